What follows belongs to an exercise in optimizing a design on an open flow for small area and a short achievable clock period; a production flow would make more cautious choices. At most, simulation tests tie the RTL to the original design; equivalence was not proved. Order is by start time. A run may have started before the one above it ended, and the first run may already hold edits. Some runs may be left out. An edit can pass the tests and still lose a function that they never use. Function not checked in runs 3 and 4: the RTL went through the layout flow alone. Power and IR drop assume default switching activity.

## flow/design.v

```verilog
module stage1_top (
	input logic clk,
	input logic arst_n,
	input logic ins_new_en, ins_new_1_vld, ins_new_2_vld,
	input logic [4-1:0] ins_1_des, ins_1_s1, ins_1_s2,
	input logic [4-1:0] ins_1_op,
	input logic [4-1:0] ins_1_ime,
	input logic [4-1:0] ins_2_des, ins_2_s1, ins_2_s2,
	input logic [4-1:0] ins_2_op,
	input logic [4-1:0] ins_2_ime,
	input logic ins_back_1, ins_back_2, ins_back_3, ins_back_4,
	input logic [4-1:0] ins_back_1_des, ins_back_2_des, ins_back_3_des, ins_back_4_des,
	input logic flush_en,
	input logic [3-1:0] flush_id,
	input logic [16-1:0] flush_reg,
	output logic entry_full, entry_empty, branch_full,
	output logic out_1_vld,
	output logic [4-1:0] out_1_des, out_1_s1, out_1_s2,
	output logic [4-1:0] out_1_op,
	output logic [3-1:0] out_1_branch,
	output logic [4-1:0] out_1_ime,
	output logic out_2_vld,
	output logic [4-1:0] out_2_des, out_2_s1, out_2_s2,
	output logic [4-1:0] out_2_op,
	output logic [3-1:0] out_2_branch,
	output logic [4-1:0] out_2_ime,
	output logic out_3_vld,
	output logic [4-1:0] out_3_des, out_3_s1, out_3_s2,
	output logic [4-1:0] out_3_op,
	output logic [3-1:0] out_3_branch,
	output logic [4-1:0] out_3_ime,
	output logic out_4_vld,
	output logic [4-1:0] out_4_des, out_4_s1, out_4_s2,
	output logic [4-1:0] out_4_op,
	output logic [3-1:0] out_4_branch,
	output logic [4-1:0] out_4_ime
);
	localparam int EW = 4 + 3 * 4 + 4 + 3;
	logic [EW-1:0] m [8];       
	logic [7:0] st;             
	logic [3:0] pm;             
	logic [3-1:0] tag_ctr;
	logic [16-1:0] busy;
	logic [4:0] pc [5];
	always_comb begin
		pc[0] = 5'b00001;
		for (int i = 0; i < 4; i++)
			pc[i + 1] = pm[i] ? {pc[i][3:0], 1'b0} : pc[i];
	end
	logic [4:0] sel [8];
	always_comb begin
		for (int j = 0; j < 8; j++) begin
			for (int k = 0; k <= 4; k++) begin
				if (j + k >= 8)
					sel[j][k] = 1'b0;
				else if (j + k >= 4)
					sel[j][k] = pc[4][k];
				else
					sel[j][k] = !pm[(j + k) & 3] && pc[(j + k) & 7][k];
			end
		end
	end
	logic [EW-1:0] l [8];
	logic [7:0] lv;             
	always_comb begin
		for (int j = 0; j < 8; j++) begin
			l[j] = '0;
			lv[j] = 1'b0;
			for (int k = 0; k <= 4; k++) begin
				if (j + k < 8 && sel[j][k]) begin
					l[j] = l[j] | m[j + k];
					lv[j] = lv[j] | st[j + k];
				end
			end
		end
	end
	logic [3:0] w_vld, elig, im, w_wr;
	logic [4-1:0] w_des [4], w_s1 [4], w_s2 [4];
	always_comb begin
		for (int k = 0; k < 4; k++) begin
			w_vld[k] = lv[k];
			{w_des[k], w_s1[k], w_s2[k]} = l[k][EW-4-1 -: 3 * 4];
			w_wr[k] = l[k][EW-1 -: 4] != 4'h0;
		end
	end
	always_comb begin
		for (int k = 0; k < 4; k++) begin
			elig[k] = w_vld[k] && !busy[w_s1[k]] && !busy[w_s2[k]] && !busy[w_des[k]];
			for (int j = 0; j < k; j++) begin
				if (w_vld[j] && w_wr[j] &&
				    (w_des[j] == w_s1[k] || w_des[j] == w_s2[k] || w_des[j] == w_des[k]))
					elig[k] = 1'b0;
			end
		end
	end
	assign im = flush_en ? '0 : elig;
	logic [16-1:0] busy_nxt;
	always_comb begin
		for (int r = 0; r < 16; r++) begin
			logic clr, set;
			clr = (ins_back_1 && ins_back_1_des == 4'(r)) || (ins_back_2 && ins_back_2_des == 4'(r)) ||
			      (ins_back_3 && ins_back_3_des == 4'(r)) || (ins_back_4 && ins_back_4_des == 4'(r)) ||
			      (flush_en && flush_reg[r]);
			set = 1'b0;
			for (int k = 0; k < 4; k++)
				set = set || (im[k] && w_wr[k] && w_des[k] == 4'(r));
			busy_nxt[r] = set || (busy[r] && !clr);
		end
	end
	logic br_1, br_2, accept;
	logic [3-1:0] tag_inc1, tag_inc2;
	logic [EW-1:0] e_1, e_2;
	assign br_1 = ins_new_1_vld && ins_1_op == 4'hf;
	assign br_2 = ins_new_2_vld && ins_2_op == 4'hf;
	assign accept = ins_new_en && !flush_en && !entry_full && !((br_1 || br_2) && branch_full);
	assign tag_inc1 = {tag_ctr[2] ^ (tag_ctr[1] & tag_ctr[0]), tag_ctr[1] ^ tag_ctr[0], !tag_ctr[0]};
	assign tag_inc2 = {tag_ctr[2] ^ tag_ctr[1], !tag_ctr[1], tag_ctr[0]};
	assign e_1 = {ins_1_op, ins_1_des, ins_1_s1, ins_1_s2, ins_1_ime, tag_ctr};
	assign e_2 = {ins_2_op, ins_2_des, ins_2_s1, ins_2_s2, ins_2_ime, br_1 ? tag_inc1 : tag_ctr};
	logic [7:0] keep;
	always_comb begin
		logic hit;
		hit = 1'b0;
		for (int j = 0; j < 8; j++) begin
			hit = hit || l[j][3-1:0] == flush_id;
			keep[j] = lv[j] && !hit;
		end
	end
	logic [7:0] st_nxt;
	logic [3-1:0] tag_nxt;
	always_comb begin
		if (flush_en) begin
			st_nxt = keep;
			tag_nxt = flush_id;
		end else if (accept && ins_new_1_vld && ins_new_2_vld) begin
			st_nxt = {lv[5:0], 2'b11};
			tag_nxt = br_1 && br_2 ? tag_inc2 : br_1 || br_2 ? tag_inc1 : tag_ctr;
		end else if (accept && (ins_new_1_vld || ins_new_2_vld)) begin
			st_nxt = {lv[6:0], 1'b1};
			tag_nxt = br_1 || br_2 ? tag_inc1 : tag_ctr;
		end else begin
			st_nxt = lv;
			tag_nxt = tag_ctr;
		end
	end
	always_ff @(posedge clk or negedge arst_n) begin
		if (!arst_n) begin
			st <= '0;
			pm <= '0;
			tag_ctr <= '0;
			busy <= '0;
		end else begin
			st <= st_nxt;
			pm <= im;
			tag_ctr <= tag_nxt;
			busy <= busy_nxt;
		end
	end
	always_ff @(posedge clk) begin
		for (int j = 0; j < 8; j++) begin
			if (lv[j])
				m[j] <= l[j];
			else if ((j == 0 || lv[(j + 7) & 7]) && ins_new_1_vld)
				m[j] <= e_1;
			else
				m[j] <= e_2;
		end
	end
	logic [7:0] sbr;
	logic [2:0] ca, cb;         
	always_comb begin
		for (int j = 0; j < 8; j++)
			sbr[j] = st[j] && m[j][EW-1 -: 4] == 4'hf && !(j < 4 && pm[j & 3]);
	end
	function automatic logic [3:0] therm4(input logic [3:0] b);
		therm4[0] = |b;
		therm4[1] = (b[0] & b[1]) | (b[0] & b[2]) | (b[0] & b[3]) | (b[1] & b[2]) | (b[1] & b[3]) | (b[2] & b[3]);
		therm4[2] = (b[0] & b[1] & b[2]) | (b[0] & b[1] & b[3]) | (b[0] & b[2] & b[3]) | (b[1] & b[2] & b[3]);
		therm4[3] = &b;
	endfunction
	logic [3:0] ta, tb;
	assign ta = therm4(sbr[3:0]);
	assign tb = therm4(sbr[7:4]);
	assign branch_full = ta[3] | tb[3] | (ta[0] & tb[2]) | (ta[1] & tb[1]) | (ta[2] & tb[0]);
	assign entry_empty = !lv[0];
	assign entry_full = lv[6];
	logic [EW-1:0] o [4];
	always_comb begin
		for (int k = 0; k < 4; k++) begin
			o[k] = '0;
			for (int i = k; i < 4; i++)
				if (pm[i] && pc[i][k])
					o[k] = o[k] | m[i];
		end
	end
	assign out_1_vld = !pc[4][0];
	assign out_2_vld = !pc[4][0] && !pc[4][1];
	assign out_3_vld = pc[4][3] || pc[4][4];
	assign out_4_vld = pc[4][4];
	assign {out_1_op, out_1_des, out_1_s1, out_1_s2, out_1_ime, out_1_branch} = o[0];
	assign {out_2_op, out_2_des, out_2_s1, out_2_s2, out_2_ime, out_2_branch} = o[1];
	assign {out_3_op, out_3_des, out_3_s1, out_3_s2, out_3_ime, out_3_branch} = o[2];
	assign {out_4_op, out_4_des, out_4_s1, out_4_s2, out_4_ime, out_4_branch} = o[3];
endmodule
```

## flow/run.sh

```bash
#!/bin/bash
# synth_recipe.tcl (not shown) runs the flow's synth.tcl, then flattens the netlist and writes it again
# the make line also repeats each setting of config.mk as NAME=value (left out here)
make -C /OpenROAD-flow-scripts/flow DESIGN_CONFIG=/design/flow/config.mk WORK_HOME=/design/flow/orfs CLKGATE_MAP_FILE= SYNTH_SCRIPT=/design/flow/synth_recipe.tcl finish
```

## flow/constraint.sdc

```tcl
create_clock -name core_clock -period 22.0 [get_ports {clk}]
set_input_delay 4.4000 -clock core_clock [delete_from_list [all_inputs] [get_ports {clk}]]
set_output_delay 4.4000 -clock core_clock [all_outputs]
set_load 0.01 [all_outputs]
```

## flow/config.mk

```make
export PLATFORM = sky130hd
export DESIGN_NAME = stage1_top
export DESIGN_NICKNAME = stage1_top
export VERILOG_FILES = /design/flow/design.v
export SDC_FILE = /design/flow/constraint.sdc
export NUM_CORES = 4
export LEC_CHECK = 0
export CAP_MARGIN = 20
export CORE_MARGIN = 2
export CORE_UTILIZATION = 25
export PLACE_DENSITY = 0.35
export SLEW_MARGIN = 20
```

==> results of run 1 <==
area by class of cell:
| class | instances | area, um2 | area share (%) |
|---|---|---|---|
| timing repair buffer | 264 | 2430 | 10.23 |
| sequential | 215 | 4667 | 19.65 |
| tap | 1060 | 1326 | 5.584 |
| clock buffer | 47 | 895.9 | 3.772 |
| multi-input combinational | 2125 | 14120 | 59.45 |
| inverter | 44 | 165.2 | 0.6954 |
| clock inverter | 11 | 147.6 | 0.6216 |
cell families (layout without fill, tap and decap cells):
group / Yosys count / count (layout) / synth area share, %
xor gates and xnor gates: 107 / 107 / 4.847
AOI/OAI and AO/OA: 817 / 817 / 31.31
and+or+nand+nor: 1030 / 1030 / 24.27
muxes: 165 / 165 / 8.643
buffers and inverters: 348 / 366 / 7.398
DFF: 215 / 215 / 23.17
adders and majority gates: 6 / 6 / 0.3609
stage by stage:
stage	instance area (um2)	hold slack (ns)	total power [mW]
6_report	23750	0.5755	4.903
3_5_place_dp	22710	0.5559	4.292
4_1_cts	23750	0.5600	4.837
2_1_floorplan	20110	0.4869	2.998
5_1_grt	23750	0.5740	5.139
3_3_place_gp	22690	0.5513	4.275
where the power goes:
| part | leakage [nW] | internal, mW | switching [mW] | total [mW] |
|---|---|---|---|---|
| clock network | 0.513 | 0.315 | 0.217 | 0.531 |
| registers | 2.01 | 0.574 | 0.428 | 1.00 |
| logic | 6.23 | 1.22 | 2.15 | 3.37 |
cells in the final DEF (no fill, tap or decap), drive strengths merged, types with 29 or more instances in the layout:
master / instances
nand4: 36
o211ai: 44
a22o: 49
and3: 62
xnor2: 94
a21oi: 98
dfrtp: 31
nor2: 130
a222oi: 82
dfxtp: 164
a221oi: 49
o21ai: 72
mux2i: 148
buf: 83
clkdlybuf4s50: 181
nand2b: 29
inv: 44
and2: 54
a22oi: 86
clkbuf: 47
nand3: 59
nor3: 44
nand2: 509
a211oi: 60
a31oi: 105
critical path, cell delays in order, from the launching register on:
cell             delay (ns)
dfrtp_1                0.88
buf_4                  0.37
ha_2                   0.62
buf_4                  0.61
mux2i_1                0.14
buf_4                  0.24
nor2_2                 0.60
buf_4                  0.39
a22o_1                 0.19
clkdlybuf4s50_1        0.63
registers in the layout, summed over array words and instances (netlist names):
| name | count |
|---|---|
| m | 184 |
| tag_ctr | 3 |
| st | 8 |
| pm | 4 |
| busy | 16 |
final timing paths:
path | start | end
hold / removal | m[7][1]$_DFF_P_ | m[7][1]$_DFF_P_
setup reg to reg | pm[0]$_DFF_PN0_ | busy[5]$_DFF_PN0_
hold reg to reg | m[7][1]$_DFF_P_ | m[7][1]$_DFF_P_
min in group asynchronous | arst_n | tag_ctr[1]$_DFFE_PN0P_
setup / recovery | pm[0]$_DFF_PN0_ | out_3_s2[1]
max in group asynchronous | arst_n | pm[3]$_DFF_PN0_
per-layer routing:
metal	GRT usage, %	vias up
met5	0	-
met4	6.211	0
met3	4.422	152
met2	42.83	1177
met1	39.82	11550
li1	-	10150
==> summary.txt, run 1 <==
max layer used=met4; Post-Place Cells=3708; routed wire length=118400 um; clock sink count=215; largest net degree at the start of global routing=70; R2R depth=16; Resized cells post-CTS=0; CTS root buf=clkbuf_16; WP data arrival=5.32 ns; Core Area=80030 um2; Primary FF master, synth=dfxtp_1; Antenna diodes=0; setup TNS=0 ns; die height=287.6 um; Syn Nets=2778; Max VDD drop=0.00009618 V; CTS tree=done; number of routed nets with antenna violations=0; post-CTS setup buffer count=0; Post-CTS Hold Fix Bufs=0; vias in the first global route=21840; Leak=8.753 nW; non-filler cells, final=3766; # DRC=0; clk_skew=0.03263 ns; pre-CTS setup slack=12.97 ns; site row count=104; RD Place Congestion=0.8930; Crit path required time=17.60 ns; reg2reg setup slack=14.87 ns; Initial DRC Count=2745; met2 WL=52030 um; first-pass GRT wire length=167900 um; Top-Level Pins=184; clock slew at reported path FFs=0.06 ns; Post-DP HPWL=83350 um; starting density of the core=25.13%; Nets=2771; Worst setup EP type=output port; Setup violations, final=0; routed wl met3=9344 um; antenna violations before repair=2; share of cells above drive strength 1=8.167%; # port buffers=183; Critical Path Source Type=register; grt total ovfl=0; Worst Tran Pin Value=1.079 ns; period utilization=44.20%; number of flops mapped to enable cells by yosys=20; die area=82720 um2; f_max=102.8 MHz; setup ws final=12.28 ns; die width=287.6 um; Synthesis Warnings=19; post-synth top area share=16.33%; Hold Crit Depth=2; status=complete, no violations; wire length on met1=54460 um; power per cell area=206.4 nW/um2; post-layout util=29.68%; Clk Latency, worst-skew pair=0.63 ns; sequential element share of the synthesized area=23.17%; Mapped Avg Cell Area=7.481 um2; area grow syn2layout=18.12%; Synth Instances=2688; most frequent cell after synthesis=nand2_1; HP Class=reg2reg; RSZ-0062 raised after global routing=false; total CTS buffers=31; library cell with the largest summed area after synthesis=dfxtp_1; CTS Buffer Depth=3; Netlist Area Pre-Place=20110 um2; final hold vios=0; H-tree levels=1; most frequent cells after synthesis=nand2_1, clkbuf_1, dfxtp_1, mux2i_1, nor2_1; Synth async-reset ratio=14.42%; synthesis-stage register bit count=215; Slew HR=27.73%; worst-path fanout max=48; top cells by area, synth=dfxtp_1, nand2_1, mux2i_1; vias per inst=6.115; Netlist cell types=103; CP Class=reg2out; Tmin final=9.723 ns; maxcap violations=0; GRT Util Overall=27.63%; fin. max-slew vios=0; via count=23030; WL/cell=31.44 um; Pre-Repair DR Iteration Count=7; Fillers=8652
==> run 2, diff against run 1 <==
--- a/flow/design.v
+++ b/flow/design.v
@@ -39,26 +39,21 @@
 	logic [EW-1:0] m [8];       
 	logic [7:0] st;             
 	logic [3:0] pm;             
+	logic [4:0] sa;             
+	logic [9:0] sw;             
+	logic [9:0] os;             
+	logic [3:0] ov;             
+	logic ef, ee, bf;           
 	logic [3-1:0] tag_ctr;
 	logic [16-1:0] busy;
-	logic [4:0] pc [5];
-	always_comb begin
-		pc[0] = 5'b00001;
-		for (int i = 0; i < 4; i++)
-			pc[i + 1] = pm[i] ? {pc[i][3:0], 1'b0} : pc[i];
-	end
+	function automatic int widx(input int j, input int k);
+		widx = (j == 0) ? k : (j == 1) ? 4 + k : (j == 2) ? 7 + k : 9;
+	endfunction
 	logic [4:0] sel [8];
 	always_comb begin
-		for (int j = 0; j < 8; j++) begin
-			for (int k = 0; k <= 4; k++) begin
-				if (j + k >= 8)
-					sel[j][k] = 1'b0;
-				else if (j + k >= 4)
-					sel[j][k] = pc[4][k];
-				else
-					sel[j][k] = !pm[(j + k) & 3] && pc[(j + k) & 7][k];
-			end
-		end
+		for (int j = 0; j < 8; j++)
+			for (int k = 0; k <= 4; k++)
+				sel[j][k] = (j + k >= 8) ? 1'b0 : (j + k >= 4) ? sa[k] : sw[widx(j, k) % 10];
 	end
 	logic [EW-1:0] l [8];
 	logic [7:0] lv;             
@@ -103,100 +98,171 @@
 			      (flush_en && flush_reg[r]);
 			set = 1'b0;
 			for (int k = 0; k < 4; k++)
-				set = set || (im[k] && w_wr[k] && w_des[k] == 4'(r));
-			busy_nxt[r] = set || (busy[r] && !clr);
-		end
+				set = set || (elig[k] && w_wr[k] && w_des[k] == 4'(r));
+			busy_nxt[r] = (set && !flush_en) || (busy[r] && !clr);
+		end
+	end
+	logic [4:0] pc [5];         
+	logic [4:0] sa_e, sa_nxt;
+	logic [9:0] sw_e, os_e, sw_nxt, os_nxt;
+	logic [3:0] ov_e, ov_nxt;
+	always_comb begin
+		pc[0] = 5'b00001;
+		for (int i = 0; i < 4; i++)
+			pc[i + 1] = elig[i] ? {pc[i][3:0], 1'b0} : pc[i];
+		sa_e = pc[4];
+		for (int j = 0; j < 4; j++)
+			for (int k = 0; j + k < 4; k++) begin
+				sw_e[widx(j, k)] = !elig[j + k] && pc[j + k][k];
+				os_e[widx(k, j)] = elig[j + k] && pc[j + k][k];
+			end
+		ov_e = {pc[4][4], pc[4][4] | pc[4][3], !(pc[4][0] | pc[4][1]), !pc[4][0]};
+		sa_nxt = flush_en ? 5'b00001 : sa_e;
+		sw_nxt = flush_en ? 10'b1010010001 : sw_e;
+		os_nxt = flush_en ? 10'b0 : os_e;
+		ov_nxt = flush_en ? 4'b0 : ov_e;
 	end
 	logic br_1, br_2, accept;
 	logic [3-1:0] tag_inc1, tag_inc2;
 	logic [EW-1:0] e_1, e_2;
 	assign br_1 = ins_new_1_vld && ins_1_op == 4'hf;
 	assign br_2 = ins_new_2_vld && ins_2_op == 4'hf;
-	assign accept = ins_new_en && !flush_en && !entry_full && !((br_1 || br_2) && branch_full);
+	assign accept = ins_new_en && !flush_en && !ef && !((br_1 || br_2) && bf);
 	assign tag_inc1 = {tag_ctr[2] ^ (tag_ctr[1] & tag_ctr[0]), tag_ctr[1] ^ tag_ctr[0], !tag_ctr[0]};
 	assign tag_inc2 = {tag_ctr[2] ^ tag_ctr[1], !tag_ctr[1], tag_ctr[0]};
 	assign e_1 = {ins_1_op, ins_1_des, ins_1_s1, ins_1_s2, ins_1_ime, tag_ctr};
 	assign e_2 = {ins_2_op, ins_2_des, ins_2_s1, ins_2_s2, ins_2_ime, br_1 ? tag_inc1 : tag_ctr};
-	logic [7:0] keep;
-	always_comb begin
-		logic hit;
-		hit = 1'b0;
+	logic [7:0] hit, keep;
+	always_comb begin
+		logic h;
+		h = 1'b0;
 		for (int j = 0; j < 8; j++) begin
-			hit = hit || l[j][3-1:0] == flush_id;
-			keep[j] = lv[j] && !hit;
-		end
-	end
+			hit[j] = lv[j] && l[j][3-1:0] == flush_id;
+			h = h || hit[j];
+			keep[j] = lv[j] && !h;
+		end
+	end
+	logic a1, a2, b1, b2;
+	assign a1 = accept && (ins_new_1_vld || ins_new_2_vld);
+	assign a2 = accept && ins_new_1_vld && ins_new_2_vld;
+	assign b1 = accept && (br_1 || br_2);
+	assign b2 = accept && br_1 && br_2;
 	logic [7:0] st_nxt;
 	logic [3-1:0] tag_nxt;
-	always_comb begin
+	logic [EW-1:0] m_nxt [8];
+	always_comb begin
+		for (int j = 0; j < 8; j++) begin
+			if (lv[j])
+				m_nxt[j] = l[j];
+			else if ((j == 0 || lv[(j + 7) & 7]) && ins_new_1_vld)
+				m_nxt[j] = e_1;
+			else
+				m_nxt[j] = e_2;
+		end
+		if (flush_en)
+			st_nxt = keep;
+		else if (a2)
+			st_nxt = {lv[5:0], 2'b11};
+		else if (a1)
+			st_nxt = {lv[6:0], 1'b1};
+		else
+			st_nxt = lv;
+		if (flush_en)
+			tag_nxt = flush_id;
+		else if (b2)
+			tag_nxt = tag_inc2;
+		else if (b1)
+			tag_nxt = tag_inc1;
+		else
+			tag_nxt = tag_ctr;
+	end
+	function automatic logic [4:0] therm4(input logic [3:0] b);
+		therm4[0] = 1'b1;
+		therm4[1] = |b;
+		therm4[2] = (b[0] & b[1]) | (b[0] & b[2]) | (b[0] & b[3]) | (b[1] & b[2]) | (b[1] & b[3]) | (b[2] & b[3]);
+		therm4[3] = (b[0] & b[1] & b[2]) | (b[0] & b[1] & b[3]) | (b[0] & b[2] & b[3]) | (b[1] & b[2] & b[3]);
+		therm4[4] = &b;
+	endfunction
+	logic [7:0] lbv;            
+	logic [4:0] tx, ty, tz;     
+	logic [7:0] pi;             
+	logic [8:0] p4;             
+	logic bge2, bge3, bge4;
+	logic ef_nxt, ee_nxt, bf_nxt;
+	always_comb begin
+		for (int j = 0; j < 8; j++)
+			lbv[j] = lv[j] && l[j][EW-1 -: 4] == 4'hf;
+		tx = therm4(lbv[7:4]);
+		ty = therm4(lbv[3:0] & ~elig);
+		tz = therm4(lbv[3:0]);
+		bge2 = tx[2] | (tx[1] & ty[1]) | ty[2];
+		bge3 = tx[3] | (tx[2] & ty[1]) | (tx[1] & ty[2]) | ty[3];
+		bge4 = tx[4] | (tx[3] & ty[1]) | (tx[2] & ty[2]) | (tx[1] & ty[3]) | ty[4];
+		p4 = '0;
+		p4[4] = tz[4];
+		p4[5] = tz[4] | (tz[3] & lbv[4]);
+		p4[6] = p4[5] | (tz[2] & lbv[4] & lbv[5]) | (tz[3] & lbv[5]);
+		for (int j = 7; j <= 8; j++) begin
+			logic [4:0] tp;
+			tp = therm4(lbv[7:4] & 4'((1 << (j - 4)) - 1));
+			p4[j] = tz[4] | (tz[3] & tp[1]) | (tz[2] & tp[2]) | (tz[1] & tp[3]) | tp[4];
+		end
+		for (int j = 0; j < 8; j++)
+			pi[j] = 1'b0;
+		for (int j = 0; j < 8; j++)
+			for (int k = 0; k <= 4; k++)
+				if (j + k < 8 && sa_e[k])
+					pi[j] = pi[j] | lv[j + k];
 		if (flush_en) begin
-			st_nxt = keep;
-			tag_nxt = flush_id;
-		end else if (accept && ins_new_1_vld && ins_new_2_vld) begin
-			st_nxt = {lv[5:0], 2'b11};
-			tag_nxt = br_1 && br_2 ? tag_inc2 : br_1 || br_2 ? tag_inc1 : tag_ctr;
-		end else if (accept && (ins_new_1_vld || ins_new_2_vld)) begin
-			st_nxt = {lv[6:0], 1'b1};
-			tag_nxt = br_1 || br_2 ? tag_inc1 : tag_ctr;
+			ef_nxt = keep[6];
+			ee_nxt = !keep[0];
+			bf_nxt = p4[8] && !(|(hit & ~p4[7:0]));
 		end else begin
-			st_nxt = lv;
-			tag_nxt = tag_ctr;
+			ef_nxt = pi[6] || (a1 && pi[5]) || (a2 && pi[4]);
+			ee_nxt = !pi[0] && !a1;
+			bf_nxt = bge4 || (b1 && bge3) || (b2 && bge2);
 		end
 	end
 	always_ff @(posedge clk or negedge arst_n) begin
 		if (!arst_n) begin
 			st <= '0;
-			pm <= '0;
+			ov <= '0;
+			ef <= 1'b0;
+			ee <= 1'b1;
+			bf <= 1'b0;
 			tag_ctr <= '0;
 			busy <= '0;
 		end else begin
 			st <= st_nxt;
-			pm <= im;
+			ov <= ov_nxt;
+			ef <= ef_nxt;
+			ee <= ee_nxt;
+			bf <= bf_nxt;
 			tag_ctr <= tag_nxt;
 			busy <= busy_nxt;
 		end
 	end
 	always_ff @(posedge clk) begin
-		for (int j = 0; j < 8; j++) begin
-			if (lv[j])
-				m[j] <= l[j];
-			else if ((j == 0 || lv[(j + 7) & 7]) && ins_new_1_vld)
-				m[j] <= e_1;
-			else
-				m[j] <= e_2;
-		end
-	end
-	logic [7:0] sbr;
-	logic [2:0] ca, cb;         
-	always_comb begin
-		for (int j = 0; j < 8; j++)
-			sbr[j] = st[j] && m[j][EW-1 -: 4] == 4'hf && !(j < 4 && pm[j & 3]);
-	end
-	function automatic logic [3:0] therm4(input logic [3:0] b);
-		therm4[0] = |b;
-		therm4[1] = (b[0] & b[1]) | (b[0] & b[2]) | (b[0] & b[3]) | (b[1] & b[2]) | (b[1] & b[3]) | (b[2] & b[3]);
-		therm4[2] = (b[0] & b[1] & b[2]) | (b[0] & b[1] & b[3]) | (b[0] & b[2] & b[3]) | (b[1] & b[2] & b[3]);
-		therm4[3] = &b;
-	endfunction
-	logic [3:0] ta, tb;
-	assign ta = therm4(sbr[3:0]);
-	assign tb = therm4(sbr[7:4]);
-	assign branch_full = ta[3] | tb[3] | (ta[0] & tb[2]) | (ta[1] & tb[1]) | (ta[2] & tb[0]);
-	assign entry_empty = !lv[0];
-	assign entry_full = lv[6];
+		pm <= im;
+		sa <= sa_nxt;
+		sw <= sw_nxt;
+		os <= os_nxt;
+		for (int j = 0; j < 8; j++)
+			m[j] <= m_nxt[j];
+	end
+	assign entry_empty = ee;
+	assign entry_full = ef;
+	assign branch_full = bf;
 	logic [EW-1:0] o [4];
 	always_comb begin
 		for (int k = 0; k < 4; k++) begin
 			o[k] = '0;
 			for (int i = k; i < 4; i++)
-				if (pm[i] && pc[i][k])
+				if (os[widx(k, i - k)])
 					o[k] = o[k] | m[i];
 		end
 	end
-	assign out_1_vld = !pc[4][0];
-	assign out_2_vld = !pc[4][0] && !pc[4][1];
-	assign out_3_vld = pc[4][3] || pc[4][4];
-	assign out_4_vld = pc[4][4];
+	assign {out_4_vld, out_3_vld, out_2_vld, out_1_vld} = ov;
 	assign {out_1_op, out_1_des, out_1_s1, out_1_s2, out_1_ime, out_1_branch} = o[0];
 	assign {out_2_op, out_2_des, out_2_s1, out_2_s2, out_2_ime, out_2_branch} = o[1];
 	assign {out_3_op, out_3_des, out_3_s1, out_3_s2, out_3_ime, out_3_branch} = o[2];
==> summary.txt, run 2 <==
die area=80440 um2; largest net degree at the start of global routing=62; Fillers=8366; Buf/Inv on CP=2; number of routed nets with antenna violations=0; status=complete, no violations; Max VDD drop=0.00007427 V; routed wire length=118300 um; Crit-path slowest cell=a21oi_1; power per cell area=179.9 nW/um2; Nets=2657; # DRC=0; top cells by area, synth=dfxtp_1, nand2_1, a22oi_1; Hold Crit Depth=2; CP Class=in2reg; CTS root buf=clkbuf_16; total CTS buffers=35; final hold vios=0; Initial DRC Count=2933; Synth async-reset ratio=14.11%; WL/cell=32.58 um; clock slew at reported path FFs=0.06 ns; R2R depth=15; max reg flops=184; Synthesis Warnings=30; HP Class=reg2reg; number of flops mapped to enable cells by yosys=16; most frequent cells in the layout=nand2_1, a22oi_1, clkdlybuf4s50_1; Top-Level Pins=184; area grow syn2layout=17.70%; CP Cell Sequence=clkdlybuf4s50_1 -> nand3_1 -> nor2_1 -> buf_4 -> or2_2 -> a21oi_1 -> o21ai_0 -> nor2_1 -> nor4b_1 -> mux2_2 -> a31oi_1 -> o221a_1 -> o221ai_1; final total power=4.139 mW; WP data arrival=7.94 ns; period utilization=34.02%; worst-path fanout max=12; library cell with the largest summed area after synthesis=dfxtp_1; Worst setup EP type=register; Syn Nets=2681; Largest stage delay, worst path=0.70 ns; die height=283.6 um; cell seen most often among critical-path stages=nor2_1; clock sink count=241; most frequent cell after synthesis=nand2_1; GRT Util Overall=28.16%; starting density of the core=25.23%; Pre-Repair DR Iteration Count=8; # port buffers=183; Netlist Area Pre-Place=19550 um2; setup TNS=0 ns; Antenna diodes=0; synthesis-stage register bit count=241; Post-DP HPWL=76510 um; Top Family by Delay on Critical Path=compound AO/OA/AOI/OAI gates; fin. max-slew vios=0; Netlist cell types=87; CTS tree=done; critical path depth in cells=13; clk_skew=0.03164 ns; vias per inst=6.207; Primary FF master, synth=dfxtp_1; Core Area=77470 um2; H-tree levels=2; Worst Tran Pin Value=1.117 ns; Tmin final=7.485 ns; CTS Buffer Depth=3; die width=283.6 um; via count=22540; Setup violations, final=0; f_max=133.6 MHz; post-CTS setup buffer count=0; RSZ-0062 raised after global routing=false; grt total ovfl=0; share of cells above drive strength 1=6.289%; Critical Path Source Type=primary input; RD Place Congestion=0.8849; Leak=8.787 nW; Mapped Avg Cell Area=7.544 um2; maxcap violations=0; Resized cells post-CTS=0; Post-CTS Hold Fix Bufs=0; most frequent cells after synthesis=nand2_1, clkbuf_1, a22oi_1, dfxtp_1, nor2_1; Crit path required time=22.46 ns; Synth Instances=2591; post-synth top area share=19.56%; antenna violations before repair=2; Top reg by flops=m; Clk Latency, worst-skew pair=0.57 ns; Largest regs=m x184, busy x16; first-pass GRT wire length=166500 um; sequential element share of the synthesized area=26.38%; site row count=102; vias in the first global route=21740; Slew HR=25.53%; commonest non-fill, non-tap cell in the layout=nand2_1
[run 2: changes by cell type in the layout (fill, tap and decap cells not counted), sizes merged, moves of 23 or more]
| cell | delta |
|---|---|
| a221o | -23 |
| xnor2 | -29 |
| xor2 | +33 |
| buf | -32 |
| dfxtp | +27 |
| a211oi | -39 |
| nand2 | -29 |
| o211ai | -29 |
| a222oi | +54 |
| a22oi | +109 |
| nor2 | +32 |
[run 2: path summary, 6_finish.rpt]
kind                       slack [ns]                 end             start
min reg2reg                      0.56     m[7][1]$_DFF_P_   m[7][1]$_DFF_P_
max reg2reg                     16.22        ee$_DFF_PN1_  os[9]$_SDFF_PP0_
max in group asynchronous       17.38  busy[12]$_DFF_PN0_            arst_n
min in group asynchronous        4.01     ov[0]$_DFF_PN0_            arst_n
min                              0.56     m[7][1]$_DFF_P_   m[7][1]$_DFF_P_
max                             14.51        ef$_DFF_PN0_       ins_1_op[3]
[run 2: stage by stage]
step | setup slack [ns] | hold WS, ns | util (%) | std cells | instance area [um2]
floorplan | 15.37 | 0.4978 | - | 2591 | 19550
global placement | 13.94 | 0.5513 | 28.26 | 3569 | 21890
detailed placement | 13.94 | 0.5509 | 28.26 | 3570 | 21890
CTS | 14.52 | 0.5614 | 29.70 | 3632 | 23010
global route | 14.19 | 0.6156 | 29.70 | 3632 | 23010
finish | 14.51 | 0.5584 | 29.70 | 3632 | 23010
[run 2: power breakdown]
part	total, mW	switching (mW)	internal [mW]
clock	0.570	0.241	0.330
sequential	1.13	0.460	0.667
combinational	2.44	1.60	0.847
[run 2: layer usage]
| layer | GRT usage, % | up-vias | routed length [um] |
|---|---|---|---|
| li1 | - | 9763 | - |
| met1 | 37.67 | 11300 | 50310 |
| met2 | 45.63 | 1267 | 54220 |
| met3 | 4.068 | 207 | 9145 |
| met4 | 10.83 | 4 | 4632 |
| met5 | 0 | - | 27 |
[run 2: worst min-delay path: stages (launching register included)]
cell and delay [ns]:
dfxtp_1 0.36, nor2_1 0.12, a21oi_1 0.04
[run 2: area by class of cell]
| cell class | instances | area [um2] | share of cell area (%) |
|---|---|---|---|
| well taps | 1040 | 1301 | 5.656 |
| clock buffers | 55 | 1011 | 4.394 |
| repair buffers | 231 | 2175 | 9.452 |
| inverters | 40 | 150.1 | 0.6526 |
| multi-input cells | 2018 | 13080 | 56.86 |
| flip-flops and latches | 241 | 5189 | 22.55 |
| clock inverters | 7 | 100.1 | 0.4351 |
[run 2: logic make-up after synthesis]
kind of cell | share of synthesized area [%]
compound gates | 31.23
xor+xnor | 4.974
fa+ha+maj | 0.4737
buf+inv | 6.965
flops | 26.38
mux | 7.713
simple gates | 22.26
==> run 3, diff against run 2 <==
--- a/flow/design.v
+++ b/flow/design.v
@@ -62,9 +62,9 @@
 			l[j] = '0;
 			lv[j] = 1'b0;
 			for (int k = 0; k <= 4; k++) begin
-				if (j + k < 8 && sel[j][k]) begin
+				if (j + k < 8 && sel[j][k] && st[j + k]) begin
 					l[j] = l[j] | m[j + k];
-					lv[j] = lv[j] | st[j + k];
+					lv[j] = 1'b1;
 				end
 			end
 		end
@@ -152,12 +152,11 @@
 	logic [EW-1:0] m_nxt [8];
 	always_comb begin
 		for (int j = 0; j < 8; j++) begin
-			if (lv[j])
-				m_nxt[j] = l[j];
-			else if ((j == 0 || lv[(j + 7) & 7]) && ins_new_1_vld)
-				m_nxt[j] = e_1;
-			else
-				m_nxt[j] = e_2;
+			m_nxt[j] = l[j];
+			if (!lv[j] && (j == 0 || lv[(j + 7) & 7]) && ins_new_1_vld)
+				m_nxt[j] = m_nxt[j] | e_1;
+			else if (!lv[j])
+				m_nxt[j] = m_nxt[j] | e_2;
 		end
 		if (flush_en)
 			st_nxt = keep;
==> flow/flow/run.sh (new file) <==
#!/bin/bash
# The standard layout with two changes: synthesis maps with an ABC script
# that recovers area (flow/abc_speed.script, in a copy of the ORFS scripts),
# and the port buffers are buf_2 cells.
set -euo pipefail
here=$(pwd)
rm -rf "$here/scripts"
cp -r "$FLOW_HOME/scripts" "$here/scripts"
cp "$here/flow/abc_speed.script" "$here/scripts/abc_speed.script"
bash standard.sh SCRIPTS_DIR="$here/scripts" \
	BUFFER_PORTS_ARGS="-buffer_cell sky130_fd_sc_hd__buf_2" > "$here/standard.log" 2>&1
==> flow/flow/abc_speed.script (new file) <==
&get -n; &st; &syn2; &dch; &nf -R 1000; &put; topo; stime -c
==> flow/standard.sh (new file) <==
#!/bin/bash
# synth_recipe.tcl (not shown) runs the flow's synth.tcl, then flattens the netlist and writes it again
# the make line also repeats each setting of config.mk as NAME=value (left out here)
make -C /OpenROAD-flow-scripts/flow DESIGN_CONFIG=/design/flow/config.mk WORK_HOME=/design/flow/orfs CLKGATE_MAP_FILE= SYNTH_SCRIPT=/design/flow/synth_recipe.tcl "${@:-finish}"
removed: flow/run.sh
==> summary.txt, run 3 <==
status=complete, no violations; WL/cell=31.35 um; maxcap violations=0; most frequent cells after synthesis=nand2_1, dfxtp_1, a22oi_1, a222oi_1, nor2_1; site row count=95; Clk Latency, worst-skew pair=0.62 ns; clock slew at reported path FFs=0.07 ns; Critical Path Source Type=register; routed wire length=103000 um; top cells by area, synth=dfxtp_1, nand2_1, a222oi_1; vias in the first global route=19740; f_max=143.7 MHz; Synthesis Warnings=30; number of routed nets with antenna violations=0; library cell with the largest summed area after synthesis=dfxtp_1; Worst setup EP type=output port; Post-DP HPWL=68510 um; setup TNS=0 ns; period utilization=31.64%; Crit path required time=17.60 ns; clock sink count=241; Top-Level Pins=184; total CTS buffers=31; RD Place Congestion=0.8754; # port buffers=183; Synth Instances=2114; Worst Tran Pin Value=1.181 ns; die height=263.2 um; synthesis-stage register bit count=241; first-pass GRT wire length=146900 um; Core Area=66800 um2; most frequent cells in the layout=nand2_1, buf_2, dfxtp_1; Top reg by flops=m; Pre-Repair DR Iteration Count=7; commonest non-fill, non-tap cell in the layout=nand2_1; busiest layer in global routing=met2; final hold vios=0; fin. max-slew vios=0; Initial DRC Count=2784; Setup violations, final=0; Syn Nets=2204; CP Class=reg2out; post-synth top area share=21.93%; Cell Area, Placed=19310 um2; via count=20650; Netlist Area Pre-Place=16800 um2; Resized cells post-CTS=0; sequential element share of the synthesized area=31.11%; clk_skew=0.03243 ns; RSZ-0062 raised after global routing=false; Largest regs=m x161, busy x16, os x10; vias per inst=6.285; area grow syn2layout=20.82%; Leak=8.070 nW; CTS tree=done; CTS Buffer Depth=3; Netlist cell types=60; worst-path fanout max=14; post-route cell area=20300 um2; Tmin final=6.961 ns; share of cells above drive strength 1=12.60%; Primary FF master, synth=dfxtp_1; H-tree levels=1; WP data arrival=2.56 ns; starting density of the core=25.15%; antenna violations before repair=3; largest net degree at the start of global routing=39; HP Class=reg2reg; power per cell area=143.4 nW/um2; most frequent cell after synthesis=nand2_1; Nets=2478; GR Util met3=4.976%; grt total ovfl=0; met1 Resource Use GR=39.75%; Slew HR=21.27%; GRT Util Overall=28.50%; CTS root buf=clkbuf_16; Post-CTS Hold Fix Bufs=0; met2 global-route usage=45.37%; Synth async-reset ratio=14.11%; Max VDD drop=0.00006415 V; die width=263.2 um; die area=69290 um2; max reg flops=161; post-CTS setup buffer count=0; number of flops mapped to enable cells by yosys=23; # DRC=0; Mapped Avg Cell Area=7.947 um2
==> run 3: cell count changes in the layout (fill, tap and decap cells not counted), moves of 43 or more <==
cell / before / now
a221o_1: 1 / 58
mux2i_1: 145 / 35
a31oi_1: 118 / 22
and2_0: 1 / 47
clkinv_1: 0 / 43
buf_2: 4 / 183
clkdlybuf4s50_1: 180 / 0
nand3_1: 55 / 106
nor2_1: 162 / 113
==> run 3: kinds of logic (layout without fill, tap and decap cells) <==
group / Yosys count / in the layout / share of synthesized area, %
AO/OA/AOI/OAI: 741 / 741 / 33.82
multiplexers: 47 / 47 / 2.890
buffers and inverters: 41 / 339 / 0.9161
flip-flops: 241 / 241 / 31.11
AND/OR/NAND/NOR: 943 / 943 / 25.89
other: 0 / 1 / 0
XOR/XNOR: 96 / 96 / 5.005
adder cells (fa/ha/maj): 5 / 5 / 0.3724
==> run 3: area by class of cell <==
type	count	area [um2]
fillers	7215	46500
multi-input cells	1832	11480
flip-flops and latches	241	5233
repair buffers	241	1351
well taps	873	1092
clock buffers	47	897.1
inverters	41	153.9
clock inverters	10	91.34
diodes	1	2.502
==> run 3: stage by stage <==
stage	instances	utilization, %	hold slack [ns]	total power, mW	worst slack (ns)
2_1_floorplan	2114	-	0.4481	1.694	15.88
3_3_place_gp	3228	28.87	0.4761	2.345	14.63
3_5_place_dp	3228	28.90	0.4795	2.358	14.85
4_1_cts	3285	30.38	0.5001	2.880	14.95
5_1_grt	3285	30.38	0.5179	3.055	14.96
6_report	3286	30.39	0.5080	2.911	15.04
==> run 3: per-layer routing <==
layer,share of wire (%),up-vias
met5,0.022,-
met4,2.2,4
met3,8.2,149
met2,45,1126
met1,45,10340
li1,-,9039
==> run 3: critical path: stages (launching register included) <==
cell and delay (ns):
dfxtp_1 0.68, buf_4 0.42, a222oi_1 0.55, clkinv_1 0.13, buf_2 0.16
==> run 3: worst paths after layout <==
| check | to | cells past startpoint | from | slack (ns) |
|---|---|---|---|---|
| worst max register to register | ef$_DFF_PN0_ | 19 | os[9]$_SDFF_PP0_ | 15.74 |
| min in group asynchronous | st[3]$_DFF_PN0_ | 1 | arst_n | 3.94 |
| worst min register to register | m[0][5]$_DFF_P_ | 2 | m[0][5]$_DFF_P_ | 0.51 |
| max in group asynchronous | busy[2]$_DFF_PN0_ | 1 | arst_n | 17.44 |
| worst max-delay path | out_2_s2[3] | 4 | os[5]$_SDFF_PP0_ | 15.04 |
| worst min-delay path | m[0][5]$_DFF_P_ | 2 | m[0][5]$_DFF_P_ | 0.51 |
==> run 3: power by group <==
group | leakage [nW] | switching, mW | internal [mW]
logic | 5.34 | 0.918 | 0.491
registers | 2.24 | 0.337 | 0.652
clock network | 0.487 | 0.221 | 0.292
==> run 4, diff against run 3 <==
==> flow/flow/run.sh (replaced) <==
#!/bin/bash
# The standard layout with three changes: synthesis maps with an ABC script
# that recovers area (flow/abc_speed.script, in a copy of the ORFS scripts),
# the port buffers are buf_2 cells, and timing repair aims at a setup slack
# margin well above zero (the clock and constraints are the design's).
set -euo pipefail
here=$(pwd)
rm -rf "$here/scripts"
cp -r "$FLOW_HOME/scripts" "$here/scripts"
cp "$here/flow/abc_speed.script" "$here/scripts/abc_speed.script"
bash standard.sh SCRIPTS_DIR="$here/scripts" \
	BUFFER_PORTS_ARGS="-buffer_cell sky130_fd_sc_hd__buf_2" \
	SETUP_SLACK_MARGIN=15.5 > "$here/standard.log" 2>&1
==> summary.txt, run 4 <==
most frequent cells after synthesis=nand2_1, dfxtp_1, a22oi_1, a222oi_1, nor2_1; top cells by area, synth=dfxtp_1, nand2_1, a222oi_1; number of flops mapped to enable cells by yosys=23; CP Cell Sequence=buf_6 -> a222oi_1 -> clkinv_1 -> buf_2; net switching power=1.474 mW; Pint=1.435 mW; clock slew at reported path FFs=0.06 ns; Top-Level Pins=184; status=complete, no violations; H-tree levels=1; Antenna diodes=0; Synth async-reset ratio=14.11%; Syn Nets=2204; Core Area=66800 um2; Leak=8.082 nW; Post-Place Cells=3228; Post-CTS Hold Fix Bufs=0; via count=20680; Worst Tran Pin Value=1.176 ns; # DRC=0; most frequent cells in the layout=nand2_1, buf_2, dfxtp_1; Pre-Repair DR Iteration Count=7; WL/cell=31.27 um; site row count=95; Clk Latency, worst-skew pair=0.62 ns; die area=69290 um2; clock sink count=241; commonest non-fill, non-tap cell in the layout=nand2_1; number of routed nets with antenna violations=0; share of cells above drive strength 1=12.81%; Seq pwr share=33.9%; Tmin final=6.459 ns; Combinational Power Share=48.4%; non-filler cells, final=3286; Slew HR=21.58%; GRT Util Overall=28.50%; final hold vios=0; post-synth top area share=21.93%; Worst setup EP type=output port; routed wire length=102700 um; RSZ-0062 raised after global routing=false; # port buffers=183; Mapped Avg Cell Area=7.947 um2; Largest regs=m x161, busy x16, os x10; Synthesis Warnings=30; vias in the first global route=19740; maxcap violations=0; area grow syn2layout=21.03%; CP Class=reg2out; Top reg by flops=m; Setup violations, final=0; fin. max-slew vios=0; final total power=2.909 mW; HP Class=reg2reg; Post-DP HPWL=68510 um; Synth Instances=2114; grt total ovfl=0; f_max=154.8 MHz; max reg flops=161; Nets=2479; Netlist Area Pre-Place=16800 um2; Initial DRC Count=2645; Netlist cell types=60; antenna violations before repair=3; setup TNS=0 ns; die width=263.2 um; RD Place Congestion=0.8754; clock power share=17.6%; synthesis-stage register bit count=241; vias per inst=6.294; Critical Path Source Type=register; Switching Share=50.66%; Max VDD drop=0.00006394 V; most frequent cell after synthesis=nand2_1; Largest stage delay, worst path=0.60 ns; largest net degree at the start of global routing=39; library cell with the largest summed area after synthesis=dfxtp_1; CTS tree=done; worst-path fanout max=10; die height=263.2 um; Crit-path slowest cell=a222oi_1; starting density of the core=25.15%; total CTS buffers=31; first-pass GRT wire length=146900 um; WP data arrival=2.06 ns; Primary FF master, synth=dfxtp_1; CTS Buffer Depth=3; power per cell area=143.1 nW/um2; period utilization=29.36%; sequential element share of the synthesized area=31.11%; CTS root buf=clkbuf_16; clk_skew=0.03096 ns; Crit path required time=17.60 ns
-- run 4: cell counts after synthesis --
Identical to the previous run, type by type.
-- run 4: critical path, delay by kind of cell, from the launching register on --
kind	cells	cell delay, ns
compound gates	1	0.60
buf+inv	3	0.46
flops	1	0.37
-- run 4: timing repair --
action                                  4_1_cts  5_1_grt
endpoints found under the hold margin         0        0
endpoints found under the setup margin       46        5
gates resized for setup                      13        2
setup buffers                                 1        0
pin swaps                                     2        0
-- run 4: through the flow --
stage	instance area [um2]	util, %	setup WS, ns	hold slack, ns
final	20330	30.44	15.54	0.5024
after floorplan	16800	-	15.88	0.4481
after global placement	19280	28.87	14.63	0.4761
after CTS	20330	30.43	15.49	0.5001
after global routing	20330	30.44	15.51	0.5179
after detailed placement	19310	28.90	14.85	0.4795
-- run 4: cells by family (layout without fill, tap and decap cells) --
| group | after synthesis | count (layout) | share of synthesized area [%] |
|---|---|---|---|
| DFF | 241 | 241 | 31.11 |
| and+or+nand+nor | 943 | 943 | 25.89 |
| adders and majority gates | 5 | 5 | 0.3724 |
| AOI/OAI and AO/OA | 741 | 741 | 33.82 |
| buffers and inverters | 41 | 340 | 0.9161 |
| xor gates and xnor gates | 96 | 96 | 5.005 |
| muxes | 47 | 47 | 2.890 |
-- run 4: final timing paths --
check	startpoint	cells after the start	end	slack (ns)
min in group asynchronous	arst_n	1	ov[0]$_DFF_PN0_	3.94
worst max register to register	os[9]$_SDFF_PP0_	19	ef$_DFF_PN0_	15.77
worst min register to register	m[0][5]$_DFF_P_	2	m[0][5]$_DFF_P_	0.50
worst max-delay path	os[5]$_SDFF_PP0_	4	out_2_s1[0]	15.54
max in group asynchronous	arst_n	1	busy[2]$_DFF_PN0_	17.43
worst min-delay path	m[0][5]$_DFF_P_	2	m[0][5]$_DFF_P_	0.50
-- run 4: final cells by class --
type	count	area, um2
sequential	241	5255
tap	873	1092
timing repair buffer	242	1366
fill	7211	46470
clock inverter	10	91.34
inverter	41	153.9
clock buffer	47	897.1
multi-input combinational	1832	11480
-- run 4: routing by layer --
metal | routed length [um] | global-route usage [%] | vias to the layer above
li1 | - | - | 9033
met4 | 2095 | 6.888 | 4
met1 | 45410 | 39.78 | 10340
met3 | 8941 | 4.976 | 135
met5 | 23 | 0 | -
met2 | 46280 | 45.46 | 1170
-- run 4: power groups by stage --
| stage | clock network (mW) | logic [mW] | registers [mW] |
|---|---|---|---|
| 3_5_place_dp | 0 | 1.38 | 0.978 |
| 6_report | 0.513 | 1.41 | 0.987 |
| 3_3_place_gp | 0 | 1.36 | 0.982 |
| 5_1_grt | 0.536 | 1.51 | 1.01 |
| 4_1_cts | 0.523 | 1.39 | 0.970 |
| 2_1_floorplan | 0 | 0.859 | 0.835 |
==> run 5, diff against run 4 <==
--- a/flow/design.v
+++ b/flow/design.v
@@ -49,6 +49,13 @@
 	function automatic int widx(input int j, input int k);
 		widx = (j == 0) ? k : (j == 1) ? 4 + k : (j == 2) ? 7 + k : 9;
 	endfunction
+	function automatic logic [4:0] therm4(input logic [3:0] b);
+		therm4[0] = 1'b1;
+		therm4[1] = |b;
+		therm4[2] = (b[0] & b[1]) | (b[0] & b[2]) | (b[0] & b[3]) | (b[1] & b[2]) | (b[1] & b[3]) | (b[2] & b[3]);
+		therm4[3] = (b[0] & b[1] & b[2]) | (b[0] & b[1] & b[3]) | (b[0] & b[2] & b[3]) | (b[1] & b[2] & b[3]);
+		therm4[4] = &b;
+	endfunction
 	logic [4:0] sel [8];
 	always_comb begin
 		for (int j = 0; j < 8; j++)
@@ -62,9 +69,9 @@
 			l[j] = '0;
 			lv[j] = 1'b0;
 			for (int k = 0; k <= 4; k++) begin
-				if (j + k < 8 && sel[j][k] && st[j + k]) begin
+				if (j + k < 8 && sel[j][k]) begin
 					l[j] = l[j] | m[j + k];
-					lv[j] = 1'b1;
+					lv[j] = lv[j] | st[j + k];
 				end
 			end
 		end
@@ -103,6 +110,7 @@
 		end
 	end
 	logic [4:0] pc [5];         
+	logic [4:0] ne;             
 	logic [4:0] sa_e, sa_nxt;
 	logic [9:0] sw_e, os_e, sw_nxt, os_nxt;
 	logic [3:0] ov_e, ov_nxt;
@@ -110,13 +118,14 @@
 		pc[0] = 5'b00001;
 		for (int i = 0; i < 4; i++)
 			pc[i + 1] = elig[i] ? {pc[i][3:0], 1'b0} : pc[i];
-		sa_e = pc[4];
+		ne = therm4(elig);
+		sa_e = ne & ~{1'b0, ne[4:1]};
 		for (int j = 0; j < 4; j++)
 			for (int k = 0; j + k < 4; k++) begin
 				sw_e[widx(j, k)] = !elig[j + k] && pc[j + k][k];
 				os_e[widx(k, j)] = elig[j + k] && pc[j + k][k];
 			end
-		ov_e = {pc[4][4], pc[4][4] | pc[4][3], !(pc[4][0] | pc[4][1]), !pc[4][0]};
+		ov_e = ne[4:1];
 		sa_nxt = flush_en ? 5'b00001 : sa_e;
 		sw_nxt = flush_en ? 10'b1010010001 : sw_e;
 		os_nxt = flush_en ? 10'b0 : os_e;
@@ -152,11 +161,12 @@
 	logic [EW-1:0] m_nxt [8];
 	always_comb begin
 		for (int j = 0; j < 8; j++) begin
-			m_nxt[j] = l[j];
-			if (!lv[j] && (j == 0 || lv[(j + 7) & 7]) && ins_new_1_vld)
-				m_nxt[j] = m_nxt[j] | e_1;
-			else if (!lv[j])
-				m_nxt[j] = m_nxt[j] | e_2;
+			if (lv[j])
+				m_nxt[j] = l[j];
+			else if ((j == 0 || lv[(j + 7) & 7]) && ins_new_1_vld)
+				m_nxt[j] = e_1;
+			else
+				m_nxt[j] = e_2;
 		end
 		if (flush_en)
 			st_nxt = keep;
@@ -175,16 +185,8 @@
 		else
 			tag_nxt = tag_ctr;
 	end
-	function automatic logic [4:0] therm4(input logic [3:0] b);
-		therm4[0] = 1'b1;
-		therm4[1] = |b;
-		therm4[2] = (b[0] & b[1]) | (b[0] & b[2]) | (b[0] & b[3]) | (b[1] & b[2]) | (b[1] & b[3]) | (b[2] & b[3]);
-		therm4[3] = (b[0] & b[1] & b[2]) | (b[0] & b[1] & b[3]) | (b[0] & b[2] & b[3]) | (b[1] & b[2] & b[3]);
-		therm4[4] = &b;
-	endfunction
 	logic [7:0] lbv;            
 	logic [4:0] tx, ty, tz;     
-	logic [7:0] pi;             
 	logic [8:0] p4;             
 	logic bge2, bge3, bge4;
 	logic ef_nxt, ee_nxt, bf_nxt;
@@ -206,19 +208,15 @@
 			tp = therm4(lbv[7:4] & 4'((1 << (j - 4)) - 1));
 			p4[j] = tz[4] | (tz[3] & tp[1]) | (tz[2] & tp[2]) | (tz[1] & tp[3]) | tp[4];
 		end
-		for (int j = 0; j < 8; j++)
-			pi[j] = 1'b0;
-		for (int j = 0; j < 8; j++)
-			for (int k = 0; k <= 4; k++)
-				if (j + k < 8 && sa_e[k])
-					pi[j] = pi[j] | lv[j + k];
 		if (flush_en) begin
 			ef_nxt = keep[6];
 			ee_nxt = !keep[0];
 			bf_nxt = p4[8] && !(|(hit & ~p4[7:0]));
 		end else begin
-			ef_nxt = pi[6] || (a1 && pi[5]) || (a2 && pi[4]);
-			ee_nxt = !pi[0] && !a1;
+			ef_nxt = (lv[7] && !ne[2]) || (lv[6] && !lv[7] && !ne[1]) ||
+			         (lv[5] && !lv[6] && ((a1 && !ne[1]) || (a2 && !ne[2]))) ||
+			         (lv[4] && !lv[5] && a2 && !ne[1]);
+			ee_nxt = !a1 && !lv[4] && elig == lv[3:0];
 			bf_nxt = bge4 || (b1 && bge3) || (b2 && bge2);
 		end
 	end
--- a/flow/config.mk
+++ b/flow/config.mk
@@ -8,5 +8,8 @@
 export CAP_MARGIN = 20
 export CORE_MARGIN = 2
 export CORE_UTILIZATION = 25
+export CTS_BUF_LIST = sky130_fd_sc_hd__clkbuf_8
+export CTS_CLUSTER_DIAMETER = 60
+export CTS_CLUSTER_SIZE = 20
 export PLACE_DENSITY = 0.35
 export SLEW_MARGIN = 20
==> summary.txt, run 5 <==
vias per inst=6.328; clk_skew=0.06110 ns; Netlist Area Pre-Place=17370 um2; RSZ-0062 raised after global routing=true; routed wire length=113400 um; Slew HR=27.67%; Setup violations, final=0; clock slew at reported path FFs=0.09 ns; Syn Nets=2333; grt total ovfl=0; sequential element share of the synthesized area=29.91%; Buf/Inv on CP=2; Tmin final=6.632 ns; Top-Level Pins=184; die area=71610 um2; reg2reg setup slack=16.18 ns; Critical Path Source Type=register; WL/cell=32.26 um; Largest regs=m x184, busy x16; Primary FF master, synth=dfxtp_1; R2R depth=15; via count=22240; die width=267.6 um; Top Family by Delay on Critical Path=compound AO/OA/AOI/OAI gates; Crit path required time=17.60 ns; post-route cell area=21290 um2; die height=267.6 um; net switching power=1.838 mW; register area=5241 um2; Combinational Power Share=56.0%; most frequent cells after synthesis=nand2_1, a21oi_1, dfxtp_1, nor2_1, a222oi_1; total CTS buffers=39; number of routed nets with antenna violations=0; period utilization=30.15%; Seq pwr share=28.8%; library cell with the largest summed area after synthesis=dfxtp_1; number of flops mapped to enable cells by yosys=16; Worst Hold Launch=m[7][1]$_DFF_P_; site row count=96; Largest stage delay, worst path=0.87 ns; vias in the first global route=20980; # DRC=0; CTS root buf=clkbuf_8; area grow syn2layout=22.53%; most frequent cell after synthesis=nand2_1; starting density of the core=25.28%; max reg flops=184; CP Class=reg2out; Leak=8.083 nW; antenna violations before repair=8; worst-path fanout max=2; setup ws final=15.37 ns; Initial DRC Count=3725; CP Cell Sequence=a222oi_1 -> clkinv_1 -> buf_2; Switching Share=54.43%; Mapped Avg Cell Area=7.745 um2; Worst setup EP type=output port; H-tree levels=2; Max VDD drop=0.00005481 V; Worst Tran Pin Value=1.085 ns; Core Area=68710 um2; CTS tree=done; Multi-input gate area=12090 um2; Netlist cell types=55; Crit-path slowest cell=a222oi_1; synthesis-stage register bit count=243; CTS Buffer Depth=3; HP Class=reg2reg; Synthesis Warnings=20; RR Endpoint=bf$_DFF_PN0_; Synth Instances=2243; commonest non-fill, non-tap cell in the layout=nand2_1; Hold Crit Depth=2; Top reg by flops=m; Clk Latency, worst-skew pair=0.66 ns; power per cell area=158.6 nW/um2; Hold EP=m[7][1]$_DFF_P_; share of cells above drive strength 1=13.96%; Cell Area, Placed=19990 um2; fin. max-slew vios=0; maxcap violations=0; # port buffers=183; status=complete, no violations; RD Place Congestion=0.8745; Nets=2637; post-layout util=30.98%; post-synth top area share=22.24%; Pint=1.539 mW; clock sink count=243; setup TNS=0 ns; Post-CTS Hold Fix Bufs=0; Reg-to-Reg Start=sw[0]$_SDFF_PP1_; f_max=150.8 MHz; Post-DP HPWL=70730 um; Pre-Repair DR Iteration Count=10; first-pass GRT wire length=158500 um; WP data arrival=2.23 ns; pre-CTS setup slack=14.85 ns; largest net degree at the start of global routing=71; final hold vios=0; Fillers=7599; Synth async-reset ratio=13.99%; top cells by area, synth=dfxtp_1, nand2_1, a222oi_1; most frequent cells in the layout=nand2_1, a21oi_1, buf_2; final total power=3.376 mW; GRT Util Overall=30.69%; clock power share=15.2%
-- run 5: timing repair --
item	in CTS	in global routing
endpoints found under the setup margin	57	16
cloned	1	1
pin swaps	3	7
setup buffers	16	0
gates resized for setup	17	10
-- run 5: power groups by stage --
stage / Combinational, mW / Clock (mW) / Sequential [mW]
2_1_floorplan: 1.13 / 0 / 0.864
3_3_place_gp: 1.82 / 0 / 0.968
3_5_place_dp: 1.84 / 0 / 0.965
4_1_cts: 1.86 / 0.522 / 0.953
5_1_grt: 2.02 / 0.540 / 0.991
6_report: 1.89 / 0.514 / 0.971
-- run 5: logic make-up (layout without fill, tap and decap cells) --
kind of cell	after synthesis	in the layout	synth area share, %
compound gates	931	931	37.75
xor+xnor	92	92	4.638
fa+ha+maj	6	6	0.4177
other cells	0	5	0
simple gates	844	844	21.25
buf+inv	39	374	0.8427
flops	243	243	29.91
mux	88	88	5.186
-- run 5: per-layer routing --
metal | global-route usage [%] | vias up | routed length, um | part of all wire [%]
met4 | 12.64 | 6 | 4537 | 4.0
met2 | 45.54 | 1342 | 48510 | 43
met3 | 7.089 | 215 | 11360 | 10
met5 | 0 | - | 37 | 0.033
met1 | 42.47 | 11060 | 48930 | 43
li1 | - | 9617 | - | -
-- run 5: tightest hold or removal path: cells and delay by family (launching register included) --
family | cells | cell delay [ns]
simple gates | 2 | 0.13
flops | 1 | 0.39
-- run 5: metrics by stage --
stage	hold slack, ns	instances
6_report	0.5620	3514
5_1_grt	0.5974	3511
4_1_cts	0.5579	3508
3_5_place_dp	0.5468	3419
3_3_place_gp	0.5430	3418
2_1_floorplan	0.4800	2243
-- run 5: final cells by class --
cell class	instances	share of cell area [%]
multi-input cells	1961	56.80
flip-flops and latches	243	24.62
repair buffers	263	7.924
well taps	931	5.473
clock buffers	42	2.716
clock inverters	30	1.716
inverters	39	0.6877
diodes	5	0.05878
-- run 5: how the worst max path moves through the flow --
stage	end	cells after the start	from	slack, ns
after floorplan	st[5]$_DFF_PN0_	8	ins_1_op[3]	15.92
after global placement	st[5]$_DFF_PN0_	10	ins_new_1_vld	14.74
after detailed placement	st[5]$_DFF_PN0_	10	ins_new_1_vld	14.85
after CTS	out_2_des[1]	3	os[4]$_SDFF_PP0_	15.44
after global routing	out_2_des[1]	3	m[1][16]$_DFF_P_	15.35
final	out_2_des[1]	3	os[4]$_SDFF_PP0_	15.37
==> run 6, diff against run 5 <==
--- a/flow/config.mk
+++ b/flow/config.mk
@@ -8,8 +8,5 @@
 export CAP_MARGIN = 20
 export CORE_MARGIN = 2
 export CORE_UTILIZATION = 25
-export CTS_BUF_LIST = sky130_fd_sc_hd__clkbuf_8
-export CTS_CLUSTER_DIAMETER = 60
-export CTS_CLUSTER_SIZE = 20
 export PLACE_DENSITY = 0.35
 export SLEW_MARGIN = 20
==> summary.txt, run 6 <==
Top Family by Delay on Critical Path=compound AO/OA/AOI/OAI gates; Synthesis Warnings=20; HP Class=reg2reg; most frequent cells after synthesis=nand2_1, a21oi_1, dfxtp_1, nor2_1, a222oi_1; site row count=96; status=complete, no violations; WL/cell=32.03 um; Critical Path Source Type=register; setup TNS=0 ns; library cell with the largest summed area after synthesis=dfxtp_1; synthesis-stage register bit count=243; CP Class=reg2out; routed wire length=112100 um; Netlist cell types=55; clock slew at reported path FFs=0.06 ns; sequential element share of the synthesized area=29.91%; f_max=152.3 MHz; RD Place Congestion=0.8745; Buf/Inv on CP=2; die width=267.6 um; total CTS buffers=35; largest net degree at the start of global routing=71; clock power share=16.6%; top cells by area, synth=dfxtp_1, nand2_1, a222oi_1; final total power=3.432 mW; Slew HR=26.10%; Tmin final=6.564 ns; CTS Buffer Depth=3; adder-cell share of the synthesized area=0.4177%; Leak=8.106 nW; max reg flops=184; Primary FF master, synth=dfxtp_1; most frequent cells in the layout=nand2_1, a21oi_1, buf_2; largest family of logic cells by synthesized area=compound AO/OA/AOI/OAI gates; grt total ovfl=0; CP Cell Sequence=a222oi_1 -> clkinv_1 -> buf_2; Core Area=68710 um2; CTS root buf=clkbuf_16; Worst Tran Pin Value=1.081 ns; period utilization=29.84%; Mapped Avg Cell Area=7.745 um2; Switching Share=53.42%; setup ws final=15.44 ns; non-filler cells, final=3498; starting density of the core=25.28%; vias per inst=6.327; fin. max-slew vios=0; Compound-Gate Fraction of Synth Area=37.75%; CTS tree=done; Top-Level Pins=184; die height=267.6 um; # DRC=0; Nets=2630; RSZ-0062 raised after global routing=true; Simple-Gate Fraction of Synth Area=21.25%; xor/xnor share of the synthesized area=4.638%; net switching power=1.833 mW; post-synth top area share=22.24%; mux cell area share after synthesis=5.186%; WP data arrival=2.16 ns; Netlist Area Pre-Place=17370 um2; Largest regs=m x184, busy x16; maxcap violations=0; Seq pwr share=28.4%; via count=22130; # port buffers=183; Syn Nets=2333; post-layout util=31.08%; antenna violations before repair=7; hold_ws=0.5630 ns; Crit-path slowest cell=a222oi_1; H-tree levels=2; Synth Instances=2243; vias in the first global route=20950; Pint=1.598 mW; post-route cell area=21360 um2; Crit path required time=17.60 ns; Combinational Power Share=55.0%; clk_skew=0.04601 ns; area grow syn2layout=22.94%; die area=71610 um2; Setup violations, final=0; Post-Place Cells=3419; Post-CTS Hold Fix Bufs=0; Post-DP HPWL=70730 um; GRT Util Overall=30.39%; Synth async-reset ratio=13.99%; pre-CTS setup slack=14.85 ns; Pre-Repair DR Iteration Count=8; first-pass GRT wire length=157600 um; Max VDD drop=0.00005651 V; Initial DRC Count=3530; share of cells above drive strength 1=13.21%; final hold vios=0; clock sink count=243; worst-path fanout max=6; most frequent cell after synthesis=nand2_1; Top reg by flops=m; power per cell area=160.7 nW/um2; commonest non-fill, non-tap cell in the layout=nand2_1; number of routed nets with antenna violations=0; number of flops mapped to enable cells by yosys=16; Cell Area, Placed=19990 um2; Worst setup EP type=output port; Largest stage delay, worst path=0.89 ns; Clk Latency, worst-skew pair=0.57 ns
run 6: kinds of logic after synthesis:
group                    count (synthesis)
buffers and inverters                   39
adder cells (fa/ha/maj)                  6
multiplexers                            88
AND/OR/NAND/NOR                        844
flip-flops                             243
AO/OA/AOI/OAI                          931
XOR/XNOR                                92
run 6: metal layers:
metal / vias up / GRT usage (%) / wire, um
li1: 9625 / - / -
met1: 11000 / 42.68 / 49360
met2: 1296 / 45.69 / 47740
met3: 204 / 5.802 / 10600
met4: 8 / 11.57 / 4301
met5: - / 0 / 46
run 6: what timing repair did:
action | 4_1_cts | 5_1_grt
cloned | 1 | 0
setup endpoints to repair | 23 | 5
setup buffers | 11 | 2
endpoints found under the hold margin | 0 | 0
pin swaps | 3 | 1
gates resized for setup | 15 | 1
run 6: final timing paths:
path / slack, ns / end / startpoint / depth (start not counted)
min in group asynchronous: 3.77 / ef$_DFF_PN0_ / arst_n / 1
worst min register to register: 0.56 / m[7][1]$_DFF_P_ / m[7][1]$_DFF_P_ / 2
worst min-delay path: 0.56 / m[7][1]$_DFF_P_ / m[7][1]$_DFF_P_ / 2
max in group asynchronous: 17.70 / busy[0]$_DFF_PN0_ / arst_n / 2
worst max register to register: 16.14 / ef$_DFF_PN0_ / sw[0]$_SDFF_PP1_ / 13
worst max-delay path: 15.44 / out_2_des[1] / m[2][16]$_DFF_P_ / 3
run 6: power groups by stage:
stage / registers [mW] / logic (mW) / clock network (mW)
2_1_floorplan: 0.864 / 1.13 / 0
3_3_place_gp: 0.968 / 1.82 / 0
3_5_place_dp: 0.965 / 1.84 / 0
4_1_cts: 0.956 / 1.85 / 0.580
5_1_grt: 0.994 / 2.02 / 0.599
6_report: 0.975 / 1.89 / 0.571
run 6: area by class of cell:
| type | instances | area, um2 |
|---|---|---|
| diodes | 1 | 2.502 |
| clock buffers | 51 | 996.0 |
| clock inverters | 12 | 122.6 |
| fillers | 7571 | 47350 |
| inverters | 39 | 146.4 |
| multi-input cells | 1961 | 12090 |
| flip-flops and latches | 243 | 5238 |
| well taps | 931 | 1165 |
| repair buffers | 260 | 1597 |
run 6: worst reg2reg max path: cells and delay by family (launching register included):
| kind | cells | cell delay [ns] |
|---|---|---|
| AOI/OAI and AO/OA | 7 | 2.51 |
| and+or+nand+nor | 3 | 1.28 |
| DFF | 1 | 0.94 |
| buffers and inverters | 2 | 0.73 |
| adders and majority gates | 1 | 0.34 |
==> run 7, diff against run 6 <==
--- a/flow/design.v
+++ b/flow/design.v
@@ -69,10 +69,10 @@
 			l[j] = '0;
 			lv[j] = 1'b0;
 			for (int k = 0; k <= 4; k++) begin
-				if (j + k < 8 && sel[j][k]) begin
+				if (j + k < 8 && sel[j][k] && (j == 7 || st[j + k]))
 					l[j] = l[j] | m[j + k];
+				if (j + k < 8 && sel[j][k])
 					lv[j] = lv[j] | st[j + k];
-				end
 			end
 		end
 	end
@@ -161,12 +161,20 @@
 	logic [EW-1:0] m_nxt [8];
 	always_comb begin
 		for (int j = 0; j < 8; j++) begin
-			if (lv[j])
+			if (j == 7) begin
+				if (lv[j])
+					m_nxt[j] = l[j];
+				else if (lv[j - 1] && ins_new_1_vld)
+					m_nxt[j] = e_1;
+				else
+					m_nxt[j] = e_2;
+			end else begin
 				m_nxt[j] = l[j];
-			else if ((j == 0 || lv[(j + 7) & 7]) && ins_new_1_vld)
-				m_nxt[j] = e_1;
-			else
-				m_nxt[j] = e_2;
+				if (!lv[j] && (j == 0 || lv[(j + 7) & 7]) && ins_new_1_vld)
+					m_nxt[j] = m_nxt[j] | e_1;
+				else if (!lv[j])
+					m_nxt[j] = m_nxt[j] | e_2;
+			end
 		end
 		if (flush_en)
 			st_nxt = keep;
==> summary.txt, run 7 <==
status=complete, no violations; die area=69920 um2; Crit path required time=17.60 ns; Crit-path slowest cell=a222oi_1; worst-path fanout max=23; Buf/Inv on CP=3; CP Cell Sequence=buf_6 -> a222oi_1 -> clkinv_1 -> buf_2; GRT Util Overall=30.51%; Cell Area, Placed=19500 um2; post-route cell area=20770 um2; Pint=1.455 mW; Post-CTS Hold Fix Bufs=0; Primary FF master, synth=dfxtp_1; Netlist Area Pre-Place=16950 um2; Critical Path Source Type=register; HP Class=reg2reg; Synth Instances=2187; # port buffers=183; Clk Latency, worst-skew pair=0.58 ns; WP data arrival=2.00 ns; post-synth top area share=22.79%; Initial DRC Count=3757; Leak=8.236 nW; synthesis-stage register bit count=243; maxcap violations=0; clock power share=20.4%; share of cells above drive strength 1=13.29%; RD Place Congestion=0.8610; RSZ-0062 raised after global routing=false; Combinational Power Share=46.4%; die height=264.4 um; Multi-input gate area=11730 um2; grt total ovfl=0; Fillers=7260; power per cell area=142.0 nW/um2; Top reg by flops=m; Netlist cell types=57; die width=264.4 um; area grow syn2layout=22.52%; H-tree levels=2; clk_skew=0.02851 ns; Core Area=67160 um2; Switching Share=50.68%; Pre-Repair DR Iteration Count=9; setup TNS=0 ns; number of routed nets with antenna violations=0; Largest stage delay, worst path=0.59 ns; WL/cell=32.99 um; library cell with the largest summed area after synthesis=dfxtp_1; Worst Tran Pin Value=1.195 ns; Largest regs=m x184, busy x16; Synthesis Warnings=30; largest net degree at the start of global routing=48; final hold vios=0; number of flops mapped to enable cells by yosys=16; CTS tree=done; most frequent cells in the layout=nand2_1, dfxtp_1, buf_2; period utilization=29.07%; Antenna diodes=0; top cells by area, synth=dfxtp_1, nand2_1, a222oi_1; most frequent cells after synthesis=nand2_1, dfxtp_1, a22oi_1, nor2_1, a222oi_1; CTS root buf=clkbuf_16; Tmin final=6.396 ns; sequential element share of the synthesized area=30.65%; Mapped Avg Cell Area=7.752 um2; Post-DP HPWL=69900 um; Setup violations, final=0; fin. max-slew vios=0; starting density of the core=25.24%; net switching power=1.495 mW; register area=5209 um2; most frequent cell after synthesis=nand2_1; first-pass GRT wire length=155800 um; vias in the first global route=20220; Seq pwr share=33.3%; Nets=2561; antenna violations before repair=3; max reg flops=184; Syn Nets=2277; # DRC=0; via count=21520; commonest non-fill, non-tap cell in the layout=nand2_1; total CTS buffers=36; clock slew at reported path FFs=0.05 ns; Worst setup EP type=output port; Top Family by Delay on Critical Path=compound AO/OA/AOI/OAI gates; Top-Level Pins=184; site row count=95; CTS Buffer Depth=3; routed wire length=111200 um; clock sink count=243; Slew HR=20.34%; CP Class=reg2out; Max VDD drop=0.00005609 V; vias per inst=6.381; f_max=156.4 MHz; Synth async-reset ratio=13.99%
==> run 7: changes by cell type after synthesis, moves of 20 or more <==
cell,change
a21oi_1,-170
a221o_1,+20
a221oi_1,-54
a22oi_1,+38
and2_0,+23
and3_1,+37
mux2i_1,-31
nand2_1,+39
nand3_1,+64
o21ai_0,-31
==> run 7: layout make-up <==
cell class / instances / area share, %
inverters: 39 / 0.7047
clock buffers: 55 / 5.174
repair buffers: 246 / 6.770
clock inverters: 11 / 0.5481
well taps: 873 / 5.258
flip-flops and latches: 243 / 25.08
multi-input cells: 1905 / 56.47
==> run 7: worst paths after layout <==
check                            startpoint                  to  cells after the start  slack (ns)
hold reg to reg             m[0][5]$_DFF_P_     m[0][5]$_DFF_P_                      2        0.50
min in group asynchronous            arst_n     ov[0]$_DFF_PN0_                      1        4.01
setup / recovery           os[5]$_SDFF_PP0_         out_2_s1[3]                      4       15.60
max in group asynchronous            arst_n  busy[10]$_DFF_PN0_                      1       17.32
hold / removal              m[0][5]$_DFF_P_     m[0][5]$_DFF_P_                      2        0.50
setup reg to reg            st[1]$_DFF_PN0_   busy[9]$_DFF_PN0_                     17       16.37
==> run 7: stage by stage <==
step	power, mW	utilization [%]	setup WS [ns]	std cells	hold WS [ns]
3_3_place_gp	2.300	29.02	14.90	3300	0.4803
3_5_place_dp	2.301	29.03	14.78	3301	0.4768
5_1_grt	3.086	30.93	15.52	3372	0.5295
6_report	2.950	30.93	15.60	3372	0.5009
2_1_floorplan	1.622	-	15.59	2187	0.4483
4_1_cts	2.911	30.83	15.49	3367	0.4982
==> run 7: worst register-to-register path, stage by stage, from the launching register on <==
cell      delay [ns]
dfrtp_1         0.35
and2_1          0.93
buf_4           0.50
a222oi_1        0.15
and3_1          0.52
or2_0           0.52
o22ai_1         0.22
nor3_1          0.06
nor3_1          0.20
a21oi_1         0.13
nor4_4          0.32
buf_4           0.28
clkinv_1        0.23
nor2_1          0.36
nand3_1         0.23
o22ai_1         0.20
a211oi_1        0.10
o21ai_0         0.21
==> run 7: cells by family (layout without fill, tap and decap cells) <==
kind of cell	Yosys count	count (layout)	synth area share [%]
xor+xnor	95	95	4.908
simple gates	1018	1018	27.18
compound gates	728	728	32.41
flops	243	243	30.65
mux	59	59	3.616
fa+ha+maj	5	5	0.3690
buf+inv	39	351	0.8635
==> run 7: what timing repair did <==
item,4_1_cts,5_1_grt
pin swaps,1,2
gates resized for setup,5,4
endpoints found under the setup margin,17,30
setup buffers,0,5
==> run 7: power groups by stage <==
stage | sequential (mW) | combinational, mW | clock (mW)
finish | 0.981 | 1.37 | 0.601
global route | 1.01 | 1.45 | 0.628
CTS | 0.965 | 1.34 | 0.611
detailed placement | 0.972 | 1.33 | 0
global placement | 0.978 | 1.32 | 0
floorplan | 0.837 | 0.784 | 0
==> run 7: routing by layer <==
metal / vias to the layer above / track usage [%] / routed length (um)
li1: 9228 / - / -
met1: 10700 / 44.43 / 49510
met2: 1392 / 44.70 / 46860
met3: 195 / 6.512 / 11620
met4: 4 / 9.137 / 3235
met5: - / 0 / 23
==> run 8, diff against run 7 <==
--- a/flow/config.mk
+++ b/flow/config.mk
@@ -7,6 +7,6 @@
 export LEC_CHECK = 0
 export CAP_MARGIN = 20
 export CORE_MARGIN = 2
-export CORE_UTILIZATION = 25
-export PLACE_DENSITY = 0.35
+export CORE_UTILIZATION = 35
+export PLACE_DENSITY = 0.5
 export SLEW_MARGIN = 20
==> summary.txt, run 8 <==
largest net degree at the start of global routing=78; top cells by area, synth=dfxtp_1, nand2_1, a222oi_1; Worst setup EP type=output port; Compound-Gate Fraction of Synth Area=32.41%; Switching Share=49.78%; Post-DP HPWL=61520 um; Largest regs=m x184, busy x16; RR Endpoint=busy[3]$_DFF_PN0_; CTS Buffer Depth=3; maxcap violations=0; Top-Level Pins=184; Critical Path Source Type=register; R2R depth=16; reg2reg setup slack=16.21 ns; Synthesis Warnings=30; Hold EP=m[0][3]$_DFF_P_; clock sink count=243; most frequent cells in the layout=nand2_1, dfxtp_1, buf_2; first-pass GRT wire length=138600 um; Largest stage delay, worst path=0.55 ns; Netlist cell types=57; status=complete, no violations; Initial DRC Count=3755; WP data arrival=2.10 ns; Post-Place Cells=3047; Max VDD drop=0.00007450 V; power per cell area=138.4 nW/um2; xor/xnor share of the synthesized area=4.908%; # port buffers=183; sequential element share of the synthesized area=30.65%; Cell Area, Placed=19180 um2; Combinational Power Share=47.1%; routed wire length=96600 um; adder-cell share of the synthesized area=0.3690%; hold_ws=0.5012 ns; die height=224.1 um; Slew HR=14.61%; Setup violations, final=0; Hold Crit Depth=2; vias per inst=6.968; CP Class=reg2out; Leak=8.136 nW; share of cells above drive strength 1=12.85%; # DRC=0; Pre-Repair DR Iteration Count=13; max reg flops=184; clk_skew=0.01228 ns; HP Class=reg2reg; antenna violations before repair=1; number of flops mapped to enable cells by yosys=16; Simple-Gate Fraction of Synth Area=27.18%; vias in the first global route=20010; grt total ovfl=0; Synth Instances=2187; Primary FF master, synth=dfxtp_1; post-route cell area=20300 um2; commonest non-fill, non-tap cell in the layout=nand2_1; most frequent cells after synthesis=nand2_1, dfxtp_1, a22oi_1, nor2_1, a222oi_1; Crit-path slowest cell=dfxtp_2; fin. max-slew vios=0; Synth async-reset ratio=13.99%; largest family of logic cells by synthesized area=compound AO/OA/AOI/OAI gates; worst-path fanout max=16; total CTS buffers=30; RD Place Congestion=0.9578; number of routed nets with antenna violations=0; Crit path required time=17.60 ns; mux cell area share after synthesis=3.616%; non-filler cells, final=3107; Syn Nets=2277; setup TNS=0 ns; Worst Tran Pin Value=1.264 ns; CP Cell Sequence=buf_4 -> a222oi_1 -> nand2_1 -> buf_2; Worst Hold Launch=m[0][3]$_DFF_P_; Mapped Avg Cell Area=7.752 um2; WL/cell=31.09 um; final hold vios=0; post-synth top area share=22.79%; CTS root buf=clkbuf_16; period utilization=29.54%; library cell with the largest summed area after synthesis=dfxtp_1; final total power=2.808 mW; CTS tree=done; setup ws final=15.50 ns; Pint=1.410 mW; GRT Util Overall=37.01%; Crit. Startpoint=os[1]$_SDFF_PP0_; Seq pwr share=34.3%; Netlist Area Pre-Place=16950 um2; post-layout util=42.51%; die width=224.1 um; Clk Latency, worst-skew pair=0.58 ns; synthesis-stage register bit count=243; Nets=2557; net switching power=1.398 mW; clock power share=18.7%; Reg-to-Reg Start=st[0]$_DFF_PN0_; die area=50220 um2; f_max=153.9 MHz; pre-CTS setup slack=14.53 ns; via count=21650; clock slew at reported path FFs=0.06 ns; Tmin final=6.499 ns; Top reg by flops=m; Core Area=47750 um2; area grow syn2layout=19.72%; H-tree levels=1; starting density of the core=35.51%; site row count=80; RSZ-0062 raised after global routing=false; most frequent cell after synthesis=nand2_1
[run 8: cell counts after synthesis]
No cell type changed its count.
[run 8: kinds of logic (layout without fill, tap and decap cells)]
kind of cell | count (synthesis) | in the layout
compound gates | 728 | 728
other cells | 0 | 1
mux | 59 | 59
flops | 243 | 243
xor+xnor | 95 | 95
simple gates | 1018 | 1018
fa+ha+maj | 5 | 5
buf+inv | 39 | 343
[run 8: what timing repair did]
| action | CTS | global route |
|---|---|---|
| resized for setup | 12 | 5 |
| pin swaps | 2 | 1 |
| setup buffers | 2 | 1 |
| hold buffers | 0 | 0 |
| setup endpoints to repair | 55 | 8 |
[run 8: worst max-delay path by stage]
stage                                         to  slack (ns)  depth (start not counted)
after floorplan                  m[5][0]$_DFF_P_       15.59                          4
after global placement    tag_ctr[2]$_DFFE_PN0P_       14.57                         11
after detailed placement  tag_ctr[2]$_DFFE_PN0P_       14.53                         11
after CTS                           out_2_des[1]       15.50                          4
after global routing                out_2_des[0]       15.50                          4
final                               out_1_des[1]       15.50                          4
[run 8: power groups by stage]
stage,clock network (mW),registers (mW),logic (mW)
detailed placement,0,0.947,1.27
CTS,0.526,0.940,1.28
global placement,0,0.947,1.25
floorplan,0,0.837,0.784
finish,0.524,0.962,1.32
global route,0.542,0.981,1.40
[run 8: worst max-delay path, delay by kind of cell (launching register included)]
| kind | cells | cell delay [ns] |
|---|---|---|
| compound gates | 1 | 0.19 |
| buf+inv | 2 | 0.57 |
| flops | 1 | 0.55 |
| simple gates | 1 | 0.19 |
[run 8: final cells by class]
cell class	count	area, um2
flip-flops and latches	243	5211
repair buffers	248	1425
clock inverters	10	112.6
inverters	39	146.4
clock buffers	46	922.1
well taps	615	769.5
fillers	4925	27450
diodes	1	2.502
multi-input cells	1905	11710
[run 8: per-layer routing]
metal / track usage (%) / vias up / share of wire, %
li1: - / 9209 / -
met1: 51.73 / 10490 / 41
met2: 54.53 / 1715 / 42
met3: 9.877 / 235 / 14
met4: 13.10 / 0 / 3.5
met5: 0 / - / 0
==> run 9, diff against run 8 <==
--- a/flow/flow/run.sh
+++ b/flow/flow/run.sh
@@ -10,4 +10,4 @@
 cp "$here/flow/abc_speed.script" "$here/scripts/abc_speed.script"
 bash standard.sh SCRIPTS_DIR="$here/scripts" \
 	BUFFER_PORTS_ARGS="-buffer_cell sky130_fd_sc_hd__buf_2" \
-	SETUP_SLACK_MARGIN=15.5 > "$here/standard.log" 2>&1
+	SETUP_SLACK_MARGIN=15.8 > "$here/standard.log" 2>&1
--- a/flow/config.mk
+++ b/flow/config.mk
@@ -7,6 +7,6 @@
 export LEC_CHECK = 0
 export CAP_MARGIN = 20
 export CORE_MARGIN = 2
-export CORE_UTILIZATION = 35
-export PLACE_DENSITY = 0.5
+export CORE_UTILIZATION = 25
+export PLACE_DENSITY = 0.35
 export SLEW_MARGIN = 20
==> summary.txt, run 9 <==
max reg flops=184; Initial DRC Count=2952; Slew HR=17.92%; worst-path fanout max=7; vias per inst=6.333; Pre-Repair DR Iteration Count=7; WL/cell=32.60 um; commonest non-fill, non-tap cell in the layout=nand2_1; status=complete, no violations; Critical Path Source Type=register; first-pass GRT wire length=154600 um; R2R depth=17; RSZ-0062 raised after global routing=true; sequential element share of the synthesized area=30.65%; H-tree levels=2; final hold vios=0; period utilization=28.85%; via count=21490; total CTS buffers=35; maxcap violations=0; met1 Resource Use GR=40.69%; Reg-to-Reg Start=st[2]$_DFF_PN0_; Syn Nets=2277; Leak=8.443 nW; die width=264.4 um; register area=5219 um2; most frequent cells after synthesis=nand2_1, dfxtp_1, a22oi_1, nor2_1, a222oi_1; Top-Level Pins=184; Mapped Avg Cell Area=7.752 um2; Post-CTS Hold Fix Bufs=0; setup TNS=0 ns; pre-CTS setup slack=14.48 ns; # DRC=0; die area=69920 um2; post-synth top area share=22.79%; Worst Hold Launch=m[0][3]$_DFF_P_; CP Cell Sequence=buf_6 -> clkbuf_16 -> a222oi_1 -> clkinv_1 -> buf_2; Netlist Area Pre-Place=16950 um2; Crit-path slowest cell=dfxtp_4; busiest layer in global routing=met2; CTS Buffer Depth=3; share of cells above drive strength 1=14.22%; RD Place Congestion=0.8765; WP data arrival=1.95 ns; Largest stage delay, worst path=0.41 ns; CTS root buf=clkbuf_16; number of routed nets with antenna violations=0; GRT Util Overall=30.21%; # port buffers=183; CP Class=reg2out; met2 global-route usage=46.56%; Primary FF master, synth=dfxtp_1; CTS tree=done; top cells by area, synth=dfxtp_1, nand2_1, a222oi_1; Synth async-reset ratio=13.99%; fin. max-slew vios=0; Crit path required time=17.60 ns; library cell with the largest summed area after synthesis=dfxtp_1; setup ws final=15.65 ns; HP Class=reg2reg; Clk Latency, worst-skew pair=0.56 ns; site row count=95; Buf/Inv on CP=4; Worst setup EP type=output port; reg2reg setup slack=16.35 ns; Fillers=7162; vias in the first global route=20610; synthesis-stage register bit count=243; Nets=2582; GR Util met3=7.664%; RR Endpoint=busy[2]$_DFF_PN0_; Tmin final=6.347 ns; largest net degree at the start of global routing=54; Synth Instances=2187; Core Area=67160 um2; clock slew at reported path FFs=0.06 ns; Synthesis Warnings=30; Largest regs=m x184, busy x16; Multi-input gate area=11770 um2; starting density of the core=25.24%; Netlist cell types=57; Worst Tran Pin Value=1.200 ns; power per cell area=140.2 nW/um2; most frequent cell after synthesis=nand2_1; clock sink count=243; number of flops mapped to enable cells by yosys=16; die height=264.4 um; clk_skew=0.02545 ns; routed wire length=110600 um; f_max=157.5 MHz; Top reg by flops=m; final total power=2.979 mW; antenna violations before repair=5; Hold Crit Depth=2; Crit. Startpoint=os[4]$_SDFF_PP0_; Post-DP HPWL=70200 um; Top Family by Delay on Critical Path=buffers and inverters; Setup violations, final=0; area grow syn2layout=25.30%; most frequent cells in the layout=nand2_1, dfxtp_1, buf_2; Hold EP=m[0][3]$_DFF_P_; Max VDD drop=0.00005430 V; grt total ovfl=0
-- run 9: report_power, final --
part / total [mW] / switching (mW) / internal (mW)
logic: 1.39 / 0.921 / 0.472
clock network: 0.613 / 0.237 / 0.376
registers: 0.973 / 0.322 / 0.650
total: 2.98 / 1.48 / 1.50
-- run 9: metrics by stage --
step                cell area [um2]  utilization [%]  instances  hold WS (ns)
detailed placement            19570            29.13       3309        0.4700
finish                        21240            31.63       3393        0.4862
global placement              19550            29.12       3309        0.4653
floorplan                     16990                -       2187        0.4483
global route                  21240            31.62       3391        0.5185
CTS                           21040            31.33       3384        0.4857
-- run 9: layout make-up --
type / count / share of cell area [%]
diodes: 2 / 0.02356
inverters: 39 / 0.7421
multi-input cells: 1905 / 55.39
clock buffers: 53 / 5.107
flip-flops and latches: 243 / 24.57
repair buffers: 268 / 8.364
clock inverters: 10 / 0.6656
well taps: 873 / 5.142
-- run 9: kinds of logic (layout without fill, tap and decap cells) --
kind of cell               after synthesis  in the layout  synth area share, %
DFF                                    243            243                30.65
and+or+nand+nor                       1018           1018                27.18
buffers and inverters                   39            370               0.8635
other                                    0              2                    0
adders and majority gates                5              5               0.3690
muxes                                   59             59                3.616
xor gates and xnor gates                95             95                4.908
AOI/OAI and AO/OA                      728            728                32.41
-- run 9: what timing repair did --
action	4_1_cts	5_1_grt
gates cloned	0	2
setup buffers	12	5
gates resized for setup	32	18
setup endpoints to repair	195	96
pin swaps	26	15
-- run 9: per-layer routing --
| metal | wire length, um | part of all wire, % |
|---|---|---|
| met5 | 41 | 0.037 |
| met4 | 3910 | 3.5 |
| met3 | 11210 | 10 |
| met2 | 48230 | 44 |
| met1 | 47210 | 43 |
-- run 9: worst max path at each step --
stage / slack (ns) / cells after the start / end
after detailed placement: 14.48 / 11 / ee$_DFF_PN1_
after global routing: 15.60 / 5 / out_2_s1[2]
final: 15.65 / 5 / out_2_s1[1]
after floorplan: 15.65 / 5 / m[6][2]$_DFF_P_
after CTS: 15.62 / 3 / out_2_s1[3]
after global placement: 14.57 / 11 / tag_ctr[2]$_DFFE_PN0P_
-- run 9: worst reg2reg max path: stages, from the launching register on --
cell	delay, ns
dfrtp_1	0.42
and2_1	0.78
buf_4	0.48
nand2_1	0.09
and3_1	0.43
or2_0	0.56
o22ai_1	0.25
nor3_1	0.07
nor3_1	0.20
a21oi_1	0.13
nor4_4	0.34
buf_4	0.30
clkinv_1	0.33
nor2_1	0.40
nand3_1	0.25
o221ai_1	0.29
nor2_1	0.08
o21ai_0	0.17
==> run 10, diff against run 9 <==
--- a/flow/flow/run.sh
+++ b/flow/flow/run.sh
@@ -10,4 +10,4 @@
 cp "$here/flow/abc_speed.script" "$here/scripts/abc_speed.script"
 bash standard.sh SCRIPTS_DIR="$here/scripts" \
 	BUFFER_PORTS_ARGS="-buffer_cell sky130_fd_sc_hd__buf_2" \
-	SETUP_SLACK_MARGIN=15.8 > "$here/standard.log" 2>&1
+	SETUP_SLACK_MARGIN=15.5 > "$here/standard.log" 2>&1
==> flow/flow/abc_speed.script (replaced) <==
&get -n; &st; &dch; &nf -R 1000; &dch; &nf -R 1000; &put; topo; stime -c
==> summary.txt, run 10 <==
Primary FF master, synth=dfxtp_1; Setup violations, final=0; final total power=3.021 mW; vias per inst=6.374; Post-Place Cells=3250; H-tree levels=2; via count=21090; clock sink count=243; Worst setup EP type=output port; f_max=154.3 MHz; Antenna diodes=0; Core Area=65750 um2; post-layout util=30.71%; RSZ-0062 raised after global routing=true; GRT Util Overall=30.22%; most frequent cells after synthesis=nand2_1, nor2_1, dfxtp_1, a222oi_1, o21ai_0; number of flops mapped to enable cells by yosys=16; Synth async-reset ratio=13.99%; Worst Tran Pin Value=1.161 ns; Hold Crit Depth=2; post-CTS setup buffer count=0; power per cell area=149.6 nW/um2; vias in the first global route=20330; starting density of the core=25.28%; CTS Buffer Depth=3; # DRC=0; die area=68570 um2; sequential element share of the synthesized area=31.26%; Crit. Startpoint=os[0]$_SDFF_PP0_; die width=261.9 um; non-filler cells, final=3309; post-synth top area share=23.24%; library cell with the largest summed area after synthesis=dfxtp_1; largest net degree at the start of global routing=42; Top reg by flops=m; setup TNS=0 ns; Reg-to-Reg Start=st[6]$_DFF_PN0_; synthesis-stage register bit count=243; die height=261.9 um; number of routed nets with antenna violations=0; HP Class=reg2reg; Synth Instances=2142; clock slew at reported path FFs=0.06 ns; Synthesis Warnings=30; Netlist Area Pre-Place=16620 um2; CTS root buf=clkbuf_16; Largest regs=m x184, busy x16; final hold vios=0; Post-DP HPWL=67610 um; area grow syn2layout=21.46%; routed wire length=106400 um; most frequent cells in the layout=nand2_1, nor2_1, dfxtp_1; Critical Path Source Type=register; first-pass GRT wire length=150200 um; top cells by area, synth=dfxtp_1, a222oi_1, nand2_1; Initial DRC Count=3172; reg2reg setup slack=16.38 ns; site row count=94; Clk Latency, worst-skew pair=0.55 ns; CP Class=reg2out; fin. max-slew vios=0; # port buffers=183; maxcap violations=0; clk_skew=0.02360 ns; WL/cell=32.14 um; most frequent cell after synthesis=nand2_1; Leak=7.978 nW; worst-path fanout max=12; RD Place Congestion=0.8843; max reg flops=184; Slew HR=22.50%; Pre-Repair DR Iteration Count=10; Top-Level Pins=184; Tmin final=6.481 ns; period utilization=29.46%; Nets=2512; share of cells above drive strength 1=12.60%; Mapped Avg Cell Area=7.761 um2; Syn Nets=2232; Max VDD drop=0.00005641 V; status=complete, no violations; Crit path required time=17.60 ns; WP data arrival=2.08 ns; CTS tree=done; antenna violations before repair=1; commonest non-fill, non-tap cell in the layout=nand2_1; total CTS buffers=34; grt total ovfl=0; Post-CTS Hold Fix Bufs=0; RR Endpoint=bf$_DFF_PN0_; Netlist cell types=53; R2R depth=16; CP Capture Point=out_1_branch[0]
[run 10: cell count changes after synthesis, moves of 18 or more]
cell,previous run,this run
a222oi_1,153,183
a22oi_1,177,113
nor2_1,161,231
mux2i_1,41,6
nand3_1,106,78
a21oi_1,88,46
a221o_1,34,86
o21ai_0,95,124
mux2_1,18,0
nand2_1,488,457
[run 10: area by class of cell]
| class | count | area (um2) |
|---|---|---|
| Fill cell | 7079 | 45550 |
| Multi-Input combinational cell | 1859 | 11340 |
| Sequential cell | 243 | 5201 |
| Timing Repair Buffer | 244 | 1389 |
| Tap cell | 864 | 1081 |
| Clock buffer | 55 | 980.9 |
| Inverter | 40 | 150.1 |
| Clock inverter | 4 | 47.55 |
[run 10: through the flow]
step           setup WS [ns]  instance area [um2]  hold slack [ns]
2_1_floorplan          15.85                16620           0.4836
3_3_place_gp           15.32                19140           0.5114
3_5_place_dp           15.26                19140           0.5172
4_1_cts                15.50                20180           0.5314
5_1_grt                15.49                20190           0.5614
6_report               15.52                20190           0.5306
[run 10: worst max-delay path, stage by stage, from the launching register on]
cell and delay [ns]:
dfxtp_2 0.46, buf_6 0.25, a222oi_1 0.52, nand2_1 0.11, buf_2 0.16
[run 10: metal layers]
layer	GRT usage [%]	vias up	part of all wire [%]
met5	0	-	0.0094
met4	14.03	2	4.9
met3	5.700	275	9.2
met2	47.75	1311	44
met1	39.75	10390	41
li1	-	9112	-
[run 10: how the worst min path moves through the flow]
stage                      start           endpoint  slack, ns
2_1_floorplan   m[5][13]$_DFF_P_   m[5][13]$_DFF_P_       0.48
3_3_place_gp   busy[1]$_DFF_PN0_  busy[1]$_DFF_PN0_       0.51
3_5_place_dp   busy[1]$_DFF_PN0_  busy[1]$_DFF_PN0_       0.52
4_1_cts        busy[1]$_DFF_PN0_  busy[1]$_DFF_PN0_       0.53
5_1_grt          m[6][6]$_DFF_P_    m[5][6]$_DFF_P_       0.56
6_report         m[5][3]$_DFF_P_    m[5][3]$_DFF_P_       0.53
[run 10: cells by family after synthesis]
kind of cell,after synthesis,share of synthesized area [%]
buffers and inverters,40,0.9032
DFF,243,31.26
xor gates and xnor gates,88,4.636
adders and majority gates,5,0.3763
AOI/OAI and AO/OA,725,34.36
muxes,6,0.3613
and+or+nand+nor,1035,28.10
[run 10: report_power, final]
group	internal (mW)	switching, mW	leakage [nW]
Clock	0.316	0.226	0.497
Sequential	0.654	0.311	2.25
Combinational	0.495	1.02	5.23
Total	1.46	1.56	7.98
[run 10: timing repair]
action | CTS | global route
setup endpoints to repair | 15 | 4
pin swaps | 1 | 3
gates resized for setup | 2 | 5
==> run 11, diff against run 10 <==
--- a/flow/design.v
+++ b/flow/design.v
@@ -260,12 +260,14 @@
 	assign branch_full = bf;
 	logic [EW-1:0] o [4];
 	always_comb begin
-		for (int k = 0; k < 4; k++) begin
+		for (int k = 0; k < 2; k++) begin
 			o[k] = '0;
 			for (int i = k; i < 4; i++)
 				if (os[widx(k, i - k)])
 					o[k] = o[k] | m[i];
 		end
+		o[2] = os[widx(2, 0)] ? m[2] : m[3];
+		o[3] = m[3];
 	end
 	assign {out_4_vld, out_3_vld, out_2_vld, out_1_vld} = ov;
 	assign {out_1_op, out_1_des, out_1_s1, out_1_s2, out_1_ime, out_1_branch} = o[0];
==> summary.txt, run 11 <==
setup ws final=15.53 ns; Tmin final=6.472 ns; Post-DP HPWL=65450 um; Buf/Inv on CP=3; area grow syn2layout=21.87%; first-pass GRT wire length=146800 um; share of cells above drive strength 1=13.16%; Leak=7.852 nW; total CTS buffers=35; CTS root buf=clkbuf_16; Netlist Area Pre-Place=16490 um2; post-synth top area share=23.19%; Seq pwr share=31.7%; clk_skew=0.02219 ns; pre-CTS setup slack=14.78 ns; # DRC=0; Nets=2443; die height=260.8 um; post-layout util=30.67%; Switching Share=50.61%; routed wire length=104500 um; Crit path required time=17.60 ns; Post-Place Cells=3180; Top Family by Delay on Critical Path=compound AO/OA/AOI/OAI gates; wire length on met1=44310 um; routed wl met3=9293 um; RSZ-0062 raised after global routing=false; vias in the first global route=19660; site row count=94; setup TNS=0 ns; Setup violations, final=0; GRT Util Overall=29.68%; number of flops mapped to enable cells by yosys=16; Core Area=65510 um2; Critical Path Source Type=register; Initial DRC Count=3169; HP Class=reg2reg; status=complete, no violations; die area=68010 um2; CP Class=reg2out; Largest regs=m x184, busy x16, sw x10; Synth async-reset ratio=14.11%; grt total ovfl=0; CP Cell Sequence=buf_6 -> a222oi_1 -> clkinv_1 -> buf_2; WP data arrival=2.07 ns; Primary FF master, synth=dfxtp_1; Mapped Avg Cell Area=7.907 um2; via count=20810; Largest stage delay, worst path=0.68 ns; maxcap violations=0; number of routed nets with antenna violations=0; most frequent cell after synthesis=nand2_1; die width=260.8 um; CTS Buffer Depth=3; Pre-Repair DR Iteration Count=8; starting density of the core=25.17%; CTS tree=done; Top-Level Pins=184; hold_ws=0.5459 ns; period utilization=29.42%; Pint=1.508 mW; H-tree levels=2; Synthesis Warnings=30; Syn Nets=2175; final hold vios=0; RD Place Congestion=0.9255; max reg flops=184; worst-path fanout max=23; vias per inst=6.414; met2 WL=45890 um; Clk Latency, worst-skew pair=0.55 ns; sequential element share of the synthesized area=31.28%; non-filler cells, final=3244; post-route cell area=20090 um2; WL/cell=32.20 um; Worst Tran Pin Value=1.193 ns; final total power=3.053 mW; Netlist cell types=54; net switching power=1.545 mW; f_max=154.5 MHz; max layer used=met4; clock sink count=241; top cells by area, synth=dfxtp_1, nand2_1, a222oi_1; Synth Instances=2085; Crit-path slowest cell=a222oi_1; clock power share=19.2%; largest net degree at the start of global routing=60; Max VDD drop=0.00005807 V; Top reg by flops=m; Worst setup EP type=output port; clock slew at reported path FFs=0.06 ns; synthesis-stage register bit count=241; Combinational Power Share=49.1%; Post-CTS Hold Fix Bufs=0; commonest non-fill, non-tap cell in the layout=nand2_1; most frequent cells in the layout=nand2_1, dfxtp_1, buf_2; Slew HR=20.30%; # port buffers=183; Cell Area, Placed=18900 um2; fin. max-slew vios=0; library cell with the largest summed area after synthesis=dfxtp_1; antenna violations before repair=0; most frequent cells after synthesis=nand2_1, dfxtp_1, a222oi_1, nor2_1, a22oi_1; power per cell area=152.0 nW/um2
## run 11: changes by cell type after synthesis, moves of 20 or more
cell	delta
a21oi_1	+29
a22o_1	-23
a22oi_1	+26
and2_0	-20
mux2_1	+28
nand2_1	+28
nor2_1	-71
## run 11: logic make-up after synthesis
group	after synthesis	share of synthesized area, %
buf+inv	45	1.025
fa+ha+maj	5	0.3795
simple gates	940	25.37
compound gates	727	34.62
xor+xnor	88	4.675
flops	241	31.28
mux	39	2.656
## run 11: final cells by class
type,count,area (um2)
diodes,2,5.005
clock buffers,57,1084
clock inverters,5,75.07
fillers,7023,45420
inverters,45,168.9
multi-input cells,1799,11220
flip-flops and latches,241,5175
well taps,864,1081
repair buffers,231,1280
## run 11: worst register-to-register path: stages, from the launching register on
cell,delay [ns]
dfrtp_1,0.41
and2_1,0.17
buf_4,0.27
a22oi_1,0.31
and4_1,0.61
nor2_1,0.30
a222oi_1,0.42
nor3_1,0.07
a2111oi_0,0.51
nand3_1,0.21
nor3_1,0.21
nand2_1,0.40
or2_0,0.43
nor3_1,0.51
a32oi_1,0.17
nand2_1,0.12
a21oi_1,0.05
o22ai_1,0.18
## run 11: power groups by stage
stage	logic, mW	clock network [mW]	registers, mW
3_5_place_dp	1.46	0	0.961
4_1_cts	1.47	0.600	0.953
5_1_grt	1.59	0.612	0.989
6_report	1.50	0.588	0.968
2_1_floorplan	0.839	0	0.845
3_3_place_gp	1.45	0	0.965
## run 11: routing by layer
metal / GRT usage, % / up-vias
met5: 0.2849 / -
li1: - / 8923
met2: 46.49 / 1325
met3: 5.245 / 279
met4: 12.81 / 0
met1: 39.86 / 10280
## run 11: what timing repair did
item	CTS	global route
gates resized for setup	4	5
pin swaps	1	2
setup buffers	0	0
endpoints found under the setup margin	19	13
## run 11: worst paths after layout
check                      depth (start not counted)                 end  slack [ns]        startpoint
hold / removal                                     2     m[5][3]$_DFF_P_        0.55   m[6][3]$_DFF_P_
max in group asynchronous                          1   busy[4]$_DFF_PN0_       17.46            arst_n
setup / recovery                                   4        out_2_des[1]       15.53  os[4]$_SDFF_PP0_
min in group asynchronous                          1     ov[0]$_DFF_PN0_        3.98            arst_n
setup reg to reg                                  17  busy[12]$_DFF_PN0_       16.55   st[5]$_DFF_PN0_
hold reg to reg                                    2     m[5][3]$_DFF_P_        0.55   m[6][3]$_DFF_P_
==> run 12, diff against run 11 <==
--- a/flow/config.mk
+++ b/flow/config.mk
@@ -8,5 +8,7 @@
 export CAP_MARGIN = 20
 export CORE_MARGIN = 2
 export CORE_UTILIZATION = 25
+export CTS_CLUSTER_DIAMETER = 100
+export CTS_CLUSTER_SIZE = 30
 export PLACE_DENSITY = 0.35
 export SLEW_MARGIN = 20
==> summary.txt, run 12 <==
H-tree levels=1; Top reg by flops=m; CTS tree=done; Crit-path slowest cell=a222oi_1; clock slew at reported path FFs=0.10 ns; worst-path fanout max=23; WP data arrival=2.10 ns; Netlist cell types=54; most frequent cell after synthesis=nand2_1; number of routed nets with antenna violations=0; fin. max-slew vios=0; Synth async-reset ratio=14.11%; Syn Nets=2175; GRT Util Overall=29.41%; area grow syn2layout=19.06%; Post-DP HPWL=65450 um; max reg flops=184; die height=260.8 um; post-CTS setup buffer count=0; HP Class=reg2reg; routed wire length=103600 um; die area=68010 um2; clk_skew=0.06902 ns; top cells by area, synth=dfxtp_1, nand2_1, a222oi_1; maxcap violations=0; Max VDD drop=0.00006276 V; most frequent cells in the layout=nand2_1, dfxtp_1, buf_2; antenna violations before repair=2; first-pass GRT wire length=146200 um; final hold vios=0; vias per inst=6.405; share of cells above drive strength 1=12.67%; Slew HR=21.22%; routed wl met3=9464 um; grt total ovfl=0; Fillers=7068; Primary FF master, synth=dfxtp_1; period utilization=29.54%; starting density of the core=25.17%; post-synth top area share=23.19%; Critical Path Source Type=register; Mapped Avg Cell Area=7.907 um2; Netlist Area Pre-Place=16490 um2; Worst Tran Pin Value=1.171 ns; status=complete, no violations; Leak=7.620 nW; power per cell area=146.2 nW/um2; CTS root buf=clkbuf_16; f_max=153.9 MHz; number of flops mapped to enable cells by yosys=16; Top Family by Delay on Critical Path=compound AO/OA/AOI/OAI gates; RSZ-0062 raised after global routing=false; CTS Buffer Depth=3; site row count=94; commonest non-fill, non-tap cell in the layout=nand2_1; Initial DRC Count=3333; register area=5175 um2; die width=260.8 um; Setup violations, final=0; Clk Latency, worst-skew pair=0.60 ns; Core Area=65510 um2; setup ws final=15.50 ns; met2 WL=45730 um; library cell with the largest summed area after synthesis=dfxtp_1; largest net degree at the start of global routing=60; most frequent cells after synthesis=nand2_1, dfxtp_1, a222oi_1, nor2_1, a22oi_1; pre-CTS setup slack=14.78 ns; RD Place Congestion=0.9255; # port buffers=183; Worst setup EP type=output port; max layer used=met5; setup TNS=0 ns; hold_ws=0.5472 ns; sequential element share of the synthesized area=31.28%; Tmin final=6.498 ns; Post-CTS Hold Fix Bufs=0; synthesis-stage register bit count=241; CP Class=reg2out; CP Cell Sequence=buf_12 -> a222oi_1 -> clkinv_1 -> buf_2; wire length on met1=43710 um; WL/cell=32.21 um; Synth Instances=2085; Pre-Repair DR Iteration Count=10; Synthesis Warnings=30; via count=20610; Largest regs=m x184, busy x16, sw x10; # DRC=0; Buf/Inv on CP=3; Nets=2428; clock sink count=241; Largest stage delay, worst path=0.68 ns; Crit path required time=17.60 ns; Top-Level Pins=184; total CTS buffers=20; vias in the first global route=19510; Multi-input gate area=11220 um2
run 12: cell counts after synthesis:
No cell type changed its count.
run 12: power by group:
part / internal (mW) / switching, mW / leakage (nW)
sequential: 0.645 / 0.320 / 2.23
clock: 0.191 / 0.218 / 0.333
combinational: 0.502 / 0.993 / 5.05
run 12: kinds of logic (layout without fill, tap and decap cells):
family	Yosys count	count (layout)	synth area share, %
other cells	0	1	0
buf+inv	45	312	1.025
compound gates	727	727	34.62
flops	241	241	31.28
fa+ha+maj	5	5	0.3795
xor+xnor	88	88	4.675
mux	39	39	2.656
simple gates	940	940	25.37
run 12: layout make-up:
cell class,count,area share [%]
Multi-Input combinational cell,1799,57.15
Sequential cell,241,26.36
Timing Repair Buffer,231,6.566
Tap cell,864,5.507
Clock buffer,22,2.588
Clock inverter,14,0.9498
Inverter,45,0.8605
Antenna cell,1,0.01275
run 12: path summary, 6_finish.rpt:
check	startpoint	end	slack [ns]	cells past startpoint
min in group asynchronous	arst_n	ov[0]$_DFF_PN0_	3.94	1
worst min-delay path	m[6][3]$_DFF_P_	m[5][3]$_DFF_P_	0.55	2
max in group asynchronous	arst_n	busy[8]$_DFF_PN0_	17.49	1
worst max-delay path	os[4]$_SDFF_PP0_	out_2_des[1]	15.50	4
worst max register to register	st[5]$_DFF_PN0_	busy[12]$_DFF_PN0_	16.56	17
worst min register to register	m[6][3]$_DFF_P_	m[5][3]$_DFF_P_	0.55	2
run 12: metal layers:
metal,vias up,GRT usage (%)
met5,-,1.068
met3,264,4.701
li1,8869,-
met4,5,11.60
met2,1297,46.35
met1,10170,39.89
run 12: timing repair:
action | CTS | global route
endpoints found under the setup margin | 40 | 14
pin swaps | 1 | 2
resized for setup | 7 | 3
run 12: stage by stage:
stage | power (mW) | util [%] | cell area (um2) | std cells
detailed placement | 2.422 | 28.86 | 18900 | 3180
floorplan | 1.684 | - | 16490 | 2085
CTS | 2.836 | 29.94 | 19620 | 3216
finish | 2.869 | 29.96 | 19630 | 3217
global placement | 2.419 | 28.86 | 18900 | 3180
global route | 3.009 | 29.96 | 19630 | 3216
run 12: worst reg2reg max path, delay by kind of cell (launching register included):
kind	cells	cell delay (ns)
buffers and inverters	1	0.28
AO/OA/AOI/OAI	6	1.63
AND/OR/NAND/NOR	10	3.01
flip-flops	1	0.44
==> run 13, diff against run 12 <==
==> flow/config.mk (replaced) <==
export PLATFORM = sky130hd
export DESIGN_NAME = stage1_top
export DESIGN_NICKNAME = stage1_top
export VERILOG_FILES = /design/flow/design.v
export SDC_FILE = /design/flow/constraint.sdc
export NUM_CORES = 4
export LEC_CHECK = 0
export CAP_MARGIN = 10
export CORE_MARGIN = 2
export CORE_UTILIZATION = 25
export PLACE_DENSITY = 0.35
export SLEW_MARGIN = 10
==> summary.txt, run 13 <==
Pre-Repair DR Iteration Count=8; CP Capture Point=out_2_des[1]; Slew HR=20.30%; Crit path required time=17.60 ns; Worst setup EP type=output port; WL/cell=32.20 um; Nets=2443; first-pass GRT wire length=146800 um; most frequent cells in the layout=nand2_1, dfxtp_1, buf_2; register area=5175 um2; die width=260.8 um; status=complete, no violations; number of routed nets with antenna violations=0; CP Class=reg2out; most frequent cell after synthesis=nand2_1; Synthesis Warnings=30; period utilization=29.42%; CTS tree=done; f_max=154.5 MHz; clk_skew=0.02219 ns; RR Endpoint=busy[12]$_DFF_PN0_; Mapped Avg Cell Area=7.907 um2; largest net degree at the start of global routing=60; Post-CTS Hold Fix Bufs=0; post-synth top area share=23.19%; hold_ws=0.5459 ns; clock slew at reported path FFs=0.06 ns; Fillers=7023; Reg-to-Reg Start=st[5]$_DFF_PN0_; WP data arrival=2.07 ns; commonest non-fill, non-tap cell in the layout=nand2_1; maxcap violations=0; Top Family by Delay on Critical Path=compound AO/OA/AOI/OAI gates; Primary FF master, synth=dfxtp_1; share of cells above drive strength 1=13.16%; CP Cell Sequence=buf_6 -> a222oi_1 -> clkinv_1 -> buf_2; Top reg by flops=m; starting density of the core=25.17%; sequential element share of the synthesized area=31.28%; most frequent cells after synthesis=nand2_1, dfxtp_1, a222oi_1, nor2_1, a22oi_1; die height=260.8 um; Max VDD drop=0.00005807 V; Worst Hold Launch=m[6][3]$_DFF_P_; max layer used=met4; # DRC=0; via count=20810; critical path depth in cells=4; Multi-input gate area=11220 um2; Synth async-reset ratio=14.11%; area grow syn2layout=21.87%; final total power=3.053 mW; Post-DP HPWL=65450 um; number of flops mapped to enable cells by yosys=16; routed wl met3=9293 um; Synth Instances=2085; worst-path fanout max=23; top cells by area, synth=dfxtp_1, nand2_1, a222oi_1; setup TNS=0 ns; die area=68010 um2; grt total ovfl=0; reg2reg setup slack=16.55 ns; max reg flops=184; site row count=94; Crit. Startpoint=os[4]$_SDFF_PP0_; Initial DRC Count=3169; H-tree levels=2; total CTS buffers=35; HP Class=reg2reg; Clk Latency, worst-skew pair=0.55 ns; non-filler cells, final=3244; GRT Util Overall=29.68%; Buf/Inv on CP=3; power per cell area=152.0 nW/um2; post-CTS setup buffer count=0; clock sink count=241; Netlist Area Pre-Place=16490 um2; Largest regs=m x184, busy x16, sw x10; vias per inst=6.414; RD Place Congestion=0.9255; fin. max-slew vios=0; wire length on met1=44310 um; Core Area=65510 um2; Netlist cell types=54; routed wire length=104500 um; Largest stage delay, worst path=0.68 ns; R2R depth=17; # port buffers=183; met2 WL=45890 um; Tmin final=6.472 ns; vias in the first global route=19660; Crit-path slowest cell=a222oi_1; Top-Level Pins=184; CTS Buffer Depth=3; Syn Nets=2175; synthesis-stage register bit count=241; library cell with the largest summed area after synthesis=dfxtp_1; final hold vios=0; Critical Path Source Type=register; Post-Place Cells=3180; Leak=7.852 nW; Worst Tran Pin Value=1.193 ns; CTS root buf=clkbuf_16; antenna violations before repair=0; Setup violations, final=0; RSZ-0062 raised after global routing=false
-- run 13: cell counts after synthesis --
Identical to the previous run, type by type.
-- run 13: worst min-delay path by stage --
stage	to	depth (start not counted)	slack, ns
2_1_floorplan	m[5][3]$_DFF_P_	2	0.48
3_3_place_gp	m[5][15]$_DFF_P_	2	0.53
3_5_place_dp	m[5][16]$_DFF_P_	2	0.53
4_1_cts	m[5][16]$_DFF_P_	2	0.54
5_1_grt	m[5][3]$_DFF_P_	2	0.58
6_report	m[5][3]$_DFF_P_	2	0.55
-- run 13: logic make-up (layout without fill, tap and decap cells) --
group | after synthesis | in the layout | share of synthesized area (%)
compound gates | 727 | 727 | 34.62
xor+xnor | 88 | 88 | 4.675
fa+ha+maj | 5 | 5 | 0.3795
buf+inv | 45 | 338 | 1.025
flops | 241 | 241 | 31.28
mux | 39 | 39 | 2.656
other cells | 0 | 2 | 0
simple gates | 940 | 940 | 25.37
-- run 13: where the power goes --
group / leakage, nW / internal, mW / switching [mW] / total (mW)
clock: 0.566 / 0.359 / 0.228 / 0.588
sequential: 2.23 / 0.647 / 0.321 / 0.968
combinational: 5.05 / 0.501 / 0.997 / 1.50
total: 7.85 / 1.51 / 1.55 / 3.05
-- run 13: repair_timing --
action,CTS,global route
cloned,0,0
resized for setup,4,5
pin swaps,1,2
endpoints found under the setup margin,19,13
-- run 13: layout make-up --
| class | count | share of cell area [%] |
|---|---|---|
| inverters | 45 | 0.8408 |
| well taps | 864 | 5.381 |
| clock buffers | 57 | 5.393 |
| flip-flops and latches | 241 | 25.76 |
| repair buffers | 231 | 6.371 |
| multi-input cells | 1799 | 55.86 |
| clock inverters | 5 | 0.3737 |
| diodes | 2 | 0.02491 |
-- run 13: stage by stage --
| step | cell area [um2] | setup slack, ns | utilization [%] |
|---|---|---|---|
| after floorplan | 16490 | 15.59 | - |
| after global placement | 18900 | 14.76 | 28.86 |
| after detailed placement | 18900 | 14.78 | 28.86 |
| after CTS | 20070 | 15.50 | 30.64 |
| after global routing | 20090 | 15.51 | 30.66 |
| final | 20090 | 15.53 | 30.67 |
-- run 13: layer usage --
layer	global-route usage [%]	vias to the layer above
met2	46.49	1325
met3	5.245	279
met4	12.81	0
met1	39.86	10280
li1	-	8923
met5	0.2849	-
-- run 13: tightest hold or removal path, stage by stage (launching register included) --
cell and delay (ns):
dfxtp_1 0.36, nand2_1 0.07, nand3_1 0.06
==> run 14, diff against run 13 <==
--- a/flow/config.mk
+++ b/flow/config.mk
@@ -8,5 +8,7 @@
 export CAP_MARGIN = 10
 export CORE_MARGIN = 2
 export CORE_UTILIZATION = 25
+export CTS_CLUSTER_DIAMETER = 100
+export CTS_CLUSTER_SIZE = 30
 export PLACE_DENSITY = 0.35
 export SLEW_MARGIN = 10
==> summary.txt, run 14 <==
routed wire length=103600 um; Worst Tran Pin Value=1.171 ns; HP Class=reg2reg; library cell with the largest summed area after synthesis=dfxtp_1; most frequent cell after synthesis=nand2_1; RD Place Congestion=0.9255; share of cells above drive strength 1=12.67%; # port buffers=183; WL/cell=32.21 um; vias in the first global route=19510; status=complete, no violations; Leak=7.620 nW; fin. max-slew vios=0; starting density of the core=25.17%; Setup violations, final=0; Pre-Repair DR Iteration Count=10; period utilization=29.54%; Synthesis Warnings=30; Top reg by flops=m; Clk Latency, worst-skew pair=0.60 ns; Post-DP HPWL=65450 um; Initial DRC Count=3333; Top-Level Pins=184; Nets=2428; worst-path fanout max=23; reg2reg setup slack=16.56 ns; number of routed nets with antenna violations=0; Critical Path Source Type=register; number of flops mapped to enable cells by yosys=16; post-synth top area share=23.19%; total CTS buffers=20; die height=260.8 um; most frequent cells in the layout=nand2_1, dfxtp_1, buf_2; area grow syn2layout=19.06%; CTS root buf=clkbuf_16; Max VDD drop=0.00006276 V; top cells by area, synth=dfxtp_1, nand2_1, a222oi_1; H-tree levels=1; GRT Util Overall=29.41%; Synth Instances=2085; final hold vios=0; RR Endpoint=busy[12]$_DFF_PN0_; WP data arrival=2.10 ns; Netlist Area Pre-Place=16490 um2; most frequent cells after synthesis=nand2_1, dfxtp_1, a222oi_1, nor2_1, a22oi_1; clock slew at reported path FFs=0.10 ns; CP Class=reg2out; clock sink count=241; site row count=94; die area=68010 um2; Tmin final=6.498 ns; sequential element share of the synthesized area=31.28%; power per cell area=146.2 nW/um2; CTS Buffer Depth=3; Post-CTS Hold Fix Bufs=0; # DRC=0; maxcap violations=0; vias per inst=6.405; CTS tree=done; RSZ-0062 raised after global routing=false; Primary FF master, synth=dfxtp_1; synthesis-stage register bit count=241; Fillers=7068; Worst setup EP type=output port; final total power=2.869 mW; Reg-to-Reg Start=st[5]$_DFF_PN0_; Core Area=65510 um2; via count=20610; max reg flops=184; R2R depth=17; Synth async-reset ratio=14.11%; grt total ovfl=0; die width=260.8 um; Mapped Avg Cell Area=7.907 um2; Hold EP=m[5][3]$_DFF_P_; Crit path required time=17.60 ns; f_max=153.9 MHz; Slew HR=21.22%; clk_skew=0.06902 ns; setup TNS=0 ns; largest net degree at the start of global routing=60; Largest regs=m x184, busy x16, sw x10; Hold Crit Depth=2; commonest non-fill, non-tap cell in the layout=nand2_1; antenna violations before repair=2; Netlist cell types=54; first-pass GRT wire length=146200 um; Worst Hold Launch=m[6][3]$_DFF_P_; Syn Nets=2175
-- run 14: cell type report --
class	instances	area [um2]	share of cell area (%)
Antenna cell	1	2.502	0.01275
Clock buffer	22	508.0	2.588
Clock inverter	14	186.4	0.9498
Inverter	45	168.9	0.8605
Multi-Input combinational cell	1799	11220	57.15
Sequential cell	241	5175	26.36
Tap cell	864	1081	5.507
Timing Repair Buffer	231	1289	6.566
-- run 14: critical path: stages (launching register included) --
cell      delay [ns]
dfxtp_1         0.33
buf_12          0.19
a222oi_1        0.68
clkinv_1        0.14
buf_2           0.17
-- run 14: where the power goes --
part / switching (mW) / total (mW) / leakage (nW) / internal (mW)
logic: 0.993 / 1.49 / 5.05 / 0.502
registers: 0.320 / 0.966 / 2.23 / 0.645
clock network: 0.218 / 0.409 / 0.333 / 0.191
-- run 14: kinds of logic (layout without fill, tap and decap cells) --
| family | Yosys count | in the layout | synth area share [%] |
|---|---|---|---|
| AOI/OAI and AO/OA | 727 | 727 | 34.62 |
| xor gates and xnor gates | 88 | 88 | 4.675 |
| adders and majority gates | 5 | 5 | 0.3795 |
| buffers and inverters | 45 | 312 | 1.025 |
| DFF | 241 | 241 | 31.28 |
| muxes | 39 | 39 | 2.656 |
| other | 0 | 1 | 0 |
| and+or+nand+nor | 940 | 940 | 25.37 |
-- run 14: timing repair --
item,4_1_cts,5_1_grt
gates resized for setup,7,3
pin swaps,1,2
setup buffers,0,0
endpoints found under the hold margin,0,0
endpoints found under the setup margin,40,14
-- run 14: per-layer routing --
layer,global-route usage [%],share of wire [%]
met4,11.60,4.5
met2,46.35,44
met5,1.068,0.083
met1,39.89,42
met3,4.701,9.1
-- run 14: worst max-delay path by stage --
stage	start	endpoint	slack [ns]	depth (start not counted)
floorplan	ins_1_op[2]	st[5]$_DFF_PN0_	15.59	9
global placement	ins_new_1_vld	st[5]$_DFF_PN0_	14.76	10
detailed placement	ins_new_1_vld	st[5]$_DFF_PN0_	14.78	10
CTS	os[4]$_SDFF_PP0_	out_2_des[3]	15.51	4
global route	os[4]$_SDFF_PP0_	out_2_op[3]	15.50	4
finish	os[4]$_SDFF_PP0_	out_2_des[1]	15.50	4
-- run 14: stage by stage --
stage	hold WS, ns	std cells	cell area (um2)	worst slack (ns)	utilization, %
detailed placement	0.5314	3180	18900	14.78	28.86
global placement	0.5271	3180	18900	14.76	28.86
CTS	0.5464	3216	19620	15.51	29.94
floorplan	0.4841	2085	16490	15.59	-
global route	0.5916	3216	19630	15.50	29.96
finish	0.5472	3217	19630	15.50	29.96

## port drivers added, routing unchanged
In the flow no input, the clock included, has a driving cell. The finished layouts below were timed again as built, in two steps. Step 1 sets driving cells, clkbuf_16 on the clock port and buf_2 on the other inputs (assumed; they add their load-dependent delay and slew). Step 2 moves the port delays by t, midway between the first and last clock arrival at a register: inputs arrive t later, outputs are due t later. That takes back most of the time a late clock gives input paths. a / b / c = ideal / step 1 / step 2; a / b = the first two.
run | t, ns | setup slack, ns | worst setup path at the end | worst register clock-pin slew, ns
run 1 | 0.677 | 12.277 / 12.213 / 12.890 | register to output | 0.06 / 0.06
run 2 | 0.625 | 14.515 / 14.525 / 13.900 | input to register | 0.06 / 0.06
run 3 | 0.670 | 15.039 / 14.974 / 14.894 | input to register | 0.07 / 0.07
run 4 | 0.670 | 15.541 / 15.475 / 15.075 | input to register | 0.06 / 0.06
run 5 | 0.682 | 15.368 / 15.311 / 15.084 | input to register | 0.10 / 0.10
run 6 | 0.611 | 15.436 / 15.376 / 15.107 | input to register | 0.07 / 0.07
run 7 | 0.626 | 15.604 / 15.541 / 15.140 | input to register | 0.06 / 0.06
run 8 | 0.635 | 15.501 / 15.442 / 14.927 | input to register | 0.07 / 0.07
run 9 | 0.612 | 15.653 / 15.587 / 15.178 | input to register | 0.06 / 0.06
run 10 | 0.609 | 15.519 / 15.453 / 15.181 | input to register | 0.07 / 0.07
run 11 | 0.613 | 15.528 / 15.459 / 15.134 | input to register | 0.06 / 0.06
run 12 | 0.629 | 15.502 / 15.437 / 15.116 | input to register | 0.10 / 0.10
run 13 | 0.613 | 15.528 / 15.459 / 15.134 | input to register | 0.06 / 0.06
run 14 | 0.629 | 15.502 / 15.437 / 15.116 | input to register | 0.10 / 0.10
After both steps setup and hold are still met in every run listed. For run 2, which loses most, drivers alone change the setup slack by +0.010 ns; drivers and shift together by -0.615 ns.
